This design comes from an exercise in tuning for a short achievable clock period and few clock cycles on the open sky130 flow, not from production work. Function was checked by simulation only, so behaviour that the tests miss may differ from the original. The runs stand in the order in which they began. Some may have run side by side, so a run need not build on the results above it, and the first need not be the original design. The series may have gaps, and a smaller design here may also do less where the tests do not look. Power and IR drop assume default switching activity.

===== flow/design.v =====
module tagDirectory
(
	input logic clock,
	input logic reset,
	input logic [32-1:0] address,
	output logic hit,
	output logic [($clog2(4))-1:0] hitWay,
	output logic [($clog2(4))-1:0] victimWay,
	output logic victimValid,
	output logic victimDirty,
	output logic [(32 - ((($clog2((32 / 8))) + $clog2(4)) + $clog2(4)))-1:0] victimTag,
	input logic markDirty,
	input logic [($clog2(4))-1:0] dirtyWay,
	input logic fillDone,
	input logic [($clog2(4))-1:0] fillSet,
	input logic [(32 - ((($clog2((32 / 8))) + $clog2(4)) + $clog2(4)))-1:0] fillTag,
	input logic invalidate,
	input logic [($clog2(4))-1:0] invSet
);
	localparam int WAYW = ($clog2(4));
	logic [(32 - ((($clog2((32 / 8))) + $clog2(4)) + $clog2(4)))-1:0] tagStore [4][4];
	logic [4-1:0] valid [4];
	logic [4-1:0] dirty [4];
	logic [WAYW-1:0] lastFill [4];
	logic [WAYW-1:0] victimOf [4];
	logic [($clog2(4))-1:0] curSet;
	logic [(32 - ((($clog2((32 / 8))) + $clog2(4)) + $clog2(4)))-1:0] curTag;
	assign curSet = address[((($clog2((32 / 8))) + $clog2(4)) + $clog2(4))-1:(($clog2((32 / 8))) + $clog2(4))];
	assign curTag = address[32-1:((($clog2((32 / 8))) + $clog2(4)) + $clog2(4))];
	always_comb
	begin
		for (int s = 0; s < 4; s++)
		begin
			victimOf[s] = lastFill[s] + 1'b1;
			for (int w = 4 - 1; w >= 0; w--)
			begin
				if (!valid[s][w])
				begin
					victimOf[s] = w[WAYW-1:0];
				end
			end
		end
	end
	always_comb
	begin
		hit = 1'b0;
		hitWay = '0;
		for (int w = 0; w < 4; w++)
		begin
			if (valid[curSet][w] && tagStore[curSet][w] == curTag)
			begin
				hit = 1'b1;
				hitWay = w[WAYW-1:0];
			end
		end
	end
	assign victimWay = victimOf[curSet];
	assign victimValid = valid[curSet][victimOf[curSet]];
	assign victimDirty = dirty[curSet][victimOf[curSet]];
	assign victimTag = tagStore[curSet][victimOf[curSet]];
	always_ff @(posedge clock or negedge reset)
	begin
		if (!reset)
		begin
			for (int s = 0; s < 4; s++)
			begin
				valid[s] <= '0;
				dirty[s] <= '0;
				lastFill[s] <= '0;
			end
		end
		else
		begin
			if (fillDone)
			begin
				valid[fillSet][victimOf[fillSet]] <= 1'b1;
				dirty[fillSet][victimOf[fillSet]] <= 1'b0;
				lastFill[fillSet] <= victimOf[fillSet];
			end
			if (invalidate)
			begin
				valid[invSet][victimOf[invSet]] <= 1'b0;
			end
			if (markDirty)
			begin
				dirty[curSet][dirtyWay] <= 1'b1;
			end
		end
	end
	always_ff @(posedge clock)
	begin
		if (fillDone)
		begin
			tagStore[fillSet][victimOf[fillSet]] <= fillTag;
		end
	end
endmodule
module dataArray
(
	input logic clock,
	input logic wrEnable,
	input logic [(32 / 8)-1:0] wrMask,
	input logic [($clog2(4))-1:0] wrSet,
	input logic [($clog2(4))-1:0] wrWay,
	input logic [($clog2(4))-1:0] wrWord,
	input logic [32-1:0] wrData,
	input logic [($clog2(4))-1:0] rdSet,
	input logic [($clog2(4))-1:0] rdWay,
	input logic [($clog2(4))-1:0] rdWord,
	output logic [32-1:0] rdData
);
	logic [7:0] bytes [4][4][4][(32 / 8)];
	always_comb
	begin
		for (int b = 0; b < (32 / 8); b++)
		begin
			rdData[b*8 +: 8] = bytes[rdSet][rdWay][rdWord][b];
		end
	end
	always_ff @(posedge clock)
	begin
		if (wrEnable)
		begin
			for (int b = 0; b < (32 / 8); b++)
			begin
				if (wrMask[b])
				begin
					bytes[wrSet][wrWay][wrWord][b] <= wrData[b*8 +: 8];
				end
			end
		end
	end
endmodule
module cacheController
(
	input logic clock,
	input logic reset,
	input logic [32-1:0] address,
	input logic [32-1:0] writeData,
	input logic accessEnable,
	input logic byteAccess,
	input logic read,
	output logic [32-1:0] readData,
	output logic cacheWait,
	output logic [32-1:0] memAddress,
	output logic [32-1:0] memWriteData,
	output logic memEnable,
	output logic memRead,
	input logic [32-1:0] memReadData,
	input logic memWait,
	input logic tagHit,
	input logic [($clog2(4))-1:0] tagHitWay,
	input logic [($clog2(4))-1:0] tagVictimWay,
	input logic tagVictimValid,
	input logic tagVictimDirty,
	input logic [(32 - ((($clog2((32 / 8))) + $clog2(4)) + $clog2(4)))-1:0] tagVictimTag,
	output logic tagMarkDirty,
	output logic [($clog2(4))-1:0] tagDirtyWay,
	output logic tagFillDone,
	output logic [($clog2(4))-1:0] tagFillSet,
	output logic [(32 - ((($clog2((32 / 8))) + $clog2(4)) + $clog2(4)))-1:0] tagFillTag,
	output logic tagInvalidate,
	output logic [($clog2(4))-1:0] tagInvSet,
	output logic arrWrEnable,
	output logic [(32 / 8)-1:0] arrWrMask,
	output logic [($clog2(4))-1:0] arrWrSet,
	output logic [($clog2(4))-1:0] arrWrWay,
	output logic [($clog2(4))-1:0] arrWrWord,
	output logic [32-1:0] arrWrData,
	output logic [($clog2(4))-1:0] arrRdSet,
	output logic [($clog2(4))-1:0] arrRdWay,
	output logic [($clog2(4))-1:0] arrRdWord,
	input logic [32-1:0] arrRdData
);
	localparam logic [1:0] idle = 2'd0;
	localparam logic [1:0] readIn = 2'd1;
	localparam logic [1:0] writeBack = 2'd2;
	localparam int WSELW = ($clog2(4));
	logic [1:0] state;
	logic seenWait;
	logic [WSELW-1:0] wordCount;
	logic [($clog2(4))-1:0] missSet;
	logic [(32 - ((($clog2((32 / 8))) + $clog2(4)) + $clog2(4)))-1:0] wbTag;
	logic [(32 - ((($clog2((32 / 8))) + $clog2(4)) + $clog2(4)))-1:0] reqTag;
	logic [(32 - ((($clog2((32 / 8))) + $clog2(4)) + $clog2(4)))-1:0] addrTag;
	logic [($clog2(4))-1:0] reqSet;
	logic [WSELW-1:0] reqWord;
	logic [($clog2((32 / 8)))-1:0] byteSel;
	logic [7:0] hitByte;
	logic miss;
	logic readHit;
	logic writeHit;
	logic wordDone;
	logic lastWord;
	assign addrTag = address[32-1:((($clog2((32 / 8))) + $clog2(4)) + $clog2(4))];
	assign reqSet = address[((($clog2((32 / 8))) + $clog2(4)) + $clog2(4))-1:(($clog2((32 / 8))) + $clog2(4))];
	assign reqWord = address[(($clog2((32 / 8))) + $clog2(4))-1:($clog2((32 / 8)))];
	assign byteSel = address[($clog2((32 / 8)))-1:0];
	assign hitByte = arrRdData[byteSel*8 +: 8];
	assign miss = state == idle && accessEnable && !tagHit;
	assign readHit = state == idle && accessEnable && tagHit && read;
	assign writeHit = state == idle && accessEnable && tagHit && !read;
	assign wordDone = seenWait && !memWait;
	assign lastWord = wordCount == WSELW'(4 - 1);
	assign memEnable = state != idle;
	assign memRead = state == readIn;
	assign memWriteData = (state == writeBack) ? arrRdData : '0;
	always_comb
	begin
		case (state)
			writeBack: memAddress = {wbTag, missSet, wordCount, {($clog2((32 / 8))){1'b0}}};
			readIn: memAddress = {reqTag, missSet, wordCount, {($clog2((32 / 8))){1'b0}}};
			default: memAddress = '0;
		endcase
	end
	always_comb
	begin
		arrRdSet = reqSet;
		arrRdWay = tagHitWay;
		arrRdWord = reqWord;
		arrWrEnable = writeHit;
		arrWrSet = reqSet;
		arrWrWay = tagHitWay;
		arrWrWord = reqWord;
		arrWrMask = byteAccess ? (32 / 8)'(1) << byteSel : '1;
		arrWrData = byteAccess ? {(32 / 8){writeData[7:0]}} : writeData;
		if (state == writeBack)
		begin
			arrRdSet = missSet;
			arrRdWay = tagVictimWay;
			arrRdWord = wordCount;
		end
		else if (state == readIn)
		begin
			arrWrEnable = wordDone;
			arrWrSet = missSet;
			arrWrWay = tagVictimWay;
			arrWrWord = wordCount;
			arrWrMask = '1;
			arrWrData = memReadData;
		end
	end
	assign tagMarkDirty = writeHit;
	assign tagDirtyWay = tagHitWay;
	assign tagFillDone = state == readIn && wordDone && lastWord;
	assign tagFillSet = missSet;
	assign tagFillTag = reqTag;
	assign tagInvalidate = state == writeBack && wordDone && lastWord;
	assign tagInvSet = missSet;
	always_ff @(posedge clock or negedge reset)
	begin
		if (!reset)
		begin
			state <= idle;
			cacheWait <= 1'b0;
			seenWait <= 1'b0;
			wordCount <= '0;
			readData <= '0;
		end
		else if (state == idle)
		begin
			cacheWait <= miss;
			seenWait <= 1'b0;
			wordCount <= '0;
			if (miss)
			begin
				state <= (tagVictimValid && tagVictimDirty) ? writeBack : readIn;
			end
			else if (readHit)
			begin
				readData <= byteAccess ? {(32 / 8){hitByte}} : arrRdData;
			end
		end
		else if (memWait)
		begin
			seenWait <= 1'b1;
		end
		else if (seenWait)
		begin
			seenWait <= 1'b0;
			wordCount <= wordCount + 1'b1;
			if (lastWord)
			begin
				state <= idle;
			end
		end
	end
	always_ff @(posedge clock)
	begin
		if (miss)
		begin
			missSet <= reqSet;
			wbTag <= tagVictimTag;
			reqTag <= addrTag;
		end
	end
endmodule
module dataCache
(
	input logic clock,
	input logic reset,
	input logic [32-1:0] address,
	input logic [32-1:0] writeData,
	input logic accessEnable,
	input logic byteAccess,
	input logic read,
	output logic [32-1:0] readData,
	output logic cacheWait,
	output logic [32-1:0] memAddress,
	output logic [32-1:0] memWriteData,
	output logic memEnable,
	output logic memRead,
	input logic [32-1:0] memReadData,
	input logic memWait
);
	logic tagHit;
	logic [($clog2(4))-1:0] tagHitWay;
	logic [($clog2(4))-1:0] tagVictimWay;
	logic tagVictimValid;
	logic tagVictimDirty;
	logic [(32 - ((($clog2((32 / 8))) + $clog2(4)) + $clog2(4)))-1:0] tagVictimTag;
	logic tagMarkDirty;
	logic [($clog2(4))-1:0] tagDirtyWay;
	logic tagFillDone;
	logic [($clog2(4))-1:0] tagFillSet;
	logic [(32 - ((($clog2((32 / 8))) + $clog2(4)) + $clog2(4)))-1:0] tagFillTag;
	logic tagInvalidate;
	logic [($clog2(4))-1:0] tagInvSet;
	logic arrWrEnable;
	logic [(32 / 8)-1:0] arrWrMask;
	logic [($clog2(4))-1:0] arrWrSet;
	logic [($clog2(4))-1:0] arrWrWay;
	logic [($clog2(4))-1:0] arrWrWord;
	logic [32-1:0] arrWrData;
	logic [($clog2(4))-1:0] arrRdSet;
	logic [($clog2(4))-1:0] arrRdWay;
	logic [($clog2(4))-1:0] arrRdWord;
	logic [32-1:0] arrRdData;
	tagDirectory directory (
		.clock(clock),
		.reset(reset),
		.address(address),
		.hit(tagHit),
		.hitWay(tagHitWay),
		.victimWay(tagVictimWay),
		.victimValid(tagVictimValid),
		.victimDirty(tagVictimDirty),
		.victimTag(tagVictimTag),
		.markDirty(tagMarkDirty),
		.dirtyWay(tagDirtyWay),
		.fillDone(tagFillDone),
		.fillSet(tagFillSet),
		.fillTag(tagFillTag),
		.invalidate(tagInvalidate),
		.invSet(tagInvSet)
	);
	dataArray storage (
		.clock(clock),
		.wrEnable(arrWrEnable),
		.wrMask(arrWrMask),
		.wrSet(arrWrSet),
		.wrWay(arrWrWay),
		.wrWord(arrWrWord),
		.wrData(arrWrData),
		.rdSet(arrRdSet),
		.rdWay(arrRdWay),
		.rdWord(arrRdWord),
		.rdData(arrRdData)
	);
	cacheController controller (
		.clock(clock),
		.reset(reset),
		.address(address),
		.writeData(writeData),
		.accessEnable(accessEnable),
		.byteAccess(byteAccess),
		.read(read),
		.readData(readData),
		.cacheWait(cacheWait),
		.memAddress(memAddress),
		.memWriteData(memWriteData),
		.memEnable(memEnable),
		.memRead(memRead),
		.memReadData(memReadData),
		.memWait(memWait),
		.tagHit(tagHit),
		.tagHitWay(tagHitWay),
		.tagVictimWay(tagVictimWay),
		.tagVictimValid(tagVictimValid),
		.tagVictimDirty(tagVictimDirty),
		.tagVictimTag(tagVictimTag),
		.tagMarkDirty(tagMarkDirty),
		.tagDirtyWay(tagDirtyWay),
		.tagFillDone(tagFillDone),
		.tagFillSet(tagFillSet),
		.tagFillTag(tagFillTag),
		.tagInvalidate(tagInvalidate),
		.tagInvSet(tagInvSet),
		.arrWrEnable(arrWrEnable),
		.arrWrMask(arrWrMask),
		.arrWrSet(arrWrSet),
		.arrWrWay(arrWrWay),
		.arrWrWord(arrWrWord),
		.arrWrData(arrWrData),
		.arrRdSet(arrRdSet),
		.arrRdWay(arrRdWay),
		.arrRdWord(arrRdWord),
		.arrRdData(arrRdData)
	);
endmodule

===== flow/run.sh =====
#!/bin/bash
# synth_recipe.tcl (not shown) runs the flow's synth.tcl, then flattens the netlist and writes it again
# the make line also repeats each setting of config.mk as NAME=value (left out here)
make -C /OpenROAD-flow-scripts/flow DESIGN_CONFIG=/design/flow/config.mk WORK_HOME=/design/flow/orfs CLKGATE_MAP_FILE= SYNTH_SCRIPT=/design/flow/synth_recipe.tcl finish

===== flow/config.mk =====
export PLATFORM = sky130hd
export DESIGN_NAME = dataCache
export DESIGN_NICKNAME = dataCache
export VERILOG_FILES = /design/flow/design.v
export SDC_FILE = /design/flow/constraint.sdc
export NUM_CORES = 4
export LEC_CHECK = 0
export CAP_MARGIN = 20
export CORE_MARGIN = 2
export CORE_UTILIZATION = 40
export SLEW_MARGIN = 20

===== flow/constraint.sdc =====
create_clock -name core_clock -period 10.5 [get_ports {clock}]
set_input_delay 2.1000 -clock core_clock [delete_from_list [all_inputs] [get_ports {clock}]]
set_output_delay 2.1000 -clock core_clock [all_outputs]
set_load 0.01 [all_outputs]

==> flow_summary.json, run 1 <==
{
  "die_area_sq_um": 314000,
  "final_common_cell": "edfxtp_1",
  "fin_area_sq_um": 139000,
  "ff_latch_area_sq_um": 77600,
  "grtUsageTotal": 0.245,
  "grt_pass1_wl_microns": 559000,
  "initial_utilization": 0.402,
  "clk_latency_ns": 0.89,
  "wl_microns": 394000,
  "cts_buffer_depth": 4,
  "grt_max_degree": 180,
  "fmax_ghz": 0.0978,
  "cp.required_ns": 8.40,
  "grt_pass1_vias": 75100,
  "slew_violations": 0,
  "wire_per_inst_microns": 29.5,
  "hold_viol": 0,
  "slew_headroom": 0.124,
  "num_vias": 81200,
  "cts_tree": "done",
  "cts-root-buf": "clkbuf_16",
  "overflow": 0,
  "hpwl_microns": 254000,
  "fillers": 27200,
  "finalNetCount": 9121,
  "multi_input_area_sq_um": 43100,
  "maxCapViolCount": 0,
  "firstDrtPassIters": 9,
  "clock_sinks": 2596,
  "placed_area_sq_um": 130000,
  "ys_ff_latch": 2596,
  "core_sq_um": 308000,
  "start_kind": "input port",
  "path_max_fanout": 92,
  "io_pins": 201,
  "hold_buffers": 0,
  "grt_setup_unrepaired": "false",
  "drt_iter0_drc": 13000,
  "io_buffers": 198,
  "powerDensity_nw_per_um2": 238,
  "final_cell_mix": "edfxtp_1 (2518), nor2_1 (1765), a21oi_1 (1620), mux4_2 (747), nand2_1 (396)",
  "rows": 204,
  "syn_inst": 9182,
  "crit_arrival_ns": 8.13,
  "hold_ws_ns": 0.480,
  "synth-main-ff-cell": "edfxtp_1",
  "worst_slew_pin_slew_ns": 1.31,
  "finalSetupViolCount": 0,
  "leakage_uw": 0.0442,
  "yosysUniqueCellTypes": 89,
  "ir_drop_mv": 0.279,
  "drc_errors": 0,
  "postLayoutSetupSlackWorst_ns": 0.271,
  "clock_skew_ns": 0.109,
  "synthArstFlopShare": 0.0300,
  "area_delta_synth_final_pct": 12.3,
  "die_width_microns": 560,
  "synth_area_sq_um": 124000,
  "synth-edff-count": 2518,
  "die_h_microns": 560,
  "fin_util": 0.451,
  "hold_class": "flip-flop to flip-flop",
  "routabilityCongestion": 0.944,
  "htree_levels": 5,
  "period_needed_ns": 10.23,
  "postCtsSetupRepairBufs": 0,
  "finalCritPeriodShare": 0.974,
  "vias_per_cell": 6.07,
  "final_antenna_net_count": 0,
  "run_status": "complete, no violations",
  "ys_seq_area_frac": 0.626,
  "ys_warn_count": 7,
  "cts.repair.resized": 0,
  "crit_type": "input port to primary output",
  "cts_inserted_buffers": 288,
  "endpoint_kind": "primary output",
  "drive_gt1_frac": 0.181,
  "avgSynthCellArea_sq_um": 13.5,
  "antenna_found_initial": 17,
  "final.setup.tns_ns": 0,
  "clk_pin_slew_ns": 0.06,
  "dp_slack_ns": 0.455
}
final timing paths:
path                                          start                      end  slack (ns)  cells after the start
min in group asynchronous                     reset     controller.cacheWait        1.29                      1
min                            controller.cacheWait     controller.cacheWait        0.48                      1
max in group asynchronous                     reset  controller.readData[23]        8.11                      2
min reg2reg                    controller.cacheWait     controller.cacheWait        0.48                      1
max                                      address[4]         memWriteData[24]        0.27                     15
max reg2reg                directory.tagStore[3][4]  controller.readData[20]        3.85                     14
final cells by class:
class | count | share of cell area
Inverter | 18 | 0.000486
Sequential cell | 2596 | 0.558
Clock buffer | 358 | 0.0548
Timing Repair Buffer | 409 | 0.0286
Multi-Input combinational cell | 5702 | 0.310
Tap cell | 4120 | 0.0371
Clock inverter | 148 | 0.0114
Antenna cell | 12 | 0.000216
synthesized netlist by cell type, drive strengths merged, types with 8 or more instances:
master | n | share of area
edfxtp | 2518 | 0.61
nor2 | 1967 | 0.067
a21oi | 1645 | 0.067
mux4 | 749 | 0.14
clkbuf | 509 | 0.015
nand2 | 406 | 0.012
buf | 358 | 0.016
mux2i | 228 | 0.018
xnor2 | 94 | 0.0066
nand3 | 82 | 0.0033
dfrtp | 78 | 0.016
o21ai | 64 | 0.0026
nor2b | 32 | 0.0016
nand4 | 31 | 0.0016
a22oi | 29 | 0.0018
nand2b | 29 | 0.0015
and3 | 26 | 0.0013
a31oi | 23 | 0.0012
nor3 | 22 | 0.0010
o31ai | 22 | 0.0014
mux2 | 20 | 0.0018
a211oi | 19 | 0.0012
and2 | 19 | 0.00096
o22a | 17 | 0.0012
a311oi | 16 | 0.0012
o22ai | 16 | 0.00081
inv | 15 | 0.00045
xor2 | 13 | 0.00092
or3 | 10 | 0.00051
a21o | 8 | 0.00050
through the flow:
step | std cells | total power (uW)
after floorplan | 9183 | 19700
after global placement | 12800 | 22700
after detailed placement | 12800 | 23000
after CTS | 13300 | 33000
after global routing | 13400 | 34500
final | 13400 | 33100
worst max-delay path: stages:
cell             delay (ns)
buf_8                  0.39
buf_4                  0.31
mux4_2                 0.53
xnor2_1                0.41
nand4_1                0.22
nor4b_1                0.47
nand4_1                0.47
o211ai_4               0.34
buf_12                 0.44
mux2i_1                0.19
mux2i_1                0.17
mux2_2                 0.29
nor2_1                 0.07
nor2_1                 0.70
clkdlybuf4s50_1        0.69
registers in the layout, summed over array words and instances, names as in the netlist:
| signal | cells |
|---|---|
| storage.bytes | 2048 |
| directory.tagStore | 416 |
| controller.readData | 32 |
| controller.reqTag | 26 |
| controller.wbTag | 26 |
| directory.dirty | 16 |
| directory.valid | 16 |
| directory.lastFill | 8 |
| controller.missSet | 2 |
| controller.state | 2 |
| controller.wordCount | 2 |
| controller.cacheWait | 1 |
| controller.seenWait | 1 |
where the power goes:
part / total, uW / internal [uW] / leakage (uW) / switching, uW
combinational: 10000 / 3070 / 0.0160 / 6940
clock: 10100 / 5860 / 0.00448 / 4240
sequential: 13000 / 12900 / 0.0238 / 102
routing by layer:
metal,GRT usage,up-vias,part of all wire
met5,0.00663,-,0.00083
met4,0.0938,6,0.042
met3,0.0658,751,0.12
met2,0.366,4960,0.45
met1,0.342,41100,0.39
li1,-,34300,-
logic make-up (layout without fill, tap and decap cells):
logic type | after synthesis | in the layout | synth area share
xor gates and xnor gates | 107 | 107 | 0.00757
and+or+nand+nor | 2651 | 2651 | 0.0929
other | 1 | 14 | 0.0000303
buffers and inverters | 885 | 933 | 0.0319
DFF | 2596 | 2596 | 0.626
adders and majority gates | 4 | 4 | 0.000404
muxes | 997 | 997 | 0.156
AOI/OAI and AO/OA | 1941 | 1941 | 0.0845
Testbench counts, summed over its fixed seeds: cycles 60,218.
==> run 2: changes to the inputs <==
==> flow/design.v (replaced) <==
module dataCache
(
	input logic clock,
	input logic reset,
	input logic [32-1:0] address,
	input logic [32-1:0] writeData,
	input logic accessEnable,
	input logic byteAccess,
	input logic read,
	output logic [32-1:0] readData,
	output logic cacheWait,
	output logic [32-1:0] memAddress,
	output logic [32-1:0] memWriteData,
	output logic memEnable,
	output logic memRead,
	input logic [32-1:0] memReadData,
	input logic memWait
);
	localparam int TW = (32 - ((($clog2((32 / 8))) + $clog2(4)) + $clog2(4)));
	logic [TW-1:0] tagQ [4][4];       
	logic [3:0] validQ [4];
	logic [3:0] dirtyQ [4];
	logic [1:0] lastFillQ [4];
	logic [31:0] dataQ [4][4][4];     
	logic [31:0] aQ;
	logic [31:0] wdQ;                 
	logic [3:0] maskQ;
	logic byteQ;
	logic readQ;
	logic pendQ;
	logic [3:0] pendWayQ;             
	logic busyQ;
	logic wbQ;                        
	logic firstQ;                     
	logic [1:0] wcQ;                  
	logic [1:0] missWayQ;
	logic [1:0] aSet;
	logic [1:0] aWord;
	logic [TW-1:0] aTag;
	assign aSet = aQ[5:4];
	assign aWord = aQ[3:2];
	assign aTag = aQ[31:6];
	logic [1:0] victimOf [4];
	logic [3:0] wbNeed;
	logic [TW-1:0] vicTag [4];
	always_comb
	begin
		for (int s = 0; s < 4; s++)
		begin
			victimOf[s] = lastFillQ[s] + 2'd1;
			for (int w = 3; w >= 0; w--)
				if (!validQ[s][w])
					victimOf[s] = 2'(w);
			wbNeed[s] = validQ[s][victimOf[s]] && (dirtyQ[s][victimOf[s]]
				|| (pendQ && aSet == 2'(s) && pendWayQ[victimOf[s]]));
			vicTag[s] = tagQ[s][victimOf[s]];
		end
	end
	logic [1:0] iSet;
	logic [1:0] iWord;
	logic [1:0] iLane;
	logic [TW-1:0] iTag;
	assign iSet = address[5:4];
	assign iWord = address[3:2];
	assign iLane = address[1:0];
	assign iTag = address[31:6];
	logic [3:0] match [4];
	logic [3:0] hitv;
	logic hit;
	logic conflict;
	always_comb
	begin
		for (int s = 0; s < 4; s++)
			for (int w = 0; w < 4; w++)
				match[s][w] = validQ[s][w] && !busyQ && tagQ[s][w] == iTag;
		hitv = match[iSet];
		hit = |hitv;
		conflict = pendQ && read && address[5:2] == aQ[5:2];
	end
	logic [1:0] rdSet;
	logic [1:0] rdWord;
	logic [31:0] wayRaw [4];
	assign rdSet = busyQ ? aSet : iSet;
	assign rdWord = busyQ ? wcQ : iWord;
	logic [1:0] laneSel [4];
	logic [31:0] hitData;
	always_comb
	begin
		for (int j = 0; j < 4; j++)
			laneSel[j] = byteAccess ? iLane : 2'(j);
		hitData = '0;
		for (int w = 0; w < 4; w++)
		begin
			wayRaw[w] = dataQ[rdSet][w][rdWord];
			for (int j = 0; j < 4; j++)
				if (hitv[w])
					hitData[j*8 +: 8] = hitData[j*8 +: 8] | wayRaw[w][laneSel[j]*8 +: 8];
		end
	end
	logic [31:0] capData;
	always_comb
	begin
		capData = '0;
		if (busyQ)
		begin
			capData = readData;
			if (!wbQ && wcQ == aWord)
				capData = byteQ ? {4{memReadData[aQ[1:0]*8 +: 8]}} : memReadData;
		end
	end
	logic xfer;
	logic lastXfer;
	assign xfer = !memWait;
	assign lastXfer = xfer && wcQ == 2'd3;
	assign memEnable = busyQ;
	always_ff @(posedge clock or negedge reset)
	begin
		if (!reset)
		begin
			busyQ <= 1'b0;
			firstQ <= 1'b0;
			pendQ <= 1'b0;
			cacheWait <= 1'b1;
			wbQ <= 1'b0;
			wcQ <= 2'd0;
		end
		else if (!busyQ)
		begin
			cacheWait <= !hit || conflict;
			busyQ <= accessEnable && !hit;
			firstQ <= accessEnable && !hit;
			pendQ <= accessEnable && !read && hit;
			wbQ <= wbNeed[iSet];
			wcQ <= 2'd0;
		end
		else
		begin
			firstQ <= 1'b0;
			if (xfer)
			begin
				wcQ <= wcQ + 2'd1;
				if (wcQ == 2'd3)
				begin
					if (wbQ)
						wbQ <= 1'b0;
					else
					begin
						busyQ <= 1'b0;
						cacheWait <= 1'b0;
					end
				end
			end
		end
	end
	always_ff @(posedge clock)
	begin
		if (!busyQ)
		begin
			aQ <= address;
			wdQ <= byteAccess ? {4{writeData[7:0]}} : writeData;
			maskQ <= byteAccess ? 4'b0001 << iLane : 4'b1111;
			byteQ <= byteAccess;
			readQ <= read;
			pendWayQ <= hitv;
			missWayQ <= victimOf[iSet];
			memRead <= !wbNeed[iSet];
			memAddress <= {wbNeed[iSet] ? vicTag[iSet] : iTag, iSet, 4'b0000};
		end
		else
		begin
			if (xfer)
			begin
				memAddress[3:2] <= wcQ + 2'd1;
				if (wbQ && wcQ == 2'd3)
				begin
					memRead <= 1'b1;
					memAddress[31:6] <= aTag;
				end
			end
		end
		memWriteData <= wayRaw[missWayQ];
		readData <= hitData | capData;
	end
	logic fillWr;
	logic [31:0] fillData;
	logic wrEn;
	logic [31:0] wrData;
	logic [3:0] wrMask;
	logic [1:0] wrWord;
	logic [3:0] wrWay;
	assign fillWr = busyQ && !wbQ;
	always_comb
	begin
		for (int b = 0; b < 4; b++)
			fillData[b*8 +: 8] = (!readQ && wcQ == aWord && maskQ[b]) ? wdQ[b*8 +: 8]
				: memReadData[b*8 +: 8];
		wrEn = fillWr || pendQ;
		wrData = fillWr ? fillData : wdQ;
		wrMask = fillWr ? 4'b1111 : maskQ;
		wrWord = fillWr ? wcQ : aWord;
		wrWay = fillWr ? 4'b0001 << missWayQ : pendWayQ;
	end
	always_ff @(posedge clock)
	begin
		for (int s = 0; s < 4; s++)
			for (int w = 0; w < 4; w++)
				for (int k = 0; k < 4; k++)
					for (int b = 0; b < 4; b++)
						if (wrEn && aSet == 2'(s) && wrWay[w] && wrWord == 2'(k) && wrMask[b])
							dataQ[s][w][k][b*8 +: 8] <= wrData[b*8 +: 8];
	end
	always_ff @(posedge clock or negedge reset)
	begin
		if (!reset)
		begin
			for (int s = 0; s < 4; s++)
			begin
				validQ[s] <= '0;
				dirtyQ[s] <= '0;
				lastFillQ[s] <= '0;
			end
		end
		else
		begin
			if (firstQ)
			begin
				validQ[aSet][missWayQ] <= 1'b1;
				dirtyQ[aSet][missWayQ] <= !readQ;
				lastFillQ[aSet] <= missWayQ;
			end
			else if (pendQ)
			begin
				for (int w = 0; w < 4; w++)
					if (pendWayQ[w])
						dirtyQ[aSet][w] <= 1'b1;
			end
		end
	end
	always_ff @(posedge clock)
	begin
		if (firstQ)
			tagQ[aSet][missWayQ] <= aTag;
	end
endmodule
--- a/flow/config.mk
+++ b/flow/config.mk
@@ -5,7 +5,9 @@
 export SDC_FILE = /design/flow/constraint.sdc
 export NUM_CORES = 4
 export LEC_CHECK = 0
+export ABC_CLOCK_PERIOD_IN_PS = 2000
 export CAP_MARGIN = 20
 export CORE_MARGIN = 2
 export CORE_UTILIZATION = 40
+export SETUP_SLACK_MARGIN = 5
 export SLEW_MARGIN = 20
==> run 2 against run 1 <==
Combinational power grew 53%. Largest cell class unchanged. Via count shrank 1.7%. Still clean. Critical endpoint is now readData[7]. Largest power group is now combinational logic. Synthesized cell count shrank 22%. Flip-flop and latch count grew 84. Utilization grew 1.5 points.
==> flow_summary.json, run 2 <==
{
  "hold_class": "flip-flop to flip-flop",
  "slew_headroom": 0.0839,
  "synth-simple-area-share": 0.0622,
  "wire_per_inst_microns": 44.8,
  "cts_buffer_depth": 4,
  "final.setup.tns_ns": 0,
  "routabilityCongestion": 1.04,
  "fin_util": 0.466,
  "finalCritPeriodShare": 0.544,
  "antenna_found_initial": 42,
  "synthMuxAreaShare": 0.0507,
  "hpwl_microns": 332000,
  "final-instance-count-excl-fill": 11500,
  "rows": 193,
  "synth-main-ff-cell": "edfxtp_1",
  "num_vias": 79700,
  "fin_area_sq_um": 129000,
  "grtUsageTotal": 0.353,
  "syn_inst": 7177,
  "core_sq_um": 276000,
  "drc_errors": 0,
  "die_width_microns": 531,
  "grt_pass1_wl_microns": 667000,
  "yosys.area.top_type": "edfxtp_1",
  "top_register": "dataQ",
  "crit_type": "input port to flip-flop",
  "die_h_microns": 531,
  "finalNetCount": 7623,
  "cts_inserted_buffers": 287,
  "initial_utilization": 0.402,
  "cp.required_ns": 11.27,
  "overflow": 0,
  "synth_compound_area_frac": 0.113,
  "finalSetupViolCount": 0,
  "slew_violations": 0,
  "path_max_fanout": 31,
  "cts_tree": "done",
  "synthTopCellsByCount": "edfxtp_1 (2567), nor2_1 (486), nand2_1 (414), a22oi_1 (350), xnor2_1 (305)",
  "yosysUniqueCellTypes": 111,
  "firstDrtPassIters": 12,
  "dp_cells": 10900,
  "finalPower_uw": 39700,
  "final_antenna_net_count": 0,
  "synth_xor_area_frac": 0.0337,
  "synthTopCellsByArea": "edfxtp_1 (69%), mux4_2 (2.9%), xnor2_1 (2.4%)",
  "start_kind": "input port",
  "synthAdderAreaFrac": 0.000564,
  "ys_seq_area_frac": 0.717,
  "crit_arrival_ns": 6.48,
  "synth-edff-count": 2567,
  "synthArstFlopShare": 0.0175,
  "maxCapViolCount": 0,
  "io_pins": 201,
  "final_cell_mix": "edfxtp_1 (2567), nor2_1 (409), nand2_1 (403), a22oi_1 (345), buf_4 (304)",
  "final_common_cell": "edfxtp_1",
  "hold_buffers": 0,
  "endpoint_kind": "flip-flop",
  "hold_viol": 0,
  "ys_ff_latch": 2680,
  "powerDensity_nw_per_um2": 308,
  "clock_skew_ns": 0.147,
  "htree_levels": 5,
  "ys_warn_count": 10,
  "grt_setup_unrepaired": "true",
  "netlist.area_leader.share": 0.694,
  "worst_slew_pin_slew_ns": 1.37,
  "die_area_sq_um": 282000,
  "synth_comb_area_leader": "compound AO/OA/AOI/OAI gates",
  "grt_pass1_vias": 71900,
  "avgSynthCellArea_sq_um": 15.5,
  "leakage_uw": 0.0414,
  "drt_iter0_drc": 16900,
  "clk_pin_slew_ns": 0.06,
  "placed_area_sq_um": 118000,
  "synth_area_sq_um": 111000,
  "area_delta_synth_final_pct": 16.0,
  "drive_gt1_frac": 0.165,
  "period_needed_ns": 5.71,
  "io_buffers": 198,
  "clock_sinks": 2680,
  "run_status": "complete, no violations",
  "largest_register_ffs": 2048,
  "grt_max_degree": 70,
  "yosysMostFrequentCell": "edfxtp_1",
  "ir_drop_mv": 0.183,
  "vias_per_cell": 6.95,
  "fmax_ghz": 0.175,
  "clk_latency_ns": 0.94,
  "cts-root-buf": "clkbuf_16",
  "wl_microns": 514000
}
run 2: kinds of logic (layout without fill, tap and decap cells):
| logic type | Yosys count | in the layout |
|---|---|---|
| other cells | 1 | 38 |
| compound gates | 1687 | 1690 |
| mux | 374 | 374 |
| simple gates | 1440 | 1443 |
| flops | 2680 | 2680 |
| xor+xnor | 427 | 427 |
| fa+ha+maj | 5 | 5 |
| buf+inv | 563 | 1108 |
run 2: layer usage:
layer / GRT usage / vias to the layer above / wire [microns]
li1: - / 29600 / -
met1: 0.477 / 40600 / 188000
met2: 0.481 / 7886 / 206000
met3: 0.153 / 1586 / 88400
met4: 0.176 / 32 / 31600
met5: 0.00188 / - / 271
run 2: cell type report:
class	count	area, sq um
Fill cell	23900	147000
Sequential cell	2680	79600
Multi-Input combinational cell	3941	30200
Clock buffer	359	7650
Timing Repair Buffer	556	5130
Tap cell	3705	4640
Clock inverter	143	1310
Inverter	50	196
Antenna cell	36	90.1
run 2: worst max-delay path, cell delays in order:
cell             delay, ns
clkdlybuf4s50_1       0.54
buf_12                0.23
nor4bb_1              0.50
or2_4                 0.55
buf_4                 0.55
a22o_1                0.21
a222oi_1              0.20
a31oi_4               0.65
mux2i_1               0.31
a21oi_1               0.29
nor3_1                0.08
o21ai_1               0.18
run 2: per-stage QoR:
stage	setup WS, ns	hold slack [ns]
after global routing	4.92	0.511
after floorplan	5.62	0.464
after global placement	3.14	0.443
final	4.79	0.468
after CTS	4.98	0.468
after detailed placement	3.43	0.460
run 2: repair_timing:
| item | 4_1_cts | 5_1_grt |
|---|---|---|
| endpoints found under the hold margin | 0 | 0 |
| pin swaps | 24 | 11 |
| resized for setup | 95 | 50 |
| endpoints found under the setup margin | 63 | 38 |
| setup buffers | 39 | 14 |
| gates cloned | 4 | 3 |
run 2: worst paths after layout:
path / startpoint / end / slack (ns) / depth (start not counted)
max: address[2] / readData[7] / 4.79 / 12
min: memAddress[3] / memAddress[3] / 0.47 / 2
max reg2reg: busyQ / readData[2] / 4.94 / 11
min reg2reg: memAddress[3] / memAddress[3] / 0.47 / 2
max in group asynchronous: reset / busyQ / 8.68 / 2
min in group asynchronous: reset / dirtyQ[2][3] / 1.35 / 2
run 2: power breakdown:
group          total [uW]  internal (uW)  switching [uW]
clock               10000           5660            4330
combinational       15300           3790           11500
sequential          14400          13800             622
total               39700          23200           16500
Testbench counts for the RTL of run 2, summed over its fixed seeds: cycles 55,934.
==> run 3: changes to the inputs <==
--- a/flow/design.v
+++ b/flow/design.v
@@ -77,36 +77,42 @@
 		hit = |hitv;
 		conflict = pendQ && read && address[5:2] == aQ[5:2];
 	end
-	logic [1:0] rdSet;
 	logic [1:0] rdWord;
+	logic [31:0] setLine [4][4];      
 	logic [31:0] wayRaw [4];
-	assign rdSet = busyQ ? aSet : iSet;
 	assign rdWord = busyQ ? wcQ : iWord;
 	logic [1:0] laneSel [4];
-	logic [31:0] hitData;
+	logic [31:0] wayHit [4];
 	always_comb
 	begin
 		for (int j = 0; j < 4; j++)
 			laneSel[j] = byteAccess ? iLane : 2'(j);
-		hitData = '0;
 		for (int w = 0; w < 4; w++)
 		begin
-			wayRaw[w] = dataQ[rdSet][w][rdWord];
+			for (int k = 0; k < 4; k++)
+				setLine[w][k] = dataQ[iSet][w][k];
+			wayRaw[w] = setLine[w][rdWord];
 			for (int j = 0; j < 4; j++)
-				if (hitv[w])
-					hitData[j*8 +: 8] = hitData[j*8 +: 8] | wayRaw[w][laneSel[j]*8 +: 8];
-		end
-	end
+				wayHit[w][j*8 +: 8] = hitv[w] ? wayRaw[w][laneSel[j]*8 +: 8] : 8'h00;
+		end
+	end
+	logic [31:0] rdHalfQ [2];
+	assign readData = rdHalfQ[0] | rdHalfQ[1];
 	logic [31:0] capData;
 	always_comb
 	begin
 		capData = '0;
 		if (busyQ)
 		begin
-			capData = readData;
+			capData = rdHalfQ[0];
 			if (!wbQ && wcQ == aWord)
 				capData = byteQ ? {4{memReadData[aQ[1:0]*8 +: 8]}} : memReadData;
 		end
+	end
+	always_ff @(posedge clock)
+	begin
+		rdHalfQ[0] <= wayHit[0] | wayHit[1] | capData;
+		rdHalfQ[1] <= wayHit[2] | wayHit[3];
 	end
 	logic xfer;
 	logic lastXfer;
@@ -179,7 +185,6 @@
 			end
 		end
 		memWriteData <= wayRaw[missWayQ];
-		readData <= hitData | capData;
 	end
 	logic fillWr;
 	logic [31:0] fillData;
==> flow/flow/run.sh (new file) <==
#!/bin/bash
# The standard layout (standard.sh, all steps unchanged), run with two
# repair settings changed: the timing repair may resize a cell to any
# footprint (the platform's MATCH_CELL_FOOTPRINT is 1), and it aims for
# SETUP_SLACK_MARGIN ns of setup slack at the design's clock period.
# make's full output goes to flow_make.log here; ORFS keeps each step's log
# under orfs/logs/.
set -euo pipefail
cd "$(dirname "${BASH_SOURCE[0]}")/.."
MARGIN=$(cat flow/margin.txt)
sed -E -e 's/ SETUP_SLACK_MARGIN=[^ ]+//g' \
	-e "s/CLKGATE_MAP_FILE= /CLKGATE_MAP_FILE= SETUP_SLACK_MARGIN=${MARGIN} MATCH_CELL_FOOTPRINT=0 /" \
	standard.sh > standard_tuned.sh
grep -q "MATCH_CELL_FOOTPRINT=0" standard_tuned.sh
bash standard_tuned.sh > flow_make.log 2>&1
==> flow/flow/margin.txt (new file) <==
6.8
==> flow/standard.sh (new file) <==
#!/bin/bash
# synth_recipe.tcl (not shown) runs the flow's synth.tcl, then flattens the netlist and writes it again
# the make line also repeats each setting of config.mk as NAME=value (left out here)
make -C /OpenROAD-flow-scripts/flow DESIGN_CONFIG=/design/flow/config.mk WORK_HOME=/design/flow/orfs CLKGATE_MAP_FILE= SYNTH_SCRIPT=/design/flow/synth_recipe.tcl "${@:-finish}"
--- a/flow/config.mk
+++ b/flow/config.mk
@@ -9,5 +9,4 @@
 export CAP_MARGIN = 20
 export CORE_MARGIN = 2
 export CORE_UTILIZATION = 40
-export SETUP_SLACK_MARGIN = 5
 export SLEW_MARGIN = 20
removed: flow/run.sh
==> run 3 against run 2 <==
Via count down 12%. Synthesized area is 2.5% higher. Total power shrank 12%. Routed wire length shrank 18%. Setup slack gained 1.8 ns. First-iteration DRC count fell by 35%. Sequential share of layout area is 4.0 points lower. Critical path depth decreased by 5. Worst hold slack improved by 0.028 ns. Final cell count is 1.1% lower. Clock-buffer cell count is 17 higher.
==> flow_summary.json, run 3 <==
{
  "run_status": "complete, no violations",
  "r2r_start": "busyQ",
  "synth_area_sq_um": 114000,
  "period_needed_ns": 3.92,
  "hold_class": "flip-flop to flip-flop",
  "io_buffers": 198,
  "clock_sinks": 2712,
  "final.setup.tns_ns": 0,
  "grtUsageTotal": 0.282,
  "ir_drop_mv": 0.234,
  "fmax_ghz": 0.255,
  "synth-main-ff-cell": "edfxtp_1",
  "synthArstFlopShare": 0.0173,
  "die_area_sq_um": 289000,
  "area_delta_synth_final_pct": 22.2,
  "grt_setup_unrepaired": "true",
  "die_width_microns": 537,
  "clk_latency_ns": 0.92,
  "firstDrtPassIters": 7,
  "cts_inserted_buffers": 296,
  "drt_iter0_drc": 10900,
  "slew_violations": 0,
  "yosysMostFrequentCell": "edfxtp_1",
  "antenna_found_initial": 24,
  "wl_microns": 420000,
  "wire_per_inst_microns": 37.0,
  "ys_ff_latch": 2712,
  "overflow": 0,
  "avgSynthCellArea_sq_um": 17.0,
  "routabilityCongestion": 0.949,
  "io_pins": 201,
  "grt_pass1_wl_microns": 561000,
  "cts_buffer_depth": 4,
  "ff2ff_path_depth": 6,
  "worst_slew_pin_slew_ns": 1.35,
  "whs_endpoint": "memAddress[3]",
  "cts-root-buf": "clkbuf_16",
  "synth-edff-count": 2567,
  "synthTopCellsByCount": "edfxtp_1 (2567), nand2_1 (537), mux4_2 (521), nor2_1 (363), mux2i_1 (343)",
  "grt_max_degree": 76,
  "finalCritPeriodShare": 0.373,
  "largest_register_ffs": 2048,
  "yosys.area.top_type": "edfxtp_1",
  "final_common_cell": "edfxtp_1",
  "finalNetCount": 7471,
  "endpoint_kind": "flip-flop",
  "min_path_cells": 2,
  "path_max_fanout": 20,
  "htree_levels": 5,
  "vias_per_cell": 6.21,
  "grt_pass1_vias": 67000,
  "fillers": 23300,
  "die_h_microns": 537,
  "synthTopCellsByArea": "edfxtp_1 (68%), mux4_2 (10%), mux2i_1 (3.0%)",
  "hpwl_microns": 252000,
  "core_sq_um": 283000,
  "top_register": "dataQ",
  "drive_gt1_frac": 0.329,
  "worstHoldStart": "memAddress[3]",
  "final_cell_mix": "edfxtp_1 (2567), mux4_2 (521), nand2_1 (467), clkbuf_16 (374), buf_4 (358)",
  "finalSetupViolCount": 0,
  "hold_buffers": 0,
  "ys_seq_area_frac": 0.705,
  "crit_arrival_ns": 4.67,
  "start_kind": "input port",
  "powerDensity_nw_per_um2": 252,
  "rows": 195,
  "cp.required_ns": 11.25,
  "rrSetupSlack_ns": 6.58,
  "ff_latch_area_sq_um": 80300,
  "r2r_end": "dataQ[11][19]",
  "crit_type": "input port to flip-flop",
  "final_antenna_net_count": 0,
  "leakage_uw": 0.0467,
  "initial_utilization": 0.403,
  "multi_input_area_sq_um": 34900,
  "cts_tree": "done",
  "fin_util": 0.492,
  "num_vias": 70500,
  "drc_errors": 0,
  "netlist.area_leader.share": 0.677,
  "hold_viol": 0,
  "ys_warn_count": 13,
  "yosysUniqueCellTypes": 68,
  "maxCapViolCount": 0,
  "syn_inst": 6707,
  "clk_pin_slew_ns": 0.06,
  "clock_skew_ns": 0.0984,
  "slew_headroom": 0.0972
}
run 3: worst max-delay path by stage:
stage | from | end | depth (start not counted)
final | address[3] | memWriteData[8] | 7
after global routing | busyQ | dataQ[7][12] | 6
after global placement | address[4] | memWriteData[8] | 8
after floorplan | address[27] | rdHalfQ[1][20] | 9
after CTS | busyQ | dataQ[32][16] | 7
after detailed placement | address[4] | memWriteData[8] | 8
run 3: kinds of logic after synthesis:
| family | count (synthesis) | share of synthesized area |
|---|---|---|
| AOI/OAI and AO/OA | 663 | 0.0411 |
| xor gates and xnor gates | 427 | 0.0329 |
| adders and majority gates | 5 | 0.000550 |
| buffers and inverters | 500 | 0.0191 |
| DFF | 2712 | 0.705 |
| muxes | 997 | 0.146 |
| other | 1 | 0.0000329 |
| and+or+nand+nor | 1402 | 0.0553 |
run 3: final cells by class:
class / instances / share of cell area
flip-flops and latches: 2712 / 0.577
multi-input cells: 3503 / 0.251
repair buffers: 787 / 0.0691
clock buffers: 376 / 0.0571
well taps: 3743 / 0.0337
clock inverters: 150 / 0.00950
inverters: 64 / 0.00179
diodes: 11 / 0.000198
run 3: through the flow:
step | power, uW | setup WS [ns] | instance area, sq um | hold WS (ns) | cells
floorplan | 18900 | 6.51 | 115000 | 0.450 | 6708
global placement | 22900 | 3.99 | 120000 | 0.480 | 10400
detailed placement | 23100 | 4.02 | 120000 | 0.492 | 10400
CTS | 34100 | 6.44 | 136000 | 0.497 | 11200
global route | 35600 | 6.61 | 139000 | 0.529 | 11300
finish | 35000 | 6.58 | 139000 | 0.496 | 11300
run 3: critical path, cell delays in order:
cell and delay (ns):
clkbuf_4 0.28, mux2_8 0.32, buf_16 0.22, mux2i_4 0.40
mux2i_4 0.18, a222oi_1 0.77, mux2i_1 0.17
run 3: per-layer routing:
layer  vias to the layer above  track usage  part of all wire
met5                         -            0           0.00053
met4                        20        0.206             0.088
met3                      1201       0.0719              0.11
met2                      4883        0.429              0.45
met1                     36500        0.350              0.35
li1                      27900            -                 -
run 3: power by group:
group | internal (uW) | leakage (uW) | switching (uW)
registers | 13900 | 0.0245 | 552
clock network | 5800 | 0.00454 | 4370
logic | 3200 | 0.0177 | 7170
run 3: timing repair:
item / CTS / global route
setup buffers: 192 / 130
gates cloned: 84 / 19
setup endpoints to repair: 3813 / 1557
gates resized for setup: 964 / 391
pin swaps: 83 / 111
Testbench counts for the RTL of run 3, summed over its fixed seeds: cycles 55,934.
==> run 4: changes to the inputs <==
--- a/flow/design.v
+++ b/flow/design.v
@@ -23,6 +23,7 @@
 	logic [1:0] lastFillQ [4];
 	logic [31:0] dataQ [4][4][4];     
 	logic [31:0] aQ;
+	logic [3:0] aSetOH;               
 	logic [31:0] wdQ;                 
 	logic [3:0] maskQ;
 	logic byteQ;
@@ -34,6 +35,7 @@
 	logic firstQ;                     
 	logic [1:0] wcQ;                  
 	logic [1:0] missWayQ;
+	logic [3:0] missOHQ;              
 	logic [1:0] aSet;
 	logic [1:0] aWord;
 	logic [TW-1:0] aTag;
@@ -126,13 +128,11 @@
 			busyQ <= 1'b0;
 			firstQ <= 1'b0;
 			pendQ <= 1'b0;
-			cacheWait <= 1'b1;
 			wbQ <= 1'b0;
 			wcQ <= 2'd0;
 		end
 		else if (!busyQ)
 		begin
-			cacheWait <= !hit || conflict;
 			busyQ <= accessEnable && !hit;
 			firstQ <= accessEnable && !hit;
 			pendQ <= accessEnable && !read && hit;
@@ -150,10 +150,7 @@
 					if (wbQ)
 						wbQ <= 1'b0;
 					else
-					begin
 						busyQ <= 1'b0;
-						cacheWait <= 1'b0;
-					end
 				end
 			end
 		end
@@ -161,14 +158,23 @@
 	always_ff @(posedge clock)
 	begin
 		if (!busyQ)
+			cacheWait <= !hit || conflict;
+		else
+			cacheWait <= !(lastXfer && !wbQ);
+	end
+	always_ff @(posedge clock)
+	begin
+		if (!busyQ)
 		begin
 			aQ <= address;
+			aSetOH <= 4'b0001 << iSet;
 			wdQ <= byteAccess ? {4{writeData[7:0]}} : writeData;
 			maskQ <= byteAccess ? 4'b0001 << iLane : 4'b1111;
 			byteQ <= byteAccess;
 			readQ <= read;
 			pendWayQ <= hitv;
 			missWayQ <= victimOf[iSet];
+			missOHQ <= 4'b0001 << victimOf[iSet];
 			memRead <= !wbNeed[iSet];
 			memAddress <= {wbNeed[iSet] ? vicTag[iSet] : iTag, iSet, 4'b0000};
 		end
@@ -184,7 +190,8 @@
 				end
 			end
 		end
-		memWriteData <= wayRaw[missWayQ];
+		memWriteData <= (missOHQ[0] ? wayRaw[0] : '0) | (missOHQ[1] ? wayRaw[1] : '0)
+			| (missOHQ[2] ? wayRaw[2] : '0) | (missOHQ[3] ? wayRaw[3] : '0);
 	end
 	logic fillWr;
 	logic [31:0] fillData;
@@ -203,7 +210,18 @@
 		wrData = fillWr ? fillData : wdQ;
 		wrMask = fillWr ? 4'b1111 : maskQ;
 		wrWord = fillWr ? wcQ : aWord;
-		wrWay = fillWr ? 4'b0001 << missWayQ : pendWayQ;
+		wrWay = fillWr ? missOHQ : pendWayQ;
+	end
+	logic [3:0] lineEn [4];           
+	logic [3:0] laneEn [4];           
+	always_comb
+	begin
+		for (int s = 0; s < 4; s++)
+			for (int w = 0; w < 4; w++)
+				lineEn[s][w] = wrEn && aSetOH[s] && wrWay[w];
+		for (int k = 0; k < 4; k++)
+			for (int b = 0; b < 4; b++)
+				laneEn[k][b] = wrWord == 2'(k) && wrMask[b];
 	end
 	always_ff @(posedge clock)
 	begin
@@ -211,7 +229,7 @@
 			for (int w = 0; w < 4; w++)
 				for (int k = 0; k < 4; k++)
 					for (int b = 0; b < 4; b++)
-						if (wrEn && aSet == 2'(s) && wrWay[w] && wrWord == 2'(k) && wrMask[b])
+						if (lineEn[s][w] && laneEn[k][b])
 							dataQ[s][w][k][b*8 +: 8] <= wrData[b*8 +: 8];
 	end
 	always_ff @(posedge clock or negedge reset)
==> run 4 against run 3 <==
Still clean. Clock skew down 0.036 ns. Register-to-register slack better by 0.17 ns. Combinational power up 14%. Sequential power grew 6%. Routed wire length shrank 1.2%. Highest routed layer unchanged.
==> flow_summary.json, run 4 <==
{
  "slew_violations": 0,
  "synth-simple-area-share": 0.0553,
  "synthTopCellsByArea": "edfxtp_1 (67%), mux4_2 (10%), mux2i_1 (3.3%)",
  "fillers": 23600,
  "overflow": 0,
  "grt_max_degree": 82,
  "final.setup.tns_ns": 0,
  "die_width_microns": 542,
  "antenna_found_initial": 24,
  "die_h_microns": 542,
  "synth_xor_area_frac": 0.0321,
  "grtUsageTotal": 0.271,
  "area_delta_synth_final_pct": 22.6,
  "yosysMostFrequentCell": "edfxtp_1",
  "io_pins": 201,
  "period_needed_ns": 3.96,
  "ir_drop_mv": 0.282,
  "finalCritPeriodShare": 0.377,
  "htree_levels": 5,
  "synthTopCellsByCount": "edfxtp_1 (2575), mux4_2 (521), nand2_1 (474), xnor2_1 (380), mux2i_1 (379)",
  "yosys.area.top_type": "edfxtp_1",
  "routabilityCongestion": 0.972,
  "worst_slew_pin_slew_ns": 1.25,
  "grt_pass1_wl_microns": 554000,
  "finalNetCount": 7648,
  "path_max_fanout": 32,
  "routed.top_layer": "met5",
  "wl_microns": 415000,
  "yosysUniqueCellTypes": 71,
  "synth_area_sq_um": 116000,
  "synth_compound_area_frac": 0.0461,
  "io_buffers": 198,
  "cp.required_ns": 11.36,
  "wl_met1_microns": 152000,
  "critPathMaxStageDelay_ns": 0.42,
  "crit_arrival_ns": 4.82,
  "grt_pass1_vias": 68600,
  "rrSetupSlack_ns": 6.75,
  "wl_met2_microns": 193000,
  "fin_area_sq_um": 142000,
  "clock_skew_ns": 0.0628,
  "cts_inserted_buffers": 296,
  "worstHoldStart": "dirtyQ[1][1]",
  "firstDrtPassIters": 6,
  "final_antenna_net_count": 0,
  "ys_seq_area_frac": 0.696,
  "r2r_start": "busyQ",
  "fmax_ghz": 0.252,
  "final_common_cell": "edfxtp_1",
  "drc_errors": 0,
  "vias_per_cell": 6.11,
  "synthArstFlopShare": 0.0169,
  "final_cell_mix": "edfxtp_1 (2575), mux4_2 (521), nand2_1 (458), clkbuf_16 (350), buf_4 (334)",
  "hold_viol": 0,
  "core_sq_um": 288000,
  "hold_ws_ns": 0.505,
  "slew_headroom": 0.168,
  "run_status": "complete, no violations",
  "cts_tree": "done",
  "grt_setup_unrepaired": "true",
  "r2r_end": "dataQ[60][8]",
  "whs_endpoint": "dirtyQ[1][1]",
  "leakage_uw": 0.0467,
  "drt_iter0_drc": 9351,
  "initial_utilization": 0.402,
  "avgSynthCellArea_sq_um": 16.7,
  "cts-root-buf": "clkbuf_16",
  "met3_length_microns": 34900,
  "synthMuxAreaShare": 0.147,
  "ff2ff_path_depth": 8,
  "netlist.area_leader.share": 0.669,
  "dp_slack_ns": 4.29,
  "crit_path_start": "address[5]",
  "die_area_sq_um": 293000,
  "synth_comb_area_leader": "multiplexers",
  "rows": 197,
  "finalSetupViolCount": 0,
  "hold_buffers": 0,
  "maxCapViolCount": 0,
  "clk_pin_slew_ns": 0.07,
  "min_path_cells": 2,
  "synth-main-ff-cell": "edfxtp_1",
  "powerDensity_nw_per_um2": 265,
  "cts_buffer_depth": 4,
  "synth-edff-count": 2575,
  "top_register": "dataQ",
  "crit_type": "input port to flip-flop",
  "endpoint_kind": "flip-flop",
  "ys_warn_count": 15,
  "num_vias": 70600,
  "crit_chain": "buf_16 -> buf_12 -> nand3_2 -> nor4_1 -> nand4_1 -> nand4_1 -> buf_6 -> buf_4 -> clkbuf_16 -> a22oi_2 -> buf_4 -> a22oi_1",
  "drive_gt1_frac": 0.315,
  "clock_sinks": 2720,
  "placed_area_sq_um": 122000,
  "syn_inst": 6928,
  "synthAdderAreaFrac": 0.000866,
  "slowest_stage": "nand4_1",
  "wire_per_inst_microns": 35.9,
  "hold_class": "flip-flop to flip-flop",
  "ys_ff_latch": 2720,
  "clk_latency_ns": 0.96,
  "largest_register_ffs": 2048,
  "start_kind": "input port",
  "hpwl_microns": 250000,
  "postLayoutSetupSlackWorst_ns": 6.54
}
## run 4: cell count changes in the layout (fill, tap and decap cells not counted), moves of 57 or more
| cell | previous run | this run |
|---|---|---|
| nand2_2 | 67 | 10 |
| o211ai_1 | 43 | 168 |
| a22oi_2 | 75 | 17 |
| inv_1 | 60 | 137 |
| nor2_4 | 25 | 87 |
| nor2_2 | 222 | 139 |
| xor2_1 | 102 | 41 |
## run 4: worst max path at each step
stage,end,cells after the start
final,rdHalfQ[1][17],12
after global routing,rdHalfQ[1][17],13
after CTS,memEnable,2
after detailed placement,rdHalfQ[0][11],10
after global placement,rdHalfQ[0][11],10
after floorplan,rdHalfQ[0][26],11
## run 4: kinds of logic (layout without fill, tap and decap cells)
logic type	count (synthesis)	after routing
DFF	2720	2720
muxes	1034	1037
xor gates and xnor gates	424	424
other	1	20
and+or+nand+nor	1366	1367
AOI/OAI and AO/OA	770	771
buffers and inverters	605	1438
adders and majority gates	8	8
## run 4: final cells by class
type	instances	area (sq um)	area share
sequential	2720	80600	0.569
timing repair buffer	772	9490	0.0670
clock inverter	146	1660	0.0117
multi-input combinational	3609	36900	0.260
inverter	139	539	0.00381
antenna	18	45.0	0.000318
tap	3781	4730	0.0334
clock buffer	381	7820	0.0552
## run 4: what timing repair did
item | 4_1_cts | 5_1_grt
gates cloned | 51 | 29
pin swaps | 80 | 81
setup buffers | 165 | 133
gates resized for setup | 1035 | 423
setup endpoints to repair | 2590 | 1597
## run 4: metal layers
layer  global-route usage  vias up
li1                     -    28700
met1                0.342    36900
met2                0.425     4040
met3               0.0440      985
met4                0.194        6
met5                    0        -
## run 4: critical path, delay by kind of cell
| family | cells | cell delay [ns] |
|---|---|---|
| simple gates | 4 | 1.30 |
| buf+inv | 6 | 1.08 |
| compound gates | 2 | 0.25 |
## run 4: power by group
group / internal (uW) / switching [uW] / total (uW)
Clock: 5860 / 4450 / 10300
Sequential: 14600 / 742 / 15300
Combinational: 3480 / 8410 / 11900
## run 4: per-stage QoR
stage	util	total power [uW]	std cells
2_1_floorplan	-	20300	6929
3_3_place_gp	0.425	25300	10600
3_5_place_dp	0.425	25500	10600
4_1_cts	0.479	36700	11400
5_1_grt	0.492	38400	11600
6_report	0.492	37500	11600
Testbench counts for the RTL of run 4, summed over its fixed seeds: cycles 55,934.
==> run 5: changes to the inputs <==
--- a/flow/config.mk
+++ b/flow/config.mk
@@ -8,5 +8,5 @@
 export ABC_CLOCK_PERIOD_IN_PS = 2000
 export CAP_MARGIN = 20
 export CORE_MARGIN = 2
-export CORE_UTILIZATION = 40
+export CORE_UTILIZATION = 55
 export SLEW_MARGIN = 20
==> run 5 against run 4 <==
Still clean on timing, DRC and antenna. Register-to-register slack better by 0.02 ns. Non-clock buffer count down 20. Critical endpoint is now pendQ. Via count down 0.44%. Utilization up 17 points. Sequential power about the same. First-iteration DRC count up 4.9%. Critical path type unchanged. Clock skew up 0.019 ns. Worst hold slack worse by 0.024 ns.
==> flow_summary.json, run 5 <==
{
  "run_status": "complete, no violations",
  "slew_violations": 0,
  "worstHoldStart": "memAddress[3]",
  "die_area_sq_um": 214000,
  "finalSetupViolCount": 0,
  "die_h_microns": 463,
  "combPwrFrac": 0.312,
  "ys_ff_latch": 2720,
  "final_cell_mix": "edfxtp_1 (2575), mux4_2 (521), nand2_1 (459), clkbuf_16 (368), buf_4 (340)",
  "netlist.area_leader.share": 0.669,
  "synth-edff-count": 2575,
  "worst_slew_pin_slew_ns": 1.22,
  "cp_top_family": "simple AND/OR/NAND/NOR gates",
  "clk_pin_slew_ns": 0.06,
  "routabilityCongestion": 0.964,
  "syn_inst": 6928,
  "crit_path_start": "address[5]",
  "slew_headroom": 0.187,
  "grtUsageTotal": 0.361,
  "io_buffers": 198,
  "synthArstFlopShare": 0.0169,
  "drt_iter0_drc": 9806,
  "seq_power_share": 0.415,
  "vias_per_cell": 6.68,
  "cp.required_ns": 11.29,
  "start_kind": "input port",
  "core_sq_um": 209000,
  "synthTopCellsByCount": "edfxtp_1 (2575), mux4_2 (521), nand2_1 (474), xnor2_1 (380), mux2i_1 (379)",
  "hold_buffers": 0,
  "fin_util": 0.663,
  "crit_type": "input port to flip-flop",
  "num_vias": 70300,
  "drc_errors": 0,
  "crit_chain": "buf_16 -> buf_12 -> buf_16 -> and3b_2 -> nand3_2 -> nor2_1 -> nand4_1 -> nand4_1 -> buf_6 -> buf_12 -> or4_4 -> a22o_1",
  "crit_arrival_ns": 4.66,
  "cts_inserted_buffers": 300,
  "maxCapViolCount": 0,
  "critPathMaxStageDelay_ns": 0.62,
  "hold_class": "flip-flop to flip-flop",
  "area_delta_synth_final_pct": 20.1,
  "overflow": 0,
  "final_antenna_net_count": 0,
  "antenna_found_initial": 11,
  "wl_microns": 396000,
  "hold_viol": 0,
  "fillers": 14500,
  "synth-main-ff-cell": "edfxtp_1",
  "hold_ws_ns": 0.482,
  "ys_warn_count": 15,
  "initial_utilization": 0.552,
  "swShare": 0.353,
  "finalCritPeriodShare": 0.368,
  "r2r_start": "validQ[3][3]",
  "ir_drop_mv": 0.254,
  "fmax_ghz": 0.259,
  "ys_seq_area_frac": 0.696,
  "clock_skew_ns": 0.0817,
  "avgSynthCellArea_sq_um": 16.7,
  "endpoint_kind": "flip-flop",
  "p_int_uw": 23900,
  "cts-root-buf": "clkbuf_16",
  "grt_max_degree": 99,
  "wire_per_inst_microns": 37.6,
  "top_register": "dataQ",
  "rows": 168,
  "finalPower_uw": 36900,
  "drive_gt1_frac": 0.299,
  "powerDensity_nw_per_um2": 266,
  "slowest_stage": "or4_4",
  "hpwl_microns": 239000,
  "cts_tree": "done",
  "yosysUniqueCellTypes": 71,
  "cts_buffer_depth": 4,
  "synth_area_sq_um": 116000,
  "largest_register_ffs": 2048,
  "clockPowerShare": 0.273,
  "grt_pass1_wl_microns": 539000,
  "yosysMostFrequentCell": "edfxtp_1",
  "synthTopCellsByArea": "edfxtp_1 (67%), mux4_2 (10%), mux2i_1 (3.3%)",
  "final.setup.tns_ns": 0,
  "firstDrtPassIters": 6,
  "grt_pass1_vias": 67800,
  "final_common_cell": "edfxtp_1",
  "io_pins": 201,
  "leakage_uw": 0.0464,
  "htree_levels": 5,
  "cp_num_buf_inv": 5,
  "die_width_microns": 463,
  "finalNetCount": 7631,
  "clk_latency_ns": 0.98,
  "path_max_fanout": 8,
  "placed_area_sq_um": 121000,
  "period_needed_ns": 3.86,
  "grt_setup_unrepaired": "true",
  "yosys.area.top_type": "edfxtp_1",
  "clock_sinks": 2720,
  "p_sw_uw": 13000,
  "fin_area_sq_um": 139000
}
## run 5: power by group through the flow
stage | Clock, uW | Sequential (uW) | Combinational (uW)
global route | 10600 | 15400 | 11800
floorplan | 0 | 15100 | 5170
CTS | 10200 | 15300 | 10900
finish | 10100 | 15300 | 11500
detailed placement | 0 | 15500 | 9910
global placement | 0 | 15400 | 9770
## run 5: tightest hold or removal path: cells and delay by family, from the launching register on
family,cells,cell delay (ns)
AOI/OAI and AO/OA,1,0.06
DFF,1,0.31
and+or+nand+nor,1,0.07
## run 5: area by class of cell
cell class                      count  area (sq um)  share of cell area
Clock inverter                    132          1180             0.00849
Inverter                          139           529             0.00381
Tap cell                         2805          3510              0.0253
Timing Repair Buffer              752          9020              0.0650
Antenna cell                        6          15.0            0.000108
Clock buffer                      374          7990              0.0575
Sequential cell                  2720         80600               0.580
Multi-Input combinational cell   3608         36100               0.260
## run 5: path summary, 6_finish.rpt
| check | cells after the start | slack, ns | end |
|---|---|---|---|
| hold / removal | 2 | 0.48 | memAddress[3] |
| setup reg to reg | 9 | 6.77 | memAddress[31] |
| setup / recovery | 12 | 6.64 | pendQ |
| min in group asynchronous | 2 | 1.29 | wcQ[0] |
| max in group asynchronous | 2 | 8.70 | validQ[0][0] |
| hold reg to reg | 2 | 0.48 | memAddress[3] |
## run 5: logic make-up after synthesis
kind of cell,count (synthesis),share of synthesized area
AOI/OAI and AO/OA,770,0.0461
xor gates and xnor gates,424,0.0321
adders and majority gates,8,0.000866
buffers and inverters,605,0.0223
DFF,2720,0.696
muxes,1034,0.147
other,1,0.0000324
and+or+nand+nor,1366,0.0553
## run 5: routing by layer
metal / vias up / share of wire / GRT usage / wire length [microns]
li1: 28600 / - / - / -
met1: 36700 / 0.38 / 0.493 / 149000
met2: 4169 / 0.47 / 0.557 / 185000
met3: 866 / 0.095 / 0.0700 / 37600
met4: 6 / 0.062 / 0.190 / 24600
met5: - / 0.00010 / 0 / 41
## run 5: stage by stage
stage | cells | setup slack, ns
after floorplan | 6929 | 6.52
after global placement | 9669 | 4.26
after detailed placement | 9672 | 4.48
after CTS | 10400 | 6.43
after global routing | 10500 | 6.65
final | 10500 | 6.64
## run 5: timing repair
item / 4_1_cts / 5_1_grt
gates resized for setup: 881 / 256
setup buffers: 183 / 81
endpoints found under the setup margin: 3939 / 1080
hold endpoints to repair: 0 / 0
cloned: 69 / 18
pin swaps: 77 / 55
==> run 6: changes to the inputs <==
--- a/flow/design.v
+++ b/flow/design.v
@@ -98,24 +98,19 @@
 				wayHit[w][j*8 +: 8] = hitv[w] ? wayRaw[w][laneSel[j]*8 +: 8] : 8'h00;
 		end
 	end
-	logic [31:0] rdHalfQ [2];
-	assign readData = rdHalfQ[0] | rdHalfQ[1];
 	logic [31:0] capData;
 	always_comb
 	begin
 		capData = '0;
 		if (busyQ)
 		begin
-			capData = rdHalfQ[0];
+			capData = readData;
 			if (!wbQ && wcQ == aWord)
 				capData = byteQ ? {4{memReadData[aQ[1:0]*8 +: 8]}} : memReadData;
 		end
 	end
 	always_ff @(posedge clock)
-	begin
-		rdHalfQ[0] <= wayHit[0] | wayHit[1] | capData;
-		rdHalfQ[1] <= wayHit[2] | wayHit[3];
-	end
+		readData <= wayHit[0] | wayHit[1] | wayHit[2] | wayHit[3] | capData;
 	logic xfer;
 	logic lastXfer;
 	assign xfer = !memWait;
==> run 6 against run 5 <==
Critical endpoint is now memEnable. Clock power barely moved. Die area fell by 1.1%. Synthesized cell count fell by 3.0%. First-iteration DRC count fell by 0.52%. Synthesized area fell by 1.1%. Global-route usage rose by 0.70 points. Final cell count fell by 2.3%. Setup slack improved by 0.037 ns. Utilization rose by 0.93 points.
==> flow_summary.json, run 6 <==
{
  "grtUsageTotal": 0.368,
  "largest_register_ffs": 2048,
  "io_pins": 201,
  "synth_area_sq_um": 114000,
  "wire_per_inst_microns": 38.5,
  "slew_violations": 0,
  "grt_pass1_wl_microns": 535000,
  "vias_per_cell": 6.78,
  "yosysUniqueCellTypes": 77,
  "drt_iter0_drc": 9755,
  "htree_levels": 5,
  "synth-main-ff-cell": "edfxtp_1",
  "r2r_start": "validQ[3][3]",
  "leakage_uw": 0.0466,
  "num_vias": 69800,
  "cts_inserted_buffers": 299,
  "firstDrtPassIters": 8,
  "cp_top_family": "flip-flops",
  "cts-root-buf": "clkbuf_16",
  "path_max_fanout": 4,
  "synthArstFlopShare": 0.0171,
  "wl_microns": 396000,
  "syn_inst": 6717,
  "powerDensity_nw_per_um2": 265,
  "hold_buffers": 0,
  "min_path_cells": 2,
  "grt_max_degree": 65,
  "netlist.area_leader.share": 0.676,
  "rows": 167,
  "cts_buffer_depth": 4,
  "cp.required_ns": 8.40,
  "ys_ff_latch": 2688,
  "hold_class": "flip-flop to flip-flop",
  "finalNetCount": 7485,
  "fillers": 13900,
  "ys_seq_area_frac": 0.698,
  "antenna_found_initial": 25,
  "endpoint_kind": "primary output",
  "die_area_sq_um": 211000,
  "drc_errors": 0,
  "finalCritPeriodShare": 0.364,
  "clock_sinks": 2688,
  "fin_util": 0.673,
  "critPathMaxStageDelay_ns": 0.53,
  "slowest_stage": "dfrtp_4",
  "crit_chain": "buf_16 -> buf_6",
  "clk_latency_ns": 0.95,
  "slew_headroom": 0.345,
  "cts_tree": "done",
  "worst_slew_pin_slew_ns": 0.979,
  "yosysMostFrequentCell": "edfxtp_1",
  "drive_gt1_frac": 0.311,
  "area_delta_synth_final_pct": 21.7,
  "hold_ws_ns": 0.498,
  "ys_warn_count": 14,
  "top_register": "dataQ",
  "cp_num_buf_inv": 2,
  "hold_viol": 0,
  "initial_utilization": 0.553,
  "crit_arrival_ns": 1.73,
  "avgSynthCellArea_sq_um": 17.0,
  "overflow": 0,
  "yosys.area.top_type": "edfxtp_1",
  "clk_pin_slew_ns": 0.06,
  "final_antenna_net_count": 0,
  "hpwl_microns": 237000,
  "ff2ff_path_depth": 8,
  "routabilityCongestion": 0.944,
  "r2r_end": "memAddress[19]",
  "period_needed_ns": 3.83,
  "core_sq_um": 207000,
  "grt_setup_unrepaired": "true",
  "finalSetupViolCount": 0,
  "rrSetupSlack_ns": 6.69,
  "ir_drop_mv": 0.368,
  "final_cell_mix": "edfxtp_1 (2575), mux4_2 (521), nand2_1 (426), clkbuf_16 (372), buf_4 (363)",
  "fmax_ghz": 0.261,
  "io_buffers": 198,
  "final_common_cell": "edfxtp_1",
  "clock_skew_ns": 0.0567,
  "final.setup.tns_ns": 0,
  "crit_type": "flip-flop to primary output",
  "start_kind": "flip-flop",
  "whs_endpoint": "dirtyQ[1][1]",
  "synthTopCellsByCount": "edfxtp_1 (2575), mux4_2 (521), nand2_1 (450), mux2i_1 (425), xnor2_1 (391)",
  "synthTopCellsByArea": "edfxtp_1 (68%), mux4_2 (10%), mux2i_1 (3.7%)",
  "worstHoldStart": "dirtyQ[1][1]",
  "synth-edff-count": 2575,
  "run_status": "complete, no violations",
  "maxCapViolCount": 0,
  "die_h_microns": 460,
  "die_width_microns": 460,
  "grt_pass1_vias": 67500
}
-- run 6: metrics by stage --
step | total power, uW | area [sq um] | cells | setup slack, ns
2_1_floorplan | 20100 | 115000 | 6718 | 6.54
3_3_place_gp | 24900 | 120000 | 9372 | 4.15
3_5_place_dp | 25100 | 120000 | 9373 | 4.25
4_1_cts | 36000 | 136000 | 10200 | 6.43
5_1_grt | 37700 | 139000 | 10300 | 6.65
6_report | 36800 | 139000 | 10300 | 6.67
-- run 6: where the power goes --
part,internal (uW),switching (uW),total (uW)
combinational,3590,7970,11600
sequential,14500,863,15400
clock,5760,4160,9920
-- run 6: cells by family (layout without fill, tap and decap cells) --
logic type / after synthesis / in the layout / share of synthesized area
compound gates: 793 / 794 / 0.0502
buf+inv: 576 / 1436 / 0.0224
fa+ha+maj: 8 / 8 / 0.000876
simple gates: 1193 / 1193 / 0.0473
xor+xnor: 424 / 424 / 0.0325
other cells: 1 / 9 / 0.0000328
mux: 1034 / 1036 / 0.149
flops: 2688 / 2688 / 0.698
-- run 6: worst max-delay path by stage --
stage,startpoint,depth (start not counted),to
finish,busyQ,2,memEnable
global route,busyQ,2,memEnable
CTS,busyQ,8,dataQ[33][7]
detailed placement,address[4],10,readData[24]
global placement,address[3],9,readData[16]
floorplan,address[4],9,memAddress[27]
-- run 6: layout make-up --
class                      count  area (sq um)  area share
inverter                     125           483     0.00347
clock buffer                 383          8010      0.0576
multi-input combinational   3457         36400       0.262
tap                         2704          3380      0.0243
sequential                  2688         80000       0.575
clock inverter               124           983     0.00707
antenna                        7          17.5    0.000126
timing repair buffer         804          9880      0.0710
-- run 6: repair_timing --
action | CTS | global route
resized for setup | 1004 | 320
setup buffers | 216 | 97
hold endpoints to repair | 0 | 0
setup endpoints to repair | 2053 | 1823
pin swaps | 84 | 77
gates cloned | 67 | 22
-- run 6: worst min-delay path: stages, from the launching register on --
cell and delay, ns:
dfrtp_1 0.36, nand2_1 0.06, nand2_1 0.05
-- run 6: metal layers --
metal  part of all wire  track usage  vias to the layer above
met2               0.46        0.567                     4183
met1               0.37        0.506                    36600
met3               0.10       0.0755                      867
met4              0.060        0.182                       24
li1                   -            -                    28100
met5            0.00046            0                        -
Testbench counts for the RTL of run 6, summed over its fixed seeds: cycles 55,934.
==> run 7: changes to the inputs <==
--- a/flow/config.mk
+++ b/flow/config.mk
@@ -8,5 +8,5 @@
 export ABC_CLOCK_PERIOD_IN_PS = 2000
 export CAP_MARGIN = 20
 export CORE_MARGIN = 2
-export CORE_UTILIZATION = 55
+export CORE_UTILIZATION = 65
 export SLEW_MARGIN = 20
==> run 7 against run 6 <==
Sequential power about the same. Non-clock buffer count is 38 higher. Flip-flop and latch count stayed put. Worst hold slack worse by 0.036 ns. Global-route usage rose by 6.9 points. Register-to-register slack lost 0.34 ns.
==> flow_summary.json, run 7 <==
{
  "run_status": "complete, no violations",
  "rrSetupSlack_ns": 6.35,
  "syn_inst": 6717,
  "powerDensity_nw_per_um2": 273,
  "swShare": 0.367,
  "grtUsageTotal": 0.437,
  "clock_sinks": 2688,
  "io_buffers": 198,
  "ys_seq_area_frac": 0.698,
  "cp_top_family": "simple AND/OR/NAND/NOR gates",
  "cp.required_ns": 11.09,
  "combPwrFrac": 0.328,
  "htree_levels": 5,
  "maxCapViolCount": 0,
  "synth_comb_area_leader": "multiplexers",
  "clk_pin_slew_ns": 0.07,
  "crit_end": "dataQ[62][14]",
  "hold_buffers": 0,
  "largest_register_ffs": 2048,
  "period_needed_ns": 4.15,
  "finalCritPeriodShare": 0.395,
  "start_kind": "flip-flop",
  "final_common_cell": "edfxtp_1",
  "num_vias": 74400,
  "grt_setup_unrepaired": "true",
  "finalSetupViolCount": 0,
  "hpwl_microns": 225000,
  "rows": 153,
  "cts-root-buf": "clkbuf_16",
  "clock_skew_ns": 0.0553,
  "r2r_end": "dataQ[62][14]",
  "routabilityCongestion": 0.974,
  "crit_chain": "buf_4 -> clkinv_1 -> o21ai_1 -> nand2_2 -> nor2_2",
  "worst_slew_pin_slew_ns": 1.27,
  "cts_buffer_depth": 4,
  "ir_drop_mv": 0.217,
  "ff2ff_path_depth": 5,
  "synthAdderAreaFrac": 0.000876,
  "yosysUniqueCellTypes": 77,
  "slew_headroom": 0.150,
  "grt_max_degree": 75,
  "grt_pass1_wl_microns": 540000,
  "endpoint_kind": "flip-flop",
  "min_path_cells": 0,
  "yosysMostFrequentCell": "edfxtp_1",
  "synth-main-ff-cell": "edfxtp_1",
  "r2r_start": "missOHQ[3]",
  "crit_path_start": "missOHQ[3]",
  "fillers": 8616,
  "finalPower_uw": 37800,
  "synth-simple-area-share": 0.0473,
  "core_sq_um": 174000,
  "hold_viol": 0,
  "synthTopCellsByCount": "edfxtp_1 (2575), mux4_2 (521), nand2_1 (450), mux2i_1 (425), xnor2_1 (391)",
  "initial_utilization": 0.656,
  "clk_latency_ns": 0.98,
  "cts_inserted_buffers": 284,
  "final.setup.tns_ns": 0,
  "area_delta_synth_final_pct": 21.1,
  "fin_util": 0.795,
  "ys_ff_latch": 2688,
  "synthArstFlopShare": 0.0171,
  "cts_tree": "done",
  "drt_iter0_drc": 13500,
  "wl_microns": 425000,
  "die_area_sq_um": 179000,
  "final-instance-count-excl-fill": 9936,
  "avgSynthCellArea_sq_um": 17.0,
  "leakage_uw": 0.0467,
  "ys_warn_count": 14,
  "vias_per_cell": 7.49,
  "drive_gt1_frac": 0.310,
  "multi_input_area_sq_um": 36100,
  "seq_power_share": 0.408,
  "firstDrtPassIters": 9,
  "synthMuxAreaShare": 0.149,
  "critPathMaxStageDelay_ns": 0.85,
  "p_int_uw": 23900,
  "synth-edff-count": 2575,
  "crit_cells": 5,
  "dp_cells": 8984,
  "final_cell_mix": "edfxtp_1 (2575), mux4_2 (521), nand2_1 (427), buf_4 (405), clkbuf_16 (359)",
  "slowest_stage": "nor2_2",
  "clockPowerShare": 0.264,
  "yosys.area.top_type": "edfxtp_1",
  "synth_xor_area_frac": 0.0325,
  "path_max_fanout": 25,
  "synthTopCellsByArea": "edfxtp_1 (68%), mux4_2 (10%), mux2i_1 (3.7%)",
  "grt_pass1_vias": 69100,
  "finalNetCount": 7507,
  "ff_latch_area_sq_um": 79900,
  "p_sw_uw": 13900,
  "crit_arrival_ns": 4.74,
  "overflow": 0,
  "slew_violations": 0,
  "antenna_found_initial": 24,
  "top_register": "dataQ",
  "synth_compound_area_frac": 0.0502,
  "cp_num_buf_inv": 2,
  "wire_per_inst_microns": 42.8,
  "io_pins": 201,
  "crit_type": "flip-flop to flip-flop",
  "final_antenna_net_count": 0,
  "die_h_microns": 423,
  "fmax_ghz": 0.241,
  "drc_errors": 0,
  "synth_area_sq_um": 114000,
  "hold_class": "flip-flop to flip-flop",
  "netlist.area_leader.share": 0.676,
  "die_width_microns": 423
}
==> run 7: routing by layer <==
metal  track usage  vias up  part of all wire
met5             0        -           0.00044
met4         0.306       18             0.097
met3         0.113     1760              0.14
met2         0.656     7239              0.45
met1         0.566    37300              0.31
li1              -    28100                 -
==> run 7: power by group through the flow <==
stage | Clock (uW) | Combinational (uW) | Sequential [uW]
global route | 10300 | 12400 | 15400
detailed placement | 0 | 9530 | 15500
finish | 9970 | 12400 | 15400
CTS | 9750 | 10800 | 15300
global placement | 0 | 9350 | 15400
floorplan | 0 | 5110 | 15000
==> run 7: per-stage QoR <==
stage,hold slack [ns],instance area [sq um],worst slack (ns)
4_1_cts,0.454,134000,6.52
6_report,0.462,138000,6.35
2_1_floorplan,0.449,115000,6.54
5_1_grt,0.479,138000,6.32
3_5_place_dp,0.433,119000,4.30
3_3_place_gp,0.430,119000,4.09
==> run 7: area by class of cell <==
| cell class | instances | share of cell area |
|---|---|---|
| Inverter | 125 | 0.00341 |
| Clock inverter | 127 | 0.00853 |
| Antenna cell | 15 | 0.000271 |
| Clock buffer | 358 | 0.0549 |
| Timing Repair Buffer | 842 | 0.0741 |
| Tap cell | 2325 | 0.0210 |
| Multi-Input combinational cell | 3456 | 0.261 |
| Sequential cell | 2688 | 0.577 |
==> run 7: timing repair <==
action | CTS | global route
pin swaps | 38 | 86
gates resized for setup | 815 | 438
cloned | 58 | 29
setup endpoints to repair | 1863 | 1494
setup buffers | 163 | 201
endpoints found under the hold margin | 0 | 0
==> run 7: how the worst min path moves through the flow <==
stage,to,slack [ns],startpoint
CTS,tagQ[4][1],0.45,aQ[7]
detailed placement,tagQ[4][1],0.43,aQ[7]
global placement,tagQ[4][1],0.43,aQ[7]
finish,tagQ[4][1],0.46,aQ[7]
global route,tagQ[4][1],0.48,aQ[7]
floorplan,dirtyQ[1][1],0.45,dirtyQ[1][1]
==> run 7: cell families after synthesis <==
| logic type | count (synthesis) |
|---|---|
| DFF | 2688 |
| and+or+nand+nor | 1193 |
| muxes | 1034 |
| AOI/OAI and AO/OA | 793 |
| buffers and inverters | 576 |
| xor gates and xnor gates | 424 |
| adders and majority gates | 8 |
| other | 1 |
==> run 8: changes to the inputs <==
--- a/flow/design.v
+++ b/flow/design.v
@@ -28,15 +28,19 @@
 	logic [3:0] maskQ;
 	logic byteQ;
 	logic readQ;
-	logic pendQ;
+	logic wrReqQ;                     
+	logic pendQ;                      
 	logic [3:0] pendWayQ;             
 	logic busyQ;
 	logic wbQ;                        
+	logic busyPrevQ;
 	logic firstQ;                     
 	logic [1:0] wcQ;                  
 	logic [1:0] missWayQ;
 	logic [3:0] missOHQ;              
 	logic [1:0] aSet;
+	assign pendQ = wrReqQ && |pendWayQ;
+	assign firstQ = busyQ && !busyPrevQ;
 	logic [1:0] aWord;
 	logic [TW-1:0] aTag;
 	assign aSet = aQ[5:4];
@@ -121,22 +125,19 @@
 		if (!reset)
 		begin
 			busyQ <= 1'b0;
-			firstQ <= 1'b0;
-			pendQ <= 1'b0;
+			wrReqQ <= 1'b0;
 			wbQ <= 1'b0;
 			wcQ <= 2'd0;
 		end
 		else if (!busyQ)
 		begin
 			busyQ <= accessEnable && !hit;
-			firstQ <= accessEnable && !hit;
-			pendQ <= accessEnable && !read && hit;
+			wrReqQ <= accessEnable && !read;
 			wbQ <= wbNeed[iSet];
 			wcQ <= 2'd0;
 		end
 		else
 		begin
-			firstQ <= 1'b0;
 			if (xfer)
 			begin
 				wcQ <= wcQ + 2'd1;
@@ -150,6 +151,13 @@
 			end
 		end
 	end
+	always_ff @(posedge clock or negedge reset)
+	begin
+		if (!reset)
+			busyPrevQ <= 1'b0;
+		else
+			busyPrevQ <= busyQ;
+	end
 	always_ff @(posedge clock)
 	begin
 		if (!busyQ)
@@ -159,15 +167,15 @@
 	end
 	always_ff @(posedge clock)
 	begin
+		aQ <= address;
+		aSetOH <= 4'b0001 << iSet;
+		wdQ <= byteAccess ? {4{writeData[7:0]}} : writeData;
+		maskQ <= byteAccess ? 4'b0001 << iLane : 4'b1111;
+		byteQ <= byteAccess;
+		readQ <= read;
+		pendWayQ <= hitv;
 		if (!busyQ)
 		begin
-			aQ <= address;
-			aSetOH <= 4'b0001 << iSet;
-			wdQ <= byteAccess ? {4{writeData[7:0]}} : writeData;
-			maskQ <= byteAccess ? 4'b0001 << iLane : 4'b1111;
-			byteQ <= byteAccess;
-			readQ <= read;
-			pendWayQ <= hitv;
 			missWayQ <= victimOf[iSet];
 			missOHQ <= 4'b0001 << victimOf[iSet];
 			memRead <= !wbNeed[iSet];
--- a/flow/config.mk
+++ b/flow/config.mk
@@ -8,5 +8,5 @@
 export ABC_CLOCK_PERIOD_IN_PS = 2000
 export CAP_MARGIN = 20
 export CORE_MARGIN = 2
-export CORE_UTILIZATION = 65
+export CORE_UTILIZATION = 55
 export SLEW_MARGIN = 20
==> run 8 against run 7 <==
Via count is 7.6% lower. Routed wire length is 7.2% lower. Critical path depth increased by 5. Sequential power decreased by 8%. Setup slack improved by 0.18 ns. Clock power down 2%. Flip-flop and latch count is 2 higher. Critical endpoint is now readData[7]. Largest cell class unchanged. Largest power group unchanged.
==> flow_summary.json, run 8 <==
{
  "synthArstFlopShare": 0.0171,
  "overflow": 0,
  "cp_top_family": "compound AO/OA/AOI/OAI gates",
  "routabilityCongestion": 0.982,
  "ys_ff_latch": 2690,
  "crit_chain": "buf_16 -> buf_12 -> buf_16 -> mux4_2 -> a22oi_2 -> nand2_2 -> nand2_1 -> nand3_1 -> a222oi_1 -> nand2_1",
  "hold_class": "flip-flop to flip-flop",
  "fmax_ghz": 0.252,
  "cts_tree": "done",
  "synth-edff-count": 2499,
  "grt_pass1_wl_microns": 525000,
  "endpoint_kind": "flip-flop",
  "ir_drop_mv": 0.225,
  "ys_seq_area_frac": 0.711,
  "firstDrtPassIters": 12,
  "dp_slack_ns": 3.91,
  "whs_endpoint": "dirtyQ[1][0]",
  "final_cell_mix": "edfxtp_1 (2499), nand2_1 (553), mux4_2 (521), buf_4 (380), clkbuf_16 (365)",
  "rows": 165,
  "run_status": "complete, no violations",
  "die_width_microns": 454,
  "top_register": "dataQ",
  "clk_latency_ns": 0.97,
  "cts_inserted_buffers": 292,
  "wl_microns": 394000,
  "ff2ff_path_depth": 10,
  "die_area_sq_um": 206000,
  "yosysUniqueCellTypes": 56,
  "hold_buffers": 0,
  "yosysMostFrequentCell": "edfxtp_1",
  "area_delta_synth_final_pct": 22.6,
  "netlist.area_leader.share": 0.674,
  "powerDensity_nw_per_um2": 254,
  "final.setup.tns_ns": 0,
  "num_vias": 68700,
  "drc_errors": 0,
  "avgSynthCellArea_sq_um": 16.8,
  "finalNetCount": 7451,
  "io_pins": 201,
  "start_kind": "input port",
  "final_common_cell": "edfxtp_1",
  "yosys.area.top_type": "edfxtp_1",
  "cts-root-buf": "clkbuf_16",
  "clock_sinks": 2690,
  "drive_gt1_frac": 0.321,
  "slew_headroom": 0.218,
  "r2r_start": "busyQ",
  "placed_area_sq_um": 116000,
  "leakage_uw": 0.0460,
  "dp_cells": 9220,
  "synthTopCellsByCount": "edfxtp_1 (2499), nand2_1 (677), mux4_2 (521), xnor2_1 (371), a22oi_1 (332)",
  "slowest_stage": "a22oi_2",
  "drt_iter0_drc": 10200,
  "crit_type": "input port to flip-flop",
  "core_sq_um": 202000,
  "synthTopCellsByArea": "edfxtp_1 (67%), mux4_2 (11%), xnor2_1 (2.9%)",
  "rrSetupSlack_ns": 6.76,
  "synth-main-ff-cell": "edfxtp_1",
  "cp_num_buf_inv": 3,
  "cts_buffer_depth": 4,
  "path_max_fanout": 7,
  "worst_slew_pin_slew_ns": 1.17,
  "vias_per_cell": 6.71,
  "wire_per_inst_microns": 38.5,
  "slew_violations": 0,
  "largest_register_ffs": 2048,
  "worstHoldStart": "dirtyQ[1][0]",
  "initial_utilization": 0.552,
  "crit_arrival_ns": 4.75,
  "grt_pass1_vias": 64800,
  "cp.required_ns": 11.28,
  "ys_warn_count": 14,
  "postLayoutSetupSlackWorst_ns": 6.52,
  "htree_levels": 5,
  "period_needed_ns": 3.98,
  "synth_area_sq_um": 111000,
  "critPathMaxStageDelay_ns": 0.56,
  "finalSetupViolCount": 0,
  "clk_pin_slew_ns": 0.06,
  "min_path_cells": 2,
  "r2r_end": "dataQ[49][1]",
  "final-instance-count-excl-fill": 10200,
  "die_h_microns": 454,
  "antenna_found_initial": 23,
  "clock_skew_ns": 0.0691,
  "io_buffers": 198,
  "grtUsageTotal": 0.373,
  "hpwl_microns": 234000,
  "maxCapViolCount": 0,
  "hold_viol": 0,
  "finalCritPeriodShare": 0.379,
  "fin_util": 0.676,
  "grt_setup_unrepaired": "true",
  "grt_max_degree": 65,
  "fin_area_sq_um": 136000,
  "final_antenna_net_count": 0,
  "syn_inst": 6642
}
-- run 8: cell types whose count changed in the layout (fill, tap and decap cells not counted), moves of 113 or more --
cell      delta
nor2_4     +191
a22oi_2    +115
a22oi_1    +118
nand2_1    +126
nor2_2     -113
o211ai_1   -161
nand3_1    +157
-- run 8: metrics by stage --
step	hold WS, ns	power [uW]
4_1_cts	0.490	33300
3_3_place_gp	0.451	22300
3_5_place_dp	0.464	22400
5_1_grt	0.533	35400
6_report	0.493	34600
2_1_floorplan	0.436	18300
-- run 8: repair_timing --
action	in CTS	in global routing
cloned	62	31
pin swaps	86	131
setup endpoints to repair	2692	2242
setup buffers	225	177
gates resized for setup	1014	463
-- run 8: final cells by class --
type	instances	area, sq um
clock buffer	379	7870
antenna	15	37.5
inverter	37	144
fill	13400	65300
sequential	2690	79200
timing repair buffer	845	10500
tap	2672	3340
multi-input combinational	3475	34300
clock inverter	124	983
-- run 8: kinds of logic (layout without fill, tap and decap cells) --
kind of cell | count (synthesis) | count (layout) | synth area share
compound gates | 702 | 702 | 0.0426
xor+xnor | 427 | 427 | 0.0336
fa+ha+maj | 8 | 8 | 0.000900
buf+inv | 484 | 1385 | 0.0196
flops | 2690 | 2690 | 0.711
mux | 817 | 817 | 0.133
other cells | 1 | 17 | 0.0000337
simple gates | 1513 | 1519 | 0.0596
-- run 8: power by group --
part	internal, uW	switching, uW
Combinational	3210	7450
Clock	5650	4130
Sequential	13600	625
Total	22400	12200
-- run 8: worst max-delay path by stage --
| stage | startpoint | cells past startpoint | end | slack (ns) |
|---|---|---|---|---|
| floorplan | address[4] | 10 | readData[4] | 6.43 |
| global placement | address[2] | 10 | readData[12] | 3.89 |
| detailed placement | address[2] | 10 | readData[12] | 3.91 |
| CTS | busyQ | 10 | dataQ[25][26] | 6.69 |
| global route | address[4] | 11 | readData[6] | 6.54 |
| finish | address[4] | 10 | readData[7] | 6.52 |
-- run 8: worst register-to-register path: cells and delay by family, from the launching register on --
kind            cells  cell delay [ns]
flops               1             0.36
buf+inv             5             1.36
simple gates        4             1.26
compound gates      1             0.39
-- run 8: routing by layer --
layer,part of all wire,global-route usage,vias up
met5,0.00024,0,-
met2,0.45,0.557,4621
met3,0.11,0.0936,1038
met1,0.36,0.503,35500
met4,0.072,0.213,14
li1,-,-,27600
Testbench counts for the RTL of run 8, summed over its fixed seeds: cycles 55,934.
==> run 9: changes to the inputs <==
==> flow/flow/margin.txt (replaced) <==
7.3
==> run 9 against run 8 <==
Sequential power about the same. Utilization up 0.62 points. Clock-buffer cell count grew 11. Register-to-register slack better by 0.21 ns. Setup slack got worse by 0.014 ns. Critical endpoint is now readData[17]. Largest power group unchanged. Highest routed layer unchanged.
==> flow_summary.json, run 9 <==
{
  "cts_buffer_depth": 4,
  "ff_latch_area_sq_um": 79300,
  "critPathMaxStageDelay_ns": 0.53,
  "wire_per_inst_microns": 39.4,
  "die_area_sq_um": 206000,
  "grt_max_degree": 66,
  "endpoint_kind": "flip-flop",
  "finalPower_uw": 36300,
  "synthTopCellsByCount": "edfxtp_1 (2499), nand2_1 (677), mux4_2 (521), xnor2_1 (371), a22oi_1 (332)",
  "clk_latency_ns": 0.96,
  "syn_inst": 6642,
  "synthTopCellsByArea": "edfxtp_1 (67%), mux4_2 (11%), xnor2_1 (2.9%)",
  "crit_chain": "clkdlybuf4s50_1 -> buf_12 -> nand2b_4 -> buf_12 -> nand3_1 -> a222oi_1 -> nand2_1",
  "synth-edff-count": 2499,
  "hold_viol": 0,
  "firstDrtPassIters": 8,
  "top_register": "dataQ",
  "yosysMostFrequentCell": "edfxtp_1",
  "worst_slew_pin_slew_ns": 1.22,
  "final.setup.tns_ns": 0,
  "period_needed_ns": 3.99,
  "dp_slack_ns": 3.59,
  "powerDensity_nw_per_um2": 264,
  "ys_ff_latch": 2690,
  "yosys.area.top_type": "edfxtp_1",
  "rows": 165,
  "synthArstFlopShare": 0.0171,
  "grt_setup_unrepaired": "true",
  "hold_ws_ns": 0.502,
  "placed_area_sq_um": 116000,
  "num_vias": 69800,
  "clock_skew_ns": 0.0638,
  "synth_area_sq_um": 111000,
  "yosysUniqueCellTypes": 56,
  "final_cell_mix": "edfxtp_1 (2499), nand2_1 (523), mux4_2 (521), clkbuf_16 (394), xnor2_1 (321)",
  "ys_warn_count": 14,
  "leakage_uw": 0.0459,
  "avgSynthCellArea_sq_um": 16.8,
  "core_sq_um": 202000,
  "vias_per_cell": 6.82,
  "largest_register_ffs": 2048,
  "drt_iter0_drc": 10500,
  "drive_gt1_frac": 0.351,
  "path_max_fanout": 47,
  "cts-root-buf": "clkbuf_16",
  "cpMostUsedCell": "buf_12",
  "final_common_cell": "edfxtp_1",
  "start_kind": "input port",
  "die_h_microns": 454,
  "cts_inserted_buffers": 297,
  "drc_errors": 0,
  "antenna_found_initial": 22,
  "io_pins": 201,
  "slowest_stage": "clkdlybuf4s50_1",
  "slew_headroom": 0.186,
  "die_width_microns": 454,
  "area_delta_synth_final_pct": 23.7,
  "io_buffers": 198,
  "cts_tree": "done",
  "grt_pass1_wl_microns": 545000,
  "fmax_ghz": 0.251,
  "crit_type": "input port to flip-flop",
  "hpwl_microns": 228000,
  "crit_arrival_ns": 4.80,
  "wl_microns": 403000,
  "postLayoutSetupSlackWorst_ns": 6.51,
  "ys_seq_area_frac": 0.711,
  "fillers": 13500,
  "hold_class": "flip-flop to flip-flop",
  "htree_levels": 5,
  "routabilityCongestion": 0.951,
  "grtUsageTotal": 0.389,
  "finalCritPeriodShare": 0.380,
  "initial_utilization": 0.552,
  "ir_drop_mv": 0.255,
  "slew_violations": 0,
  "maxCapViolCount": 0,
  "clock_sinks": 2690,
  "finalSetupViolCount": 0,
  "finalNetCount": 7439,
  "clk_pin_slew_ns": 0.06,
  "grt_pass1_vias": 65800,
  "multi_input_area_sq_um": 35400,
  "netlist.area_leader.share": 0.674,
  "run_status": "complete, no violations",
  "overflow": 0,
  "synth-main-ff-cell": "edfxtp_1",
  "cp.required_ns": 11.31,
  "fin_area_sq_um": 138000,
  "final_antenna_net_count": 0
}
-- run 9: cell counts after synthesis --
No cell type changed its count.
-- run 9: cell families (layout without fill, tap and decap cells) --
kind of cell,after synthesis,after routing,share of synthesized area
flip-flops,2690,2690,0.711
adder cells (fa/ha/maj),8,8,0.000900
AO/OA/AOI/OAI,702,703,0.0426
other,1,14,0.0000337
XOR/XNOR,427,427,0.0336
AND/OR/NAND/NOR,1513,1522,0.0596
multiplexers,817,817,0.133
buffers and inverters,484,1373,0.0196
-- run 9: where the power goes --
part	switching, uW	leakage [uW]	internal [uW]
clock	4190	0.00443	5810
sequential	629	0.0243	13600
combinational	8530	0.0171	3610
total	13400	0.0459	23000
-- run 9: path summary, 6_finish.rpt --
path | slack [ns] | end | cells after the start | start
setup reg to reg | 6.97 | readData[13] | 12 | busyQ
min in group asynchronous | 1.30 | wcQ[0] | 2 | reset
hold / removal | 0.50 | memAddress[3] | 2 | memAddress[3]
max in group asynchronous | 8.63 | dirtyQ[0][2] | 2 | reset
setup / recovery | 6.51 | readData[17] | 7 | address[1]
hold reg to reg | 0.50 | memAddress[3] | 2 | memAddress[3]
-- run 9: what timing repair did --
action / 4_1_cts / 5_1_grt
endpoints found under the setup margin: 4343 / 2458
gates resized for setup: 1725 / 227
setup buffers: 256 / 98
pin swaps: 246 / 165
hold buffers: 0 / 0
gates cloned: 123 / 8
-- run 9: area by class of cell --
cell class | instances | share of cell area
multi-input cells | 3479 | 0.257
clock inverters | 122 | 0.00791
well taps | 2672 | 0.0243
inverters | 37 | 0.00105
flip-flops and latches | 2690 | 0.576
diodes | 12 | 0.000218
clock buffers | 390 | 0.0581
repair buffers | 824 | 0.0754
-- run 9: metrics by stage --
stage | instances | utilization
after detailed placement | 9215 | 0.575
final | 10200 | 0.682
after CTS | 10100 | 0.672
after global routing | 10200 | 0.682
after floorplan | 6643 | -
after global placement | 9215 | 0.575
-- run 9: metal layers --
metal | wire (microns) | share of wire | track usage | vias up
met5 | 54 | 0.00013 | 0 | -
met2 | 178000 | 0.44 | 0.571 | 4844
met4 | 32300 | 0.080 | 0.251 | 8
met1 | 147000 | 0.37 | 0.530 | 36200
li1 | - | - | - | 27600
met3 | 44900 | 0.11 | 0.0876 | 1176
-- run 9: critical path, delay by kind of cell --
family                 cells  cell delay [ns]
buffers and inverters      3             1.11
AND/OR/NAND/NOR            3             0.91
AO/OA/AOI/OAI              1             0.52
==> run 10: changes to the inputs <==
--- a/flow/design.v
+++ b/flow/design.v
@@ -28,19 +28,15 @@
 	logic [3:0] maskQ;
 	logic byteQ;
 	logic readQ;
-	logic wrReqQ;                     
-	logic pendQ;                      
+	logic pendQ;
 	logic [3:0] pendWayQ;             
 	logic busyQ;
 	logic wbQ;                        
-	logic busyPrevQ;
 	logic firstQ;                     
 	logic [1:0] wcQ;                  
 	logic [1:0] missWayQ;
 	logic [3:0] missOHQ;              
 	logic [1:0] aSet;
-	assign pendQ = wrReqQ && |pendWayQ;
-	assign firstQ = busyQ && !busyPrevQ;
 	logic [1:0] aWord;
 	logic [TW-1:0] aTag;
 	assign aSet = aQ[5:4];
@@ -125,19 +121,22 @@
 		if (!reset)
 		begin
 			busyQ <= 1'b0;
-			wrReqQ <= 1'b0;
+			firstQ <= 1'b0;
+			pendQ <= 1'b0;
 			wbQ <= 1'b0;
 			wcQ <= 2'd0;
 		end
 		else if (!busyQ)
 		begin
 			busyQ <= accessEnable && !hit;
-			wrReqQ <= accessEnable && !read;
+			firstQ <= accessEnable && !hit;
+			pendQ <= accessEnable && !read && hit;
 			wbQ <= wbNeed[iSet];
 			wcQ <= 2'd0;
 		end
 		else
 		begin
+			firstQ <= 1'b0;
 			if (xfer)
 			begin
 				wcQ <= wcQ + 2'd1;
@@ -151,13 +150,6 @@
 			end
 		end
 	end
-	always_ff @(posedge clock or negedge reset)
-	begin
-		if (!reset)
-			busyPrevQ <= 1'b0;
-		else
-			busyPrevQ <= busyQ;
-	end
 	always_ff @(posedge clock)
 	begin
 		if (!busyQ)
@@ -167,15 +159,15 @@
 	end
 	always_ff @(posedge clock)
 	begin
-		aQ <= address;
-		aSetOH <= 4'b0001 << iSet;
-		wdQ <= byteAccess ? {4{writeData[7:0]}} : writeData;
-		maskQ <= byteAccess ? 4'b0001 << iLane : 4'b1111;
-		byteQ <= byteAccess;
-		readQ <= read;
-		pendWayQ <= hitv;
 		if (!busyQ)
 		begin
+			aQ <= address;
+			aSetOH <= 4'b0001 << iSet;
+			wdQ <= byteAccess ? {4{writeData[7:0]}} : writeData;
+			maskQ <= byteAccess ? 4'b0001 << iLane : 4'b1111;
+			byteQ <= byteAccess;
+			readQ <= read;
+			pendWayQ <= hitv;
 			missWayQ <= victimOf[iSet];
 			missOHQ <= 4'b0001 << victimOf[iSet];
 			memRead <= !wbNeed[iSet];
==> run 10 against run 9 <==
Routed wire length is 3.5% higher. Fmax rose by 3.8%. Critical path depth up 6. Largest cell class unchanged. Largest power group unchanged. First-iteration DRC count fell by 4.2%. Worst hold slack got worse by 0.017 ns. Total power grew 5.5%. Via count rose by 1.8%. Die area is 2.7% higher. Non-clock buffer count increased by 39.
==> flow_summary.json, run 10 <==
{
  "hold_ws_ns": 0.485,
  "hold_buffers": 0,
  "cts_inserted_buffers": 300,
  "ys_ff_latch": 2688,
  "ys_warn_count": 14,
  "synthAdderAreaFrac": 0.000876,
  "synthArstFlopShare": 0.0171,
  "htree_levels": 5,
  "grt_pass1_vias": 69100,
  "largest_register_ffs": 2048,
  "finalNetCount": 7554,
  "grt_setup_unrepaired": "true",
  "top_register": "dataQ",
  "yosysUniqueCellTypes": 77,
  "routabilityCongestion": 0.959,
  "drc_errors": 0,
  "endpoint_kind": "flip-flop",
  "synth-edff-count": 2575,
  "period_needed_ns": 3.84,
  "clock_sinks": 2688,
  "fmax_ghz": 0.260,
  "synth-main-ff-cell": "edfxtp_1",
  "slew_headroom": 0.261,
  "synthTopCellsByCount": "edfxtp_1 (2575), mux4_2 (521), nand2_1 (450), mux2i_1 (425), xnor2_1 (391)",
  "die_h_microns": 460,
  "final_antenna_net_count": 0,
  "syn_inst": 6717,
  "final_cell_mix": "edfxtp_1 (2575), mux4_2 (521), nand2_1 (410), clkbuf_16 (390), buf_4 (329)",
  "vias_per_cell": 6.85,
  "antenna_found_initial": 16,
  "cts_tree": "done",
  "firstDrtPassIters": 9,
  "yosysMostFrequentCell": "edfxtp_1",
  "hold_viol": 0,
  "synthTopCellsByArea": "edfxtp_1 (68%), mux4_2 (10%), mux2i_1 (3.7%)",
  "synth_compound_area_frac": 0.0502,
  "die_area_sq_um": 211000,
  "finalCritPeriodShare": 0.366,
  "cp.required_ns": 11.32,
  "initial_utilization": 0.553,
  "ys_seq_area_frac": 0.698,
  "run_status": "complete, no violations",
  "rows": 167,
  "area_delta_synth_final_pct": 25.1,
  "hold_class": "flip-flop to flip-flop",
  "dp_slack_ns": 4.07,
  "synth_xor_area_frac": 0.0325,
  "maxCapViolCount": 0,
  "hpwl_microns": 244000,
  "clock_skew_ns": 0.0491,
  "start_kind": "input port",
  "ir_drop_mv": 0.273,
  "drive_gt1_frac": 0.364,
  "cts_buffer_depth": 4,
  "ff_latch_area_sq_um": 80000,
  "rrSetupSlack_ns": 6.85,
  "cts-root-buf": "clkbuf_16",
  "postLayoutSetupSlackWorst_ns": 6.66,
  "leakage_uw": 0.0469,
  "finalPower_uw": 38300,
  "clk_pin_slew_ns": 0.06,
  "avgSynthCellArea_sq_um": 17.0,
  "netlist.area_leader.share": 0.676,
  "crit_arrival_ns": 4.66,
  "die_width_microns": 460,
  "powerDensity_nw_per_um2": 268,
  "grt_pass1_wl_microns": 565000,
  "multi_input_area_sq_um": 39100,
  "core_sq_um": 207000,
  "fillers": 13500,
  "crit_type": "input port to flip-flop",
  "final_common_cell": "edfxtp_1",
  "fin_util": 0.692,
  "overflow": 0,
  "grt_max_degree": 79,
  "io_buffers": 198,
  "drt_iter0_drc": 10100,
  "grtUsageTotal": 0.394,
  "wire_per_inst_microns": 40.2,
  "path_max_fanout": 8,
  "synth-simple-area-share": 0.0473,
  "num_vias": 71000,
  "yosys.area.top_type": "edfxtp_1",
  "wl_microns": 417000,
  "synth_comb_area_leader": "multiplexers",
  "io_pins": 201,
  "clk_latency_ns": 0.95,
  "worst_slew_pin_slew_ns": 1.11,
  "finalSetupViolCount": 0,
  "synth_area_sq_um": 114000,
  "final.setup.tns_ns": 0,
  "slew_violations": 0,
  "synthMuxAreaShare": 0.149
}
run 10: metrics by stage:
step / cell area, sq um / cells
finish: 143000 / 10400
CTS: 141000 / 10300
global route: 143000 / 10400
global placement: 120000 / 9370
floorplan: 116000 / 6718
detailed placement: 120000 / 9371
run 10: worst paths after layout:
path / startpoint / endpoint / cells after the start
worst max-delay path: address[4] / readData[30] / 13
worst min-delay path: memAddress[3] / memAddress[3] / 2
worst max register to register: busyQ / pendQ / 12
worst min register to register: memAddress[3] / memAddress[3] / 2
max in group asynchronous: reset / busyQ / 2
min in group asynchronous: reset / lastFillQ[3][0] / 2
run 10: cell type report:
| cell class | count | area share |
|---|---|---|
| Sequential cell | 2688 | 0.560 |
| Timing Repair Buffer | 863 | 0.0760 |
| Clock buffer | 379 | 0.0559 |
| Multi-Input combinational cell | 3465 | 0.274 |
| Timing Repair inverter | 1 | 0.0000787 |
| Inverter | 125 | 0.00360 |
| Tap cell | 2704 | 0.0237 |
| Clock inverter | 129 | 0.00749 |
| Antenna cell | 15 | 0.000262 |
run 10: cells by family after synthesis:
kind of cell / count (synthesis)
other: 1
AOI/OAI and AO/OA: 793
buffers and inverters: 576
xor gates and xnor gates: 424
DFF: 2688
muxes: 1034
adders and majority gates: 8
and+or+nand+nor: 1193
run 10: where the power goes:
group          switching (uW)  leakage (uW)  internal [uW]  total (uW)
clock network            4210       0.00442           5750        9960
registers                 919        0.0244          14500       15400
logic                    8820        0.0181           4150       13000
total                   14000        0.0469          24400       38300
run 10: worst max-delay path: stages:
cell       delay, ns
buf_16          0.15
buf_12          0.16
buf_16          0.18
buf_8           0.13
clkbuf_16       0.16
buf_6           0.10
mux4_2          0.51
mux2i_4         0.24
mux2i_4         0.19
mux2i_1         0.23
nand2_1         0.08
a32oi_1         0.23
o211ai_1        0.11
run 10: what timing repair did:
action,4_1_cts,5_1_grt
gates resized for setup,1952,269
endpoints found under the setup margin,4279,2648
pin swaps,210,77
gates cloned,127,3
setup buffers,308,36
run 10: metal layers:
metal / vias to the layer above / GRT usage / share of wire
met4: 12 / 0.268 / 0.085
met2: 4548 / 0.597 / 0.45
met5: - / 0 / 0.00021
met1: 37000 / 0.511 / 0.36
met3: 1192 / 0.0888 / 0.10
li1: 28300 / - / -
Testbench counts for the RTL of run 10, summed over its fixed seeds: cycles 55,934.
==> run 11: changes to the inputs <==
==> flow/flow/run.sh (replaced) <==
#!/bin/bash
# The standard layout (standard.sh, all steps unchanged), run with three
# settings changed: the timing repair may resize a cell to any footprint (the
# platform's MATCH_CELL_FOOTPRINT is 1), it aims for SETUP_SLACK_MARGIN ns of
# setup slack at the design's clock period (margin.txt), and the buffer that
# every input and output port gets is a buf_8 rather than the default
# clkdlybuf4s50_1 (a delay cell).
# make's full output goes to flow_make.log here; ORFS keeps each step's log
# under orfs/logs/.
set -euo pipefail
cd "$(dirname "${BASH_SOURCE[0]}")/.."
MARGIN=$(cat flow/margin.txt)
sed -E -e 's/ SETUP_SLACK_MARGIN=[^ ]+//g' \
	-e "s/CLKGATE_MAP_FILE= /CLKGATE_MAP_FILE= SETUP_SLACK_MARGIN=${MARGIN} MATCH_CELL_FOOTPRINT=0 'BUFFER_PORTS_ARGS=-buffer_cell sky130_fd_sc_hd__buf_8' /" \
	standard.sh > standard_tuned.sh
grep -q "MATCH_CELL_FOOTPRINT=0" standard_tuned.sh
bash standard_tuned.sh > flow_make.log 2>&1
==> flow/flow/margin.txt (replaced) <==
6.8
==> run 11 against run 10 <==
Global-route usage decreased by 4.2 points. Non-clock buffer count decreased by 347. Clock skew increased by 0.021 ns. Clock power about the same. First-iteration DRC count decreased by 5.0%.
==> flow_summary.json, run 11 <==
{
  "wire_per_inst_microns": 37.9,
  "clk_latency_ns": 0.96,
  "hpwl_microns": 236000,
  "cts_tree": "done",
  "io_pins": 201,
  "htree_levels": 5,
  "finalCritPeriodShare": 0.362,
  "synth-main-ff-cell": "edfxtp_1",
  "synth-edff-count": 2575,
  "worst_slew_pin_slew_ns": 1.12,
  "grt_max_degree": 79,
  "ys_warn_count": 14,
  "initial_utilization": 0.553,
  "io_buffers": 198,
  "ff_latch_area_sq_um": 79900,
  "r2r_start": "busyQ",
  "grt_setup_unrepaired": "true",
  "powerDensity_nw_per_um2": 272,
  "multi_input_area_sq_um": 34800,
  "drc_errors": 0,
  "worstHoldStart": "dirtyQ[1][1]",
  "antenna_found_initial": 16,
  "avgSynthCellArea_sq_um": 17.0,
  "top_register": "dataQ",
  "whs_endpoint": "dirtyQ[1][1]",
  "critPathMaxStageDelay_ns": 0.58,
  "die_width_microns": 460,
  "hold_viol": 0,
  "synth_xor_area_frac": 0.0325,
  "clock_skew_ns": 0.0701,
  "run_status": "complete, no violations",
  "final_common_cell": "edfxtp_1",
  "core_sq_um": 207000,
  "finalSetupViolCount": 0,
  "synth_comb_area_leader": "multiplexers",
  "yosysMostFrequentCell": "edfxtp_1",
  "final_cell_mix": "edfxtp_1 (2575), mux4_2 (521), nand2_1 (424), xnor2_1 (379), clkbuf_16 (346)",
  "cts_buffer_depth": 4,
  "start_kind": "flip-flop",
  "synthTopCellsByArea": "edfxtp_1 (68%), mux4_2 (10%), mux2i_1 (3.7%)",
  "routabilityCongestion": 0.952,
  "postLayoutSetupSlackWorst_ns": 6.70,
  "r2r_end": "dataQ[39][18]",
  "die_h_microns": 460,
  "cts_inserted_buffers": 297,
  "cp.required_ns": 11.06,
  "synth-simple-area-share": 0.0473,
  "drive_gt1_frac": 0.283,
  "die_area_sq_um": 211000,
  "rows": 167,
  "finalNetCount": 7195,
  "hold_class": "flip-flop to flip-flop",
  "wl_microns": 379000,
  "fillers": 14400,
  "firstDrtPassIters": 7,
  "fmax_ghz": 0.263,
  "synthTopCellsByCount": "edfxtp_1 (2575), mux4_2 (521), nand2_1 (450), mux2i_1 (425), xnor2_1 (391)",
  "vias_per_cell": 6.73,
  "hold_buffers": 0,
  "yosysUniqueCellTypes": 77,
  "crit_type": "flip-flop to flip-flop",
  "dp_cells": 9338,
  "path_max_fanout": 44,
  "synth_area_sq_um": 114000,
  "cts-root-buf": "clkbuf_16",
  "ys_ff_latch": 2688,
  "rrSetupSlack_ns": 6.70,
  "slowest_stage": "nor2_2",
  "leakage_uw": 0.0440,
  "maxCapViolCount": 0,
  "clock_sinks": 2688,
  "period_needed_ns": 3.80,
  "largest_register_ffs": 2048,
  "dp_slack_ns": 4.18,
  "grt_pass1_wl_microns": 513000,
  "num_vias": 67400,
  "final.setup.tns_ns": 0,
  "synth_compound_area_frac": 0.0502,
  "crit_chain": "buf_4 -> buf_6 -> nand2_2 -> nand3_1 -> o21ai_0 -> nand2_1 -> buf_4 -> nor2_2",
  "final-instance-count-excl-fill": 10000,
  "min_path_cells": 2,
  "ys_seq_area_frac": 0.698,
  "ir_drop_mv": 0.316,
  "crit_arrival_ns": 4.36,
  "endpoint_kind": "flip-flop",
  "grt_pass1_vias": 65200,
  "overflow": 0,
  "syn_inst": 6717,
  "slew_headroom": 0.253,
  "drt_iter0_drc": 9552,
  "cpMostUsedCell": "buf_4",
  "synthMuxAreaShare": 0.149,
  "slew_violations": 0,
  "ff2ff_path_depth": 8,
  "final_antenna_net_count": 0,
  "clk_pin_slew_ns": 0.06,
  "synthArstFlopShare": 0.0171,
  "yosys.area.top_type": "edfxtp_1",
  "grtUsageTotal": 0.351,
  "synthAdderAreaFrac": 0.000876,
  "netlist.area_leader.share": 0.676,
  "area_delta_synth_final_pct": 18.0
}
-- run 11: cell types whose count changed in the layout (fill, tap and decap cells not counted), sizes merged, moves of 7 or more --
| cell | previous run | this run |
|---|---|---|
| dlymetal6s2s | 9 | 0 |
| diode | 15 | 5 |
| buf | 661 | 474 |
| clkbuf | 505 | 407 |
| bufinv | 16 | 23 |
| clkdlybuf4s50 | 67 | 0 |
-- run 11: area by class of cell --
type,instances,share of cell area
antenna,5,0.0000928
clock buffer,365,0.0584
clock inverter,142,0.00952
inverter,125,0.00354
multi-input combinational,3457,0.258
sequential,2688,0.592
tap,2704,0.0251
timing repair buffer,516,0.0526
-- run 11: how the worst max path moves through the flow --
stage               depth (start not counted)       start        endpoint
floorplan                                   9  address[4]  memAddress[27]
global placement                           10  address[4]    readData[25]
detailed placement                         10  address[4]    readData[30]
CTS                                         1       aQ[4]   memAddress[4]
global route                                8       busyQ   dataQ[38][17]
finish                                      8       busyQ   dataQ[39][18]
-- run 11: routing by layer --
layer,share of wire,up-vias,global-route usage,wire length [microns]
li1,-,27500,-,-
met1,0.38,35300,0.477,144000
met2,0.46,3728,0.541,175000
met3,0.092,824,0.0680,35000
met4,0.064,16,0.193,24200
met5,0.00036,-,0,137
-- run 11: through the flow --
step	util	power, uW	area [sq um]	hold slack, ns
after CTS	0.643	36100	133000	0.506
after floorplan	-	20100	115000	0.449
after global routing	0.652	37600	135000	0.514
after detailed placement	0.582	25300	120000	0.489
final	0.652	36700	135000	0.500
after global placement	0.582	25200	120000	0.479
-- run 11: kinds of logic (layout without fill, tap and decap cells) --
logic type | count (synthesis) | in the layout
buffers and inverters | 576 | 1148
XOR/XNOR | 424 | 424
other | 1 | 7
AND/OR/NAND/NOR | 1193 | 1194
flip-flops | 2688 | 2688
multiplexers | 1034 | 1035
AO/OA/AOI/OAI | 793 | 794
adder cells (fa/ha/maj) | 8 | 8
-- run 11: worst max-delay path, delay by kind of cell (launching register included) --
kind                   cells  cell delay [ns]
AOI/OAI and AO/OA          1             0.30
buffers and inverters      3             0.84
DFF                        1             0.54
and+or+nand+nor            4             1.73
-- run 11: repair_timing --
item,4_1_cts,5_1_grt
setup buffers,43,47
endpoints found under the setup margin,3374,1066
pin swaps,8,12
endpoints found under the hold margin,0,0
cloned,41,20
resized for setup,537,200
-- run 11: power breakdown --
group	switching [uW]	leakage, uW	internal (uW)
sequential	895	0.0244	14500
clock	4180	0.00447	5870
combinational	7780	0.0151	3550
total	12900	0.0440	23900
==> run 12: changes to the inputs <==
==> flow/flow/margin.txt (replaced) <==
7.3
==> run 12 against run 11 <==
Via count rose by 3.5%. Non-clock buffer count is 262 higher. Critical path type is now flip-flop to primary output. Total power grew 4.9%. Still clean. First-iteration DRC count is 6.7% lower. Routed wire length is 5.9% higher. Setup slack better by 0.0036 ns.
==> flow_summary.json, run 12 <==
{
  "run_status": "complete, no violations",
  "slew_headroom": 0.0633,
  "wl_microns": 401000,
  "path_max_fanout": 4,
  "io_pins": 201,
  "grt_pass1_wl_microns": 544000,
  "p_sw_uw": 13900,
  "finalSetupViolCount": 0,
  "die_area_sq_um": 211000,
  "met2_usage": 0.581,
  "r2r_start": "busyQ",
  "clk_latency_ns": 0.97,
  "grt.busiest_layer": "met2",
  "hold_class": "flip-flop to flip-flop",
  "multi_input_area_sq_um": 37900,
  "crit_arrival_ns": 1.70,
  "cts_inserted_buffers": 295,
  "finalNetCount": 7464,
  "ff_latch_area_sq_um": 80000,
  "crit_path_start": "busyQ",
  "rows": 167,
  "hold_viol": 0,
  "synth-main-ff-cell": "edfxtp_1",
  "drc_errors": 0,
  "combPwrFrac": 0.346,
  "synthMuxAreaShare": 0.149,
  "clockPowerShare": 0.254,
  "largest_register_ffs": 2048,
  "final_cell_mix": "edfxtp_1 (2575), mux4_2 (521), nand2_1 (404), xnor2_1 (374), clkbuf_16 (364)",
  "slew_violations": 0,
  "die_h_microns": 460,
  "worst_slew_pin_slew_ns": 1.40,
  "fillers": 13600,
  "die_width_microns": 460,
  "seq_power_share": 0.400,
  "synth-simple-area-share": 0.0473,
  "synthAdderAreaFrac": 0.000876,
  "grt_util_met3": 0.0701,
  "finalPower_uw": 38500,
  "ir_drop_mv": 0.383,
  "avgSynthCellArea_sq_um": 17.0,
  "ys_ff_latch": 2688,
  "ys_seq_area_frac": 0.698,
  "cts_buffer_depth": 4,
  "area_delta_synth_final_pct": 23.8,
  "clk_pin_slew_ns": 0.06,
  "worstHoldStart": "memAddress[2]",
  "period_needed_ns": 3.80,
  "grt_setup_unrepaired": "true",
  "synth_xor_area_frac": 0.0325,
  "syn_inst": 6717,
  "cp.required_ns": 8.40,
  "cts_tree": "done",
  "core_sq_um": 207000,
  "routabilityCongestion": 0.959,
  "grt_pass1_vias": 67900,
  "hpwl_microns": 239000,
  "use_met1": 0.501,
  "leakage_uw": 0.0462,
  "ys_warn_count": 14,
  "netlist.area_leader.share": 0.676,
  "start_kind": "flip-flop",
  "yosysMostFrequentCell": "edfxtp_1",
  "yosys.area.top_type": "edfxtp_1",
  "yosysUniqueCellTypes": 77,
  "powerDensity_nw_per_um2": 272,
  "vias_per_cell": 6.79,
  "drive_gt1_frac": 0.351,
  "clock_skew_ns": 0.0578,
  "synthArstFlopShare": 0.0171,
  "top_register": "dataQ",
  "initial_utilization": 0.553,
  "p_int_uw": 24600,
  "grt_max_degree": 79,
  "final_antenna_net_count": 0,
  "grtUsageTotal": 0.376,
  "num_vias": 69700,
  "synth_comb_area_leader": "multiplexers",
  "fmax_ghz": 0.263,
  "swShare": 0.360,
  "firstDrtPassIters": 8,
  "synthTopCellsByCount": "edfxtp_1 (2575), mux4_2 (521), nand2_1 (450), mux2i_1 (425), xnor2_1 (391)",
  "final_common_cell": "edfxtp_1",
  "overflow": 0,
  "maxCapViolCount": 0,
  "synth_compound_area_frac": 0.0502,
  "final.setup.tns_ns": 0,
  "synth-edff-count": 2575,
  "clock_sinks": 2688,
  "io_buffers": 198,
  "drt_iter0_drc": 8911,
  "antenna_found_initial": 15,
  "cts-root-buf": "clkbuf_16",
  "wire_per_inst_microns": 39.1,
  "finalCritPeriodShare": 0.362,
  "synth_area_sq_um": 114000,
  "endpoint_kind": "primary output",
  "htree_levels": 5,
  "crit_type": "flip-flop to primary output",
  "synthTopCellsByArea": "edfxtp_1 (68%), mux4_2 (10%), mux2i_1 (3.7%)"
}
[run 12: cell families (layout without fill, tap and decap cells)]
kind of cell             Yosys count  in the layout
XOR/XNOR                         424            424
adder cells (fa/ha/maj)            8              8
buffers and inverters            576           1405
AND/OR/NAND/NOR                 1193           1197
AO/OA/AOI/OAI                    793            796
other                              1              7
multiplexers                    1034           1037
flip-flops                      2688           2688
[run 12: path summary, 6_finish.rpt]
check                                  endpoint  slack (ns)  cells past startpoint
worst max-delay path                  memEnable        6.70                      2
worst min-delay path              memAddress[2]        0.51                      2
worst max register to register     readData[25]        7.00                     15
worst min register to register    memAddress[2]        0.51                      2
max in group asynchronous                 busyQ        9.07                      1
min in group asynchronous       lastFillQ[3][0]        1.07                      1
[run 12: stage by stage]
step                      setup slack (ns)  instance area [sq um]  utilization  hold WS [ns]  cells
after global routing                  6.67                 141000        0.684         0.524  10300
after detailed placement              4.29                 121000        0.583         0.486   9345
after floorplan                       6.54                 116000            -         0.449   6718
after global placement                4.36                 120000        0.582         0.469   9343
after CTS                             6.67                 138000        0.669         0.487  10100
final                                 6.70                 141000        0.684         0.505  10300
[run 12: final cells by class]
cell class                 instances  area share
clock inverter                   120     0.00701
tap                             2704      0.0239
multi-input combinational       3464       0.268
clock buffer                     380      0.0555
inverter                         125     0.00359
timing repair buffer             778      0.0764
timing repair inverter             2    0.000159
antenna                            5   0.0000884
sequential                      2688       0.566
[run 12: critical path: stages (launching register included)]
cell	delay, ns
dfrtp_4	0.51
buf_16	0.16
buf_8	0.12
[run 12: power groups by stage]
stage          Clock [uW]  Combinational, uW  Sequential (uW)
5_1_grt             10200              13600            15400
2_1_floorplan           0               5120            15000
3_3_place_gp            0               9710            15500
4_1_cts              9840              12300            15400
3_5_place_dp            0               9850            15600
6_report             9800              13300            15400
[run 12: routing by layer]
layer,routed length (microns),part of all wire,up-vias
met5,43,0.00011,-
met4,30500,0.076,6
met3,37700,0.094,1043
met2,186000,0.46,4039
met1,148000,0.37,36500
li1,-,-,28100
[run 12: timing repair]
| item | in CTS | in global routing |
|---|---|---|
| setup buffers | 202 | 107 |
| gates cloned | 90 | 15 |
| hold buffers | 0 | 0 |
| setup endpoints to repair | 4303 | 1583 |
| resized for setup | 1169 | 330 |
| endpoints found under the hold margin | 0 | 0 |
| pin swaps | 127 | 129 |
==> run 13: changes to the inputs <==
--- a/flow/design.v
+++ b/flow/design.v
@@ -28,15 +28,19 @@
 	logic [3:0] maskQ;
 	logic byteQ;
 	logic readQ;
-	logic pendQ;
+	logic wrReqQ;                     
+	logic pendQ;                      
 	logic [3:0] pendWayQ;             
 	logic busyQ;
 	logic wbQ;                        
+	logic busyPrevQ;
 	logic firstQ;                     
 	logic [1:0] wcQ;                  
 	logic [1:0] missWayQ;
 	logic [3:0] missOHQ;              
 	logic [1:0] aSet;
+	assign pendQ = wrReqQ && |pendWayQ;
+	assign firstQ = busyQ && !busyPrevQ;
 	logic [1:0] aWord;
 	logic [TW-1:0] aTag;
 	assign aSet = aQ[5:4];
@@ -121,22 +125,19 @@
 		if (!reset)
 		begin
 			busyQ <= 1'b0;
-			firstQ <= 1'b0;
-			pendQ <= 1'b0;
+			wrReqQ <= 1'b0;
 			wbQ <= 1'b0;
 			wcQ <= 2'd0;
 		end
 		else if (!busyQ)
 		begin
 			busyQ <= accessEnable && !hit;
-			firstQ <= accessEnable && !hit;
-			pendQ <= accessEnable && !read && hit;
+			wrReqQ <= accessEnable && !read;
 			wbQ <= wbNeed[iSet];
 			wcQ <= 2'd0;
 		end
 		else
 		begin
-			firstQ <= 1'b0;
 			if (xfer)
 			begin
 				wcQ <= wcQ + 2'd1;
@@ -150,6 +151,13 @@
 			end
 		end
 	end
+	always_ff @(posedge clock or negedge reset)
+	begin
+		if (!reset)
+			busyPrevQ <= 1'b0;
+		else
+			busyPrevQ <= busyQ;
+	end
 	always_ff @(posedge clock)
 	begin
 		if (!busyQ)
@@ -159,15 +167,15 @@
 	end
 	always_ff @(posedge clock)
 	begin
+		aQ <= address;
+		aSetOH <= 4'b0001 << iSet;
+		wdQ <= byteAccess ? {4{writeData[7:0]}} : writeData;
+		maskQ <= byteAccess ? 4'b0001 << iLane : 4'b1111;
+		byteQ <= byteAccess;
+		readQ <= read;
+		pendWayQ <= hitv;
 		if (!busyQ)
 		begin
-			aQ <= address;
-			aSetOH <= 4'b0001 << iSet;
-			wdQ <= byteAccess ? {4{writeData[7:0]}} : writeData;
-			maskQ <= byteAccess ? 4'b0001 << iLane : 4'b1111;
-			byteQ <= byteAccess;
-			readQ <= read;
-			pendWayQ <= hitv;
 			missWayQ <= victimOf[iSet];
 			missOHQ <= 4'b0001 << victimOf[iSet];
 			memRead <= !wbNeed[iSet];
==> run 13 against run 12 <==
Register-to-register slack better by 0.09 ns. Worst hold slack worse by 0.029 ns. Critical endpoint is now readData[14]. Die area down 2.6%. Synthesized cell count down 1.1%. Cell area down 2.5%. Via count down 2.5%. Critical path type is now input port to flip-flop.
==> flow_summary.json, run 13 <==
{
  "drive_gt1_frac": 0.355,
  "ys_seq_area_frac": 0.711,
  "final_common_cell": "edfxtp_1",
  "clock_sinks": 2690,
  "yosys.area.top_type": "edfxtp_1",
  "worst_slew_pin_slew_ns": 1.37,
  "p_int_uw": 23300,
  "clock_skew_ns": 0.0465,
  "cp.required_ns": 11.30,
  "cts_inserted_buffers": 298,
  "synthTopCellsByArea": "edfxtp_1 (67%), mux4_2 (11%), xnor2_1 (2.9%)",
  "powerDensity_nw_per_um2": 263,
  "io_buffers": 198,
  "synthTopCellsByCount": "edfxtp_1 (2499), nand2_1 (677), mux4_2 (521), xnor2_1 (371), a22oi_1 (332)",
  "ys_ff_latch": 2690,
  "slew_violations": 0,
  "final_cell_mix": "edfxtp_1 (2499), mux4_2 (521), nand2_1 (518), clkbuf_16 (365), xnor2_1 (360)",
  "swShare": 0.359,
  "largest_register_ffs": 2048,
  "core_sq_um": 202000,
  "grt_max_degree": 75,
  "vias_per_cell": 6.69,
  "die_area_sq_um": 206000,
  "ff_latch_area_sq_um": 79300,
  "die_h_microns": 454,
  "num_vias": 68000,
  "hpwl_microns": 226000,
  "period_needed_ns": 3.86,
  "hold_viol": 0,
  "fillers": 13200,
  "maxCapViolCount": 0,
  "ir_drop_mv": 0.200,
  "htree_levels": 5,
  "grtUsageTotal": 0.372,
  "area_delta_synth_final_pct": 24.0,
  "routed.top_layer": "met5",
  "leakage_uw": 0.0457,
  "worstHoldStart": "memAddress[3]",
  "firstDrtPassIters": 10,
  "wl_met1_microns": 145000,
  "drt_iter0_drc": 9489,
  "wl_met2_microns": 177000,
  "finalCritPeriodShare": 0.368,
  "yosysMostFrequentCell": "edfxtp_1",
  "synthArstFlopShare": 0.0171,
  "crit_chain": "clkbuf_16 -> buf_12 -> clkbuf_16 -> mux4_2 -> a22oi_2 -> nand2_4 -> mux2i_4 -> a31oi_2 -> a222oi_1 -> nand2_1",
  "final.setup.tns_ns": 0,
  "start_kind": "input port",
  "p_sw_uw": 13000,
  "antenna_found_initial": 16,
  "slowest_stage": "mux4_2",
  "finalNetCount": 7382,
  "wire_per_inst_microns": 38.0,
  "cpMostUsedCell": "clkbuf_16",
  "multi_input_area_sq_um": 35200,
  "yosysUniqueCellTypes": 56,
  "synth-main-ff-cell": "edfxtp_1",
  "endpoint_kind": "flip-flop",
  "run_status": "complete, no violations",
  "slew_headroom": 0.0835,
  "synth_area_sq_um": 111000,
  "final_antenna_net_count": 0,
  "finalSetupViolCount": 0,
  "dp_cells": 9193,
  "io_pins": 201,
  "overflow": 0,
  "syn_inst": 6642,
  "r2r_start": "busyQ",
  "hold_class": "flip-flop to flip-flop",
  "clockPowerShare": 0.278,
  "wl_microns": 386000,
  "synth-edff-count": 2499,
  "grt_pass1_wl_microns": 525000,
  "cts_buffer_depth": 4,
  "hold_buffers": 0,
  "crit_path_start": "address[4]",
  "netlist.area_leader.share": 0.674,
  "met3_length_microns": 40200,
  "cts_tree": "done",
  "crit_arrival_ns": 4.66,
  "drc_errors": 0,
  "critPathMaxStageDelay_ns": 0.51,
  "clk_pin_slew_ns": 0.06,
  "avgSynthCellArea_sq_um": 16.8,
  "final-instance-count-excl-fill": 10200,
  "cts-root-buf": "clkbuf_16",
  "initial_utilization": 0.552,
  "die_width_microns": 454,
  "rows": 165,
  "top_register": "dataQ",
  "crit_type": "input port to flip-flop",
  "ys_warn_count": 14,
  "grt_setup_unrepaired": "true",
  "combPwrFrac": 0.330,
  "path_max_fanout": 7,
  "clk_latency_ns": 0.96,
  "grt_pass1_vias": 65000,
  "routabilityCongestion": 0.978,
  "seq_power_share": 0.392,
  "fmax_ghz": 0.259
}
run 13: cell count changes after synthesis, sizes merged, moves of 78 or more:
| cell | delta |
|---|---|
| mux2i | -181 |
| nand2 | +227 |
| a22oi | +233 |
| nand3 | +160 |
| dfxtp | +78 |
| o211ai | -161 |
| inv | -85 |
run 13: what timing repair did:
action	4_1_cts	5_1_grt
setup buffers	225	115
pin swaps	238	193
cloned	99	8
endpoints found under the hold margin	0	0
gates resized for setup	1286	269
endpoints found under the setup margin	4093	2267
run 13: per-layer routing:
layer,GRT usage,up-vias
met5,0,-
met2,0.559,4271
li1,-,27400
met4,0.201,4
met3,0.0749,884
met1,0.517,35400
run 13: logic make-up (layout without fill, tap and decap cells):
kind of cell,count (synthesis),count (layout),share of synthesized area
AO/OA/AOI/OAI,702,702,0.0426
multiplexers,817,817,0.133
AND/OR/NAND/NOR,1513,1520,0.0596
XOR/XNOR,427,427,0.0336
flip-flops,2690,2690,0.711
buffers and inverters,484,1315,0.0196
other,1,8,0.0000337
adder cells (fa/ha/maj),8,8,0.000900
run 13: cell type report:
| class | count | area share |
|---|---|---|
| clock buffer | 410 | 0.0594 |
| multi-input combinational | 3476 | 0.255 |
| inverter | 37 | 0.00102 |
| clock inverter | 99 | 0.00684 |
| antenna | 6 | 0.000109 |
| sequential | 2690 | 0.575 |
| timing repair buffer | 769 | 0.0782 |
| tap | 2672 | 0.0242 |
run 13: worst max-delay path, delay by kind of cell:
family          cells  cell delay (ns)
simple gates        2             0.24
buf+inv             3             0.50
mux                 2             0.79
compound gates      3             0.99
run 13: worst paths after layout:
path	end	slack [ns]	depth (start not counted)
worst max register to register	readData[21]	7.09	11
worst max-delay path	readData[14]	6.64	10
max in group asynchronous	busyQ	9.09	1
worst min register to register	memAddress[3]	0.48	2
min in group asynchronous	dirtyQ[0][3]	1.04	1
worst min-delay path	memAddress[3]	0.48	2
run 13: power groups by stage:
stage                     Sequential [uW]  Clock (uW)  Combinational (uW)
after floorplan                     14000           0                4320
after global placement              14400           0                8490
after detailed placement            14400           0                8590
after CTS                           14200       10100               10900
after global routing                14200       10600               12200
final                               14200       10100               12000
run 13: stage by stage:
stage	cell area (sq um)	total power (uW)	setup slack, ns	hold slack [ns]	utilization
floorplan	112000	18300	6.43	0.436	-
global placement	117000	22900	4.37	0.471	0.579
detailed placement	117000	23000	4.30	0.483	0.579
CTS	135000	35300	6.72	0.478	0.671
global route	138000	37000	6.69	0.502	0.684
finish	138000	36300	6.64	0.476	0.684
Testbench counts for the RTL of run 13, summed over its fixed seeds: cycles 55,934.
==> run 14: changes to the inputs <==
--- a/flow/design.v
+++ b/flow/design.v
@@ -28,19 +28,15 @@
 	logic [3:0] maskQ;
 	logic byteQ;
 	logic readQ;
-	logic wrReqQ;                     
-	logic pendQ;                      
+	logic pendQ;
 	logic [3:0] pendWayQ;             
 	logic busyQ;
 	logic wbQ;                        
-	logic busyPrevQ;
 	logic firstQ;                     
 	logic [1:0] wcQ;                  
 	logic [1:0] missWayQ;
 	logic [3:0] missOHQ;              
 	logic [1:0] aSet;
-	assign pendQ = wrReqQ && |pendWayQ;
-	assign firstQ = busyQ && !busyPrevQ;
 	logic [1:0] aWord;
 	logic [TW-1:0] aTag;
 	assign aSet = aQ[5:4];
@@ -125,19 +121,22 @@
 		if (!reset)
 		begin
 			busyQ <= 1'b0;
-			wrReqQ <= 1'b0;
+			firstQ <= 1'b0;
+			pendQ <= 1'b0;
 			wbQ <= 1'b0;
 			wcQ <= 2'd0;
 		end
 		else if (!busyQ)
 		begin
 			busyQ <= accessEnable && !hit;
-			wrReqQ <= accessEnable && !read;
+			firstQ <= accessEnable && !hit;
+			pendQ <= accessEnable && !read && hit;
 			wbQ <= wbNeed[iSet];
 			wcQ <= 2'd0;
 		end
 		else
 		begin
+			firstQ <= 1'b0;
 			if (xfer)
 			begin
 				wcQ <= wcQ + 2'd1;
@@ -151,13 +150,6 @@
 			end
 		end
 	end
-	always_ff @(posedge clock or negedge reset)
-	begin
-		if (!reset)
-			busyPrevQ <= 1'b0;
-		else
-			busyPrevQ <= busyQ;
-	end
 	always_ff @(posedge clock)
 	begin
 		if (!busyQ)
@@ -167,15 +159,15 @@
 	end
 	always_ff @(posedge clock)
 	begin
-		aQ <= address;
-		aSetOH <= 4'b0001 << iSet;
-		wdQ <= byteAccess ? {4{writeData[7:0]}} : writeData;
-		maskQ <= byteAccess ? 4'b0001 << iLane : 4'b1111;
-		byteQ <= byteAccess;
-		readQ <= read;
-		pendWayQ <= hitv;
 		if (!busyQ)
 		begin
+			aQ <= address;
+			aSetOH <= 4'b0001 << iSet;
+			wdQ <= byteAccess ? {4{writeData[7:0]}} : writeData;
+			maskQ <= byteAccess ? 4'b0001 << iLane : 4'b1111;
+			byteQ <= byteAccess;
+			readQ <= read;
+			pendWayQ <= hitv;
 			missWayQ <= victimOf[iSet];
 			missOHQ <= 4'b0001 << victimOf[iSet];
 			memRead <= !wbNeed[iSet];
==> flow/flow/margin.txt (replaced) <==
7.6
==> run 14 against run 13 <==
Still clean on timing, DRC and antenna. Routed wire length up 1.9%. Worst hold slack better by 0.016 ns. Sequential share of layout area down 1.6 points. Die area up 2.7%. Sequential power up 8%. Total power up 6.1%. Clock power down 4%. Global-route usage about the same. First-iteration DRC count down 2.1%. Setup slack better by 0.052 ns. Largest cell class unchanged. Largest power group unchanged.
==> flow_summary.json, run 14 <==
{
  "clk_pin_slew_ns": 0.06,
  "cts_tree": "done",
  "drc_errors": 0,
  "maxCapViolCount": 0,
  "cts-root-buf": "clkbuf_16",
  "largest_register_ffs": 2048,
  "endpoint_kind": "flip-flop",
  "dp_cells": 9312,
  "yosys.area.top_type": "edfxtp_1",
  "overflow": 0,
  "yosysUniqueCellTypes": 77,
  "vias_per_cell": 6.78,
  "fillers": 13400,
  "synth-simple-area-share": 0.0473,
  "grt.busiest_layer": "met2",
  "slew_headroom": 0.243,
  "hold_ws_ns": 0.493,
  "hold_viol": 0,
  "finalCritPeriodShare": 0.363,
  "powerDensity_nw_per_um2": 269,
  "grt_pass1_vias": 67800,
  "hold_buffers": 0,
  "antenna_found_initial": 7,
  "synth_xor_area_frac": 0.0325,
  "fmax_ghz": 0.262,
  "run_status": "complete, no violations",
  "clock_sinks": 2688,
  "crit_chain": "buf_16 -> buf_12 -> clkbuf_16 -> buf_12 -> buf_16 -> buf_12 -> mux4_2 -> mux2i_4 -> mux2i_4 -> mux2i_1 -> nand2_1 -> a32oi_1 -> o211ai_1",
  "die_h_microns": 460,
  "finalSetupViolCount": 0,
  "syn_inst": 6717,
  "die_width_microns": 460,
  "grt_setup_unrepaired": "true",
  "cts_buffer_depth": 4,
  "initial_utilization": 0.553,
  "finalNetCount": 7468,
  "synth-edff-count": 2575,
  "cp_num_buf_inv": 6,
  "use_met1": 0.515,
  "io_pins": 201,
  "ir_drop_mv": 0.235,
  "leakage_uw": 0.0467,
  "crit_type": "input port to flip-flop",
  "period_needed_ns": 3.81,
  "clock_skew_ns": 0.0713,
  "final-instance-count-excl-fill": 10300,
  "rows": 167,
  "final_cell_mix": "edfxtp_1 (2575), mux4_2 (521), nand2_1 (399), xnor2_1 (364), clkbuf_16 (359)",
  "cp.required_ns": 11.26,
  "synth-main-ff-cell": "edfxtp_1",
  "met2_usage": 0.569,
  "synth_compound_area_frac": 0.0502,
  "synth_area_sq_um": 114000,
  "cts_inserted_buffers": 295,
  "num_vias": 69600,
  "synthTopCellsByCount": "edfxtp_1 (2575), mux4_2 (521), nand2_1 (450), mux2i_1 (425), xnor2_1 (391)",
  "ff_latch_area_sq_um": 80000,
  "io_buffers": 198,
  "final.setup.tns_ns": 0,
  "multi_input_area_sq_um": 39100,
  "crit_arrival_ns": 4.58,
  "avgSynthCellArea_sq_um": 17.0,
  "clk_latency_ns": 0.96,
  "ys_seq_area_frac": 0.698,
  "worst_slew_pin_slew_ns": 1.14,
  "final_common_cell": "edfxtp_1",
  "drive_gt1_frac": 0.355,
  "start_kind": "input port",
  "synth_comb_area_leader": "multiplexers",
  "routabilityCongestion": 0.984,
  "grtUsageTotal": 0.372,
  "grt_util_met3": 0.0685,
  "cp_top_family": "multiplexers",
  "slowest_stage": "mux4_2",
  "synthAdderAreaFrac": 0.000876,
  "critPathMaxStageDelay_ns": 0.51,
  "hold_class": "flip-flop to flip-flop",
  "netlist.area_leader.share": 0.676,
  "synthMuxAreaShare": 0.149,
  "path_max_fanout": 7,
  "grt_pass1_wl_microns": 540000,
  "top_register": "dataQ",
  "grt_max_degree": 65,
  "hpwl_microns": 234000,
  "cpMostUsedCell": "buf_12",
  "htree_levels": 5,
  "wl_microns": 394000,
  "final_antenna_net_count": 0,
  "firstDrtPassIters": 8,
  "ys_warn_count": 14,
  "area_delta_synth_final_pct": 25.2,
  "drt_iter0_drc": 9294,
  "core_sq_um": 207000,
  "ys_ff_latch": 2688,
  "slew_violations": 0,
  "die_area_sq_um": 211000,
  "wire_per_inst_microns": 38.4,
  "yosysMostFrequentCell": "edfxtp_1",
  "synthArstFlopShare": 0.0171,
  "synthTopCellsByArea": "edfxtp_1 (68%), mux4_2 (10%), mux2i_1 (3.7%)"
}
==> run 14: cell types whose count changed after synthesis, sizes merged, moves of 41 or more <==
cell    delta
a211oi    +73
a22oi    -233
nand3    -160
mux2i    +181
dfxtp     -78
nand2    -227
a21oi     -41
edfxtp    +76
inv       +85
o211ai   +161
==> run 14: kinds of logic after synthesis <==
logic type               Yosys count
flip-flops                      2688
AND/OR/NAND/NOR                 1193
multiplexers                    1034
AO/OA/AOI/OAI                    793
buffers and inverters            576
XOR/XNOR                         424
adder cells (fa/ha/maj)            8
other                              1
==> run 14: worst paths after layout <==
kind	depth (start not counted)	slack [ns]	to	startpoint
min reg2reg	0	0.49	tagQ[4][1]	aQ[7]
max	13	6.69	readData[30]	address[4]
max reg2reg	12	6.84	readData[2]	busyQ
min in group asynchronous	1	1.07	lastFillQ[3][1]	reset
max in group asynchronous	1	9.07	busyQ	reset
min	0	0.49	tagQ[4][1]	aQ[7]
==> run 14: metal layers <==
metal,share of wire,up-vias,routed length [microns]
li1,-,28100,-
met1,0.38,36500,149000
met2,0.46,4149,181000
met3,0.098,849,38800
met4,0.064,0,25100
met5,0,-,0
==> run 14: power breakdown <==
part | switching, uW | internal (uW)
Combinational | 8770 | 4580
Clock | 4140 | 5600
Sequential | 924 | 14500
==> run 14: what timing repair did <==
action | 4_1_cts | 5_1_grt
gates cloned | 88 | 7
endpoints found under the setup margin | 3378 | 2576
hold endpoints to repair | 0 | 0
resized for setup | 1490 | 252
setup buffers | 236 | 121
pin swaps | 167 | 164
==> run 14: per-stage QoR <==
stage                     worst slack, ns  cell area, sq um  power [uW]   util
after detailed placement             4.12            120000       25300  0.582
after global routing                 6.66            143000       39300  0.692
after global placement               4.15            120000       25100  0.582
final                                6.69            143000       38500  0.692
after floorplan                      6.54            116000       20200      -
after CTS                            6.67            140000       37600  0.678
==> run 14: final cells by class <==
cell class / instances / area share
Antenna cell: 4 / 0.0000699
Clock buffer: 381 / 0.0550
Clock inverter: 116 / 0.00625
Inverter: 125 / 0.00372
Multi-Input combinational cell: 3461 / 0.273
Sequential cell: 2688 / 0.559
Tap cell: 2704 / 0.0236
Timing Repair Buffer: 784 / 0.0784
Timing Repair inverter: 3 / 0.000210
Testbench counts for the RTL of run 14, summed over its fixed seeds: cycles 55,934.

[port drivers added, routing unchanged]
The results above use ideal ports. As a check the final layouts listed here were re-extracted and re-timed, cells and wires unchanged. Step 1: set_driving_cell puts a clkbuf_16 on clock and a buf_2 on each other input, an assumption about the parent block. Step 2 moves the port delays by t, midway between the first and last clock arrival at a register: inputs arrive t later, outputs are due t later. That takes back most of the time a late clock gives input paths. Slacks: ideal ports / drivers / drivers and shift; pairs: ideal ports / drivers.
run | t (ns) | setup WS [ns] | worst register clock-pin slew, ns | pins driven straight from the clock port
run 1 | 0.971 | 0.271 / 0.219 / 0.219 | 0.07 / 0.07 | 1
run 2 | 0.966 | 4.791 / 4.859 / 3.893 | 0.07 / 0.07 | 1
run 3 | 0.975 | 6.580 / 6.438 / 5.463 | 0.07 / 0.07 | 1
run 4 | 1.013 | 6.539 / 6.360 / 5.347 | 0.07 / 0.07 | 1
run 5 | 1.036 | 6.636 / 6.323 / 5.287 | 0.07 / 0.07 | 1
run 6 | 1.024 | 6.673 / 6.432 / 5.408 | 0.07 / 0.07 | 1
run 7 | 1.044 | 6.348 / 6.199 / 5.155 | 0.08 / 0.08 | 1
run 8 | 1.039 | 6.524 / 6.249 / 5.210 | 0.07 / 0.07 | 1
run 9 | 1.022 | 6.510 / 6.200 / 5.177 | 0.07 / 0.07 | 1
run 10 | 1.031 | 6.657 / 6.322 / 5.291 | 0.07 / 0.07 | 1
run 11 | 1.023 | 6.696 / 6.460 / 5.437 | 0.07 / 0.07 | 1
run 12 | 1.016 | 6.700 / 6.259 / 5.242 | 0.07 / 0.07 | 1
run 13 | 1.026 | 6.636 / 6.108 / 5.082 | 0.07 / 0.07 | 1
run 14 | 1.022 | 6.688 / 6.406 / 5.384 | 0.07 / 0.07 | 1
After both steps every run listed still meets setup and hold. For run 13, which loses most, drivers alone change the setup slack by -0.528 ns; drivers and shift together by -1.554 ns.
